What follows belongs to an exercise in optimizing a design on an open flow for small area, a short achievable clock period and few clock cycles per item; a production flow would make more cautious choices.
Only simulation tests tie the RTL to the original design; equivalence was not proved.
Runs are listed by start time; runs that overlapped did not see each other's results, and the first one shown may already differ from the original design.
The series may have gaps, and a smaller design here may also do less where the tests do not look.

--- design/flow/design.v ---
package cheb_pkg;
  localparam int FRAC_BITS  = 30;
  localparam int MAX_DEGREE = 63;
  localparam int ACT_W   = 2;
  localparam int DEG_W   = 6;
  localparam int POINT_W = 32;
  localparam int VAL_W   = 63;
  localparam int IN_TDATA_W  = ((DEG_W + POINT_W + 7) / 8) * 8;
  localparam int OUT_TDATA_W = ((VAL_W + 7) / 8) * 8;
  localparam int OPA_W  = POINT_W + 1;
  localparam int LO_W   = 32;
  localparam int HI_W   = VAL_W - LO_W;
  localparam int MUL_W  = OPA_W + LO_W;
  localparam int PROD_W = OPA_W + VAL_W;
  localparam int CNT_W = $clog2(MAX_DEGREE + 2);
  localparam int DIV_BITS = VAL_W + FRAC_BITS;
  localparam int DCNT_W   = $clog2(DIV_BITS);
  localparam int REM_W    = VAL_W + 1;
  localparam int QUO_W    = 64;
  localparam logic [VAL_W-1:0] VMAX   = {1'b0, {(VAL_W-1){1'b1}}};
  localparam logic [VAL_W-1:0] VMIN   = {1'b1, {(VAL_W-1){1'b0}}};
  localparam logic [VAL_W-1:0] ONE_FX = VAL_W'(1) << FRAC_BITS;
  localparam logic [PROD_W-1:0] LIM_P  = PROD_W'(1) << (VAL_W - 1);
  localparam logic [PROD_W-1:0] VMAX_P = LIM_P - PROD_W'(1);
  localparam logic [PROD_W-1:0] OVF_P  = LIM_P << 1;
  localparam logic [PROD_W-1:0] HALF_P = PROD_W'(1) << (FRAC_BITS - 1);
  localparam logic [ACT_W-1:0] ACT_T  = 2'd0;
  localparam logic [ACT_W-1:0] ACT_U  = 2'd1;
  localparam logic [ACT_W-1:0] ACT_DU = 2'd2;
  typedef enum logic [3:0] {
    S_IDLE,
    S_OPS,
    S_MLO,
    S_MHI,
    S_ACC,
    S_RND,
    S_SUB,
    S_DLOAD,
    S_DIV,
    S_DRND,
    S_DSAT,
    S_DONE
  } state_e;
  typedef enum logic [2:0] {
    PH_DEN,
    PH_TREC,
    PH_UREC,
    PH_KT,
    PH_XU
  } phase_e;
endpackage
module chebyshev_polynomial_evaluator (
  input  logic                                clk_i,
  input  logic                                rst_ni,
  input  logic                                s_axis_tvalid,
  output logic                                s_axis_tready,
  input  logic [cheb_pkg::IN_TDATA_W-1:0]     s_axis_tdata,
  input  logic [cheb_pkg::ACT_W-1:0]          s_axis_tuser,
  output logic                                m_axis_tvalid,
  input  logic                                m_axis_tready,
  output logic [cheb_pkg::OUT_TDATA_W-1:0]    m_axis_tdata,
  output logic                                m_axis_tuser
);
  localparam int VAL_W  = cheb_pkg::VAL_W;
  localparam int OPA_W  = cheb_pkg::OPA_W;
  localparam int PROD_W = cheb_pkg::PROD_W;
  localparam int CNT_W  = cheb_pkg::CNT_W;
  localparam int REM_W  = cheb_pkg::REM_W;
  function automatic logic [VAL_W-1:0] sat_mag(input logic neg,
                                               input logic [PROD_W-1:0] m);
    logic [VAL_W-1:0] r;
    if (neg) begin
      r = (m >= cheb_pkg::LIM_P) ? cheb_pkg::VMIN : VAL_W'(0) - m[VAL_W-1:0];
    end else begin
      r = (m > cheb_pkg::VMAX_P) ? cheb_pkg::VMAX : m[VAL_W-1:0];
    end
    sat_mag = r;
  endfunction
  function automatic logic [VAL_W-1:0] sat_diff(input logic [VAL_W:0] d);
    logic [VAL_W-1:0] r;
    if (d[VAL_W] != d[VAL_W-1]) begin
      r = d[VAL_W] ? cheb_pkg::VMIN : cheb_pkg::VMAX;
    end else begin
      r = d[VAL_W-1:0];
    end
    sat_diff = r;
  endfunction
  function automatic logic [VAL_W-1:0] mag63(input logic [VAL_W-1:0] v);
    mag63 = v[VAL_W-1] ? VAL_W'(0) - v : v;
  endfunction
  cheb_pkg::state_e state_q, state_d;
  cheb_pkg::phase_e phase_q, phase_d;
  logic             out_valid_q;
  logic [cheb_pkg::ACT_W-1:0]   action_q;
  logic [cheb_pkg::POINT_W-1:0] x_q;
  logic [CNT_W-1:0]             n_q;
  logic [CNT_W-1:0]             cnt_q;
  logic [VAL_W-1:0]             a_q;     
  logic [VAL_W-1:0]             b_q;     
  logic [VAL_W-1:0]             t_q;     
  logic [VAL_W-1:0]             den_q;   
  logic [VAL_W-1:0]             value_q;
  logic                         status_q;
  logic [OPA_W-1:0]             amag_q;
  logic [VAL_W-1:0]             bmag_q;
  logic                         neg_q;
  logic                         round_q;
  logic [cheb_pkg::MUL_W-1:0]   pp0_q, pp1_q;
  logic [PROD_W-1:0]            sum_q;
  logic [VAL_W-1:0]             r_q;
  logic [cheb_pkg::DIV_BITS-1:0] dvd_q;
  logic [VAL_W-1:0]              dsor_q;
  logic [REM_W-1:0]              rem_q;
  logic [cheb_pkg::QUO_W-1:0]    quo_q;
  logic                          over_q;
  logic [cheb_pkg::DCNT_W-1:0]   dcnt_q;
  logic [VAL_W-1:0] out_value_q;
  logic             out_status_q;
  logic [cheb_pkg::DEG_W-1:0]   deg_in;
  logic [cheb_pkg::POINT_W-1:0] point_in;
  logic [CNT_W-1:0]             n_in;
  logic [VAL_W-1:0]             point_ext;
  logic                         in_fire;
  assign deg_in    = s_axis_tdata[cheb_pkg::DEG_W-1:0];
  assign point_in  = s_axis_tdata[cheb_pkg::DEG_W +: cheb_pkg::POINT_W];
  assign n_in      = (CNT_W'(deg_in) > CNT_W'(cheb_pkg::MAX_DEGREE)) ?
                     CNT_W'(cheb_pkg::MAX_DEGREE) : CNT_W'(deg_in);
  assign point_ext = {{(VAL_W-cheb_pkg::POINT_W){point_in[cheb_pkg::POINT_W-1]}}, point_in};
  assign in_fire   = s_axis_tvalid && s_axis_tready;
  logic [VAL_W-1:0] x_ext;
  logic [OPA_W-1:0] x_a, x2_a, k_a;
  logic [OPA_W-1:0] opa;
  logic [VAL_W-1:0] opb;
  logic             op_round;
  logic             rec_fin;
  assign x_ext = {{(VAL_W-cheb_pkg::POINT_W){x_q[cheb_pkg::POINT_W-1]}}, x_q};
  assign x_a   = {x_q[cheb_pkg::POINT_W-1], x_q};
  assign x2_a  = {x_q, 1'b0};
  assign k_a   = OPA_W'(n_q) + OPA_W'(1);
  assign rec_fin = ((phase_q == cheb_pkg::PH_TREC) || (phase_q == cheb_pkg::PH_UREC)) &&
                   (cnt_q == '0);
  always_comb begin
    case (phase_q)
      cheb_pkg::PH_TREC, cheb_pkg::PH_UREC: begin
        opa = x2_a;  opb = b_q;   op_round = 1'b1;
      end
      cheb_pkg::PH_KT: begin
        opa = k_a;   opb = t_q;   op_round = 1'b0;
      end
      cheb_pkg::PH_XU: begin
        opa = x_a;   opb = b_q;   op_round = 1'b1;
      end
      default: begin
        opa = x_a;   opb = x_ext; op_round = 1'b1;
      end
    endcase
  end
  logic [cheb_pkg::LO_W-1:0]  mul_chunk;
  logic [cheb_pkg::MUL_W-1:0] mul_p;
  assign mul_chunk = (state_q == cheb_pkg::S_MHI) ?
                     cheb_pkg::LO_W'(bmag_q[VAL_W-1:cheb_pkg::LO_W]) :
                     bmag_q[cheb_pkg::LO_W-1:0];
  assign mul_p     = cheb_pkg::MUL_W'(amag_q) * cheb_pkg::MUL_W'(mul_chunk);
  logic [VAL_W:0]   diff;
  logic [VAL_W-1:0] sub_c;
  always_comb begin
    case (phase_q)
      cheb_pkg::PH_DEN:  diff = {r_q[VAL_W-1], r_q} - {1'b0, cheb_pkg::ONE_FX};
      cheb_pkg::PH_KT:   diff = {r_q[VAL_W-1], r_q};
      cheb_pkg::PH_XU:   diff = {t_q[VAL_W-1], t_q} - {r_q[VAL_W-1], r_q};
      default:           diff = {r_q[VAL_W-1], r_q} - {a_q[VAL_W-1], a_q};
    endcase
  end
  assign sub_c = sat_diff(diff);
  logic [REM_W-1:0] rem_sh, rem_nx;
  logic             div_ge, div_rnd;
  assign rem_sh  = {rem_q[REM_W-2:0], dvd_q[cheb_pkg::DIV_BITS-1]};
  assign div_ge  = rem_sh >= REM_W'(dsor_q);
  assign rem_nx  = div_ge ? rem_sh - REM_W'(dsor_q) : rem_sh;
  assign div_rnd = {rem_q, 1'b0} >= (REM_W + 1)'(dsor_q);
  always_comb begin
    state_d = state_q;
    phase_d = phase_q;
    unique case (state_q)
      cheb_pkg::S_IDLE: begin
        if (in_fire) begin
          unique case (s_axis_tuser)
            cheb_pkg::ACT_T:  begin state_d = cheb_pkg::S_OPS; phase_d = cheb_pkg::PH_TREC; end
            cheb_pkg::ACT_U:  begin state_d = cheb_pkg::S_OPS; phase_d = cheb_pkg::PH_UREC; end
            cheb_pkg::ACT_DU: begin state_d = cheb_pkg::S_OPS; phase_d = cheb_pkg::PH_DEN;  end
            default:          state_d = cheb_pkg::S_DONE;
          endcase
        end
      end
      cheb_pkg::S_OPS: begin
        if (!rec_fin) begin
          state_d = cheb_pkg::S_MLO;
        end else if (action_q != cheb_pkg::ACT_DU) begin
          state_d = cheb_pkg::S_DONE;
        end else if (phase_q == cheb_pkg::PH_TREC) begin
          phase_d = cheb_pkg::PH_UREC;
        end else begin
          phase_d = cheb_pkg::PH_KT;
        end
      end
      cheb_pkg::S_MLO: state_d = cheb_pkg::S_MHI;
      cheb_pkg::S_MHI: state_d = cheb_pkg::S_ACC;
      cheb_pkg::S_ACC: state_d = cheb_pkg::S_RND;
      cheb_pkg::S_RND: state_d = cheb_pkg::S_SUB;
      cheb_pkg::S_SUB: begin
        unique case (phase_q)
          cheb_pkg::PH_DEN: begin
            if (sub_c == '0) begin
              state_d = cheb_pkg::S_DONE;
            end else begin
              state_d = cheb_pkg::S_OPS;
              phase_d = cheb_pkg::PH_TREC;
            end
          end
          cheb_pkg::PH_KT: begin
            state_d = cheb_pkg::S_OPS;
            phase_d = cheb_pkg::PH_XU;
          end
          cheb_pkg::PH_XU: state_d = cheb_pkg::S_DLOAD;
          default:         state_d = cheb_pkg::S_OPS;
        endcase
      end
      cheb_pkg::S_DLOAD: state_d = cheb_pkg::S_DIV;
      cheb_pkg::S_DIV:   if (dcnt_q == '0) state_d = cheb_pkg::S_DRND;
      cheb_pkg::S_DRND:  state_d = cheb_pkg::S_DSAT;
      cheb_pkg::S_DSAT:  state_d = cheb_pkg::S_DONE;
      cheb_pkg::S_DONE: begin
        if (!out_valid_q || m_axis_tready) state_d = cheb_pkg::S_IDLE;
      end
      default: state_d = cheb_pkg::S_IDLE;
    endcase
  end
  logic load_out;
  always_comb begin
    s_axis_tready = 1'b0;
    load_out      = 1'b0;
    unique case (state_q)
      cheb_pkg::S_IDLE: s_axis_tready = 1'b1;
      cheb_pkg::S_DONE: load_out      = !out_valid_q || m_axis_tready;
      default: ;
    endcase
  end
  always_ff @(posedge clk_i or negedge rst_ni) begin
    if (!rst_ni) begin
      state_q     <= cheb_pkg::S_IDLE;
      phase_q     <= cheb_pkg::PH_DEN;
      out_valid_q <= 1'b0;
    end else begin
      state_q <= state_d;
      phase_q <= phase_d;
      if (load_out) begin
        out_valid_q <= 1'b1;
      end else if (m_axis_tready) begin
        out_valid_q <= 1'b0;
      end
    end
  end
  always_ff @(posedge clk_i) begin
    case (state_q)
      cheb_pkg::S_IDLE: begin
        if (in_fire) begin
          action_q <= s_axis_tuser;
          x_q      <= point_in;
          n_q      <= n_in;
          cnt_q    <= n_in;
          status_q <= 1'b0;
          value_q  <= '0;
          a_q      <= (s_axis_tuser == cheb_pkg::ACT_T) ? point_ext : '0;
          b_q      <= cheb_pkg::ONE_FX;
        end
      end
      cheb_pkg::S_OPS: begin
        if (rec_fin) begin
          value_q <= b_q;
          if (phase_q == cheb_pkg::PH_TREC) begin
            t_q   <= b_q;
            a_q   <= '0;
            b_q   <= cheb_pkg::ONE_FX;
            cnt_q <= n_q;
          end
        end else begin
          amag_q  <= opa[OPA_W-1] ? OPA_W'(0) - opa : opa;
          bmag_q  <= mag63(opb);
          neg_q   <= opa[OPA_W-1] ^ opb[VAL_W-1];
          round_q <= op_round;
        end
      end
      cheb_pkg::S_MLO: pp0_q <= mul_p;
      cheb_pkg::S_MHI: pp1_q <= mul_p;
      cheb_pkg::S_ACC: begin
        sum_q <= PROD_W'(pp0_q) + (PROD_W'(pp1_q) << cheb_pkg::LO_W) +
                 (round_q ? cheb_pkg::HALF_P : PROD_W'(0));
      end
      cheb_pkg::S_RND: begin
        r_q <= sat_mag(neg_q, round_q ? (sum_q >> cheb_pkg::FRAC_BITS) : sum_q);
      end
      cheb_pkg::S_SUB: begin
        case (phase_q)
          cheb_pkg::PH_DEN: begin
            den_q <= sub_c;
            if (sub_c == '0) begin
              status_q <= 1'b1;
              value_q  <= '0;
            end
            a_q   <= x_ext;
            b_q   <= cheb_pkg::ONE_FX;
            cnt_q <= n_q + CNT_W'(1);
          end
          cheb_pkg::PH_KT: t_q <= sub_c;
          cheb_pkg::PH_XU: a_q <= sub_c;
          default: begin
            a_q   <= b_q;
            b_q   <= sub_c;
            cnt_q <= cnt_q - CNT_W'(1);
          end
        endcase
      end
      cheb_pkg::S_DLOAD: begin
        neg_q  <= a_q[VAL_W-1] ^ den_q[VAL_W-1];
        dvd_q  <= {mag63(a_q), {cheb_pkg::FRAC_BITS{1'b0}}};
        dsor_q <= mag63(den_q);
        rem_q  <= '0;
        quo_q  <= '0;
        over_q <= 1'b0;
        dcnt_q <= cheb_pkg::DCNT_W'(cheb_pkg::DIV_BITS - 1);
      end
      cheb_pkg::S_DIV: begin
        dvd_q  <= dvd_q << 1;
        rem_q  <= rem_nx;
        quo_q  <= {quo_q[cheb_pkg::QUO_W-2:0], div_ge};
        if (quo_q[cheb_pkg::QUO_W-1:cheb_pkg::QUO_W-2] != '0) over_q <= 1'b1;
        dcnt_q <= dcnt_q - cheb_pkg::DCNT_W'(1);
      end
      cheb_pkg::S_DRND: begin
        sum_q <= over_q ? cheb_pkg::OVF_P :
                 PROD_W'(quo_q) + PROD_W'(div_rnd);
      end
      cheb_pkg::S_DSAT: value_q <= sat_mag(neg_q, sum_q);
      default: ;
    endcase
    if (load_out) begin
      out_value_q  <= value_q;
      out_status_q <= status_q;
    end
  end
  assign m_axis_tvalid = out_valid_q;
  assign m_axis_tdata  = cheb_pkg::OUT_TDATA_W'(out_value_q);
  assign m_axis_tuser  = out_status_q;
endmodule
--- design/flow/run.sh ---
#!/bin/bash
# synth_recipe.tcl (not shown) runs the flow's synth.tcl, then flattens the netlist and writes it again
# the make line also repeats each setting of config.mk as NAME=value (left out here)
make -C /OpenROAD-flow-scripts/flow DESIGN_CONFIG=/design/flow/config.mk WORK_HOME=/design/flow/orfs CLKGATE_MAP_FILE= SYNTH_SCRIPT=/design/flow/synth_recipe.tcl finish
--- design/flow/config.mk ---
export PLATFORM = sky130hd
export DESIGN_NAME = chebyshev_polynomial_evaluator
export DESIGN_NICKNAME = chebyshev_polynomial_evaluator
export VERILOG_FILES = /design/flow/design.v
export SDC_FILE = /design/flow/constraint.sdc
export NUM_CORES = 4
export LEC_CHECK = 0
export CAP_MARGIN = 20
export CORE_MARGIN = 2
export CORE_UTILIZATION = 40
export SLEW_MARGIN = 20
--- design/flow/constraint.sdc ---
create_clock -name core_clock -period 11.0 [get_ports {clk_i}]
set_input_delay 2.2000 -clock core_clock [delete_from_list [all_inputs] [get_ports {clk_i}]]
set_output_delay 2.2000 -clock core_clock [all_outputs]
set_load 0.01 [all_outputs]
==> summary.txt, run 1 <==
Yosys
  – Mux cell area share after synthesis: 0.02882
  – EDFF count, synth: 1075
  – Fraction of the mapped netlist area in simple logic gates: 0.1669
  – Complex-gate fraction of the synthesized area: 0.1434
  – Post-Syn Area: around 110000 um^2
  – Flops & latches, synth: 1083
  – YS warnings: 1
  – Synth Flop Type: edfxtp_1
  – Largest family of logic cells by synthesized area: adder cells
  – Distinct cells, synth: slightly below 100
  – Asr flop ratio synth: 0.007387
  – Syn avg cell area: roughly 9.2 um^2
  – Cells after Synth: between 10000 and 15000
  – Syn Nets: 12940
  – Register area share after synthesis: 0.3078
  – Adder-cell area share of the yosys netlist: 0.2392
  – XOR/XNOR Fraction of Synth Area: 0.04182

Layout
  – Fill cells: 25500
  – Area Overhead vs Synth: 8.803%
  – Share of cells above drive strength 1: 0.05399
  – Util after Layout: 0.4374
  – Commonest non-fill, non-tap cell in the layout: nand2_1
  – Most frequent cells in the layout: nand2_1, inv_1, edfxtp_1
  – Finished Cell Area: ~110000 um^2
  – Area of the multi-input gates: 65690 um^2
  – Register area: between 30000 and 40000 um^2
  – Nets: approximately 13000

Clocking
  – Num CTS Buffers: approximately 120
  – Hold Buf Count CTS: 0
  – Clock transition at the registers of the reported paths: 0.06 ns
  – Clock Latency Late Sink: approximately 0.82 ns
  – CTS tree: done
  – Sink Count: ~1100
  – Root Driver: clkbuf_16
  – Clock buffer depth: 3
  – H-tree depth: 3

Timing
  – Tmin final: about 11 ns
  – Fin crit share: 0.9634
  – Max-Slew Margin vs Limit: 0.1251
  – Fmax: between 90 and 100 MHz
  – Max Slew Vio Count: 0
  – Final Setup Violations: 0
  – Fin. Hold Viols: 0
  – Worst setup margin: about 0.4 ns
  – Worst slew pin tran: between 1 and 1.5 ns
  – Setup_tns: 0 ns
  – Final setup skew: between 0.06 and 0.07 ns
  – Unrepaired setup endpoints after global routing: no

Run
  – Max-cap violation count: 0

Worst setup path
  – Worst path max stage delay: slightly above 0.6 ns
  – Critical Path End Type: register
  – Critical path arrival: 11.15 ns
  – Critical path class: register to register
  – CP Max Fanout: 33
  – Crit-path leading delay family: adder cells
  – Most frequent CP cell: fa_1
  – Critical path buffers and inverters: 10
  – CP required: between 10 and 15 ns
  – Setup crit start kind: register
  – CP max-delay cell: mux2_2

Global routing
  – Antenna violations before repair: 30
  – Vias in the first global route: between 80000 and 90000
  – GRT Total Usage: 0.2983
  – Largest net degree at the start of global routing: about 140
  – First-pass GRT wire length: between 500 and 600 mm
  – GRT Residual Overflow: 0

Routing
  – Vias: between 80000 and 90000
  – Drt total wl: about 400 mm
  – Met1 wire length: 164.1 mm
  – Routed met2 length: about 180 mm
  – Iter 0 DRT Violations: 10400
  – Routed length per placed instance: between 20 and 30 um
  – DR top layer: met5
  – DR pass1 iterations: 6
  – Vias per cell: ~6
  – Remaining antenna violation count: 0
  – Drc violations: 0
  – WL met3: approximately 39 mm

Die
  – Row count: between 150 and 200
  – Chip width: 517.7 um
  – I/O Pins: between 100 and 150
  – Die area: 268000 um^2
  – Starting Density: 0.4020
  – Die height: a little over 500 um
  – Core outline area: roughly 260000 um^2

Run status
  – Status: complete, no violations

Placed design
  – Placed inst area: around 110000 um^2
  – DP HPWL: ~320 mm
  – I/O Buffers: around 110
  – Dpl ws: ~0.48 ns
  – Routability cong.: a little under 1

Min path
  – Worst hold path type: register to register
==> cell usage after synthesis (all sizes together), types with 94 or more instances <==
| cell | count | area share |
|---|---|---|
| a21oi | 616 | 0.029 |
| clkbuf | 596 | 0.021 |
| mux2i | 224 | 0.021 |
| and2 | 561 | 0.033 |
| nand3 | 181 | 0.0086 |
| xor2 | 168 | 0.014 |
| fa | 929 | 0.18 |
| nand2 | 1380 | 0.049 |
| xnor2 | 336 | 0.028 |
| inv | 1358 | 0.048 |
| a21o | 203 | 0.014 |
| or3 | 94 | 0.0057 |
| edfxtp | 1075 | 0.31 |
| nor3 | 188 | 0.0089 |
| nor2 | 684 | 0.024 |
| o21ai | 715 | 0.034 |
| nand4 | 123 | 0.0073 |
| a211oi | 101 | 0.0072 |
| and3 | 132 | 0.0078 |
| ha | 504 | 0.060 |
==> repair_timing <==
| item | 4_1_cts | 5_1_grt |
|---|---|---|
| gates resized for setup | 0 | 1 |
| endpoints found under the setup margin | 0 | 1 |
| setup buffers | 0 | 0 |
==> cell type report <==
type,count,area share
Multi-Input combinational cell,8353,0.5720
Clock inverter,88,0.009327
Timing Repair Buffer,351,0.02600
Sequential cell,1083,0.2829
Inverter,1362,0.04453
Tap cell,3515,0.03830
Clock buffer,135,0.02664
Antenna cell,11,0.0002397
==> flip-flops by register name (all words and copies together) (netlist names), 64 cells and up <==
register and cells:
pp1_q 64, rem_q 64, quo_q 64, pp0_q 65
sum_q 96
==> logic make-up after synthesis <==
| kind of cell | Yosys count |
|---|---|
| compound gates | 2417 |
| mux | 295 |
| xor+xnor | 504 |
| buf+inv | 2023 |
| flops | 1083 |
| simple gates | 3669 |
| fa+ha+maj | 1467 |
| other cells | 1 |
==> routing by layer <==
metal / track usage / vias to the layer above
met5: 0 / -
met1: 0.4039 / 44650
met4: 0.1468 / 16
met3: 0.05198 / 830
li1: - / 38870
met2: 0.4611 / 4603
==> final timing paths <==
| kind | from | endpoint | slack [ns] | cells after the start |
|---|---|---|---|---|
| hold / removal | value_q[49] | out_value_q[49] | 0.38 | 0 |
| min in group asynchronous | rst_ni | phase_q[0] | 1.78 | 1 |
| hold reg to reg | value_q[49] | out_value_q[49] | 0.38 | 0 |
| max in group asynchronous | rst_ni | phase_q[2] | 8.75 | 1 |
| setup / recovery | state_q[2] | pp1_q[57] | 0.40 | 35 |
| setup reg to reg | state_q[2] | pp1_q[57] | 0.40 | 35 |
==> per-stage QoR <==
stage	hold WS (ns)	instances
floorplan	0.4003	11460
detailed placement	0.4045	14660
global route	0.4030	14890
finish	0.3754	14900
CTS	0.3894	14890
global placement	0.4065	14660
Testbench counts, summed over its fixed seeds: cycles 260,569, items 1,600.
Power of run 1 is not shown: default switching activity piles up to over one toggle a cycle in this logic, so the estimate is an artifact.
==> inputs of run 2 (changes only) <==
==> design/flow/design.v (replaced) <==
package cheb_pkg;
  localparam int FRAC_BITS = 30;
  localparam int ACT_W     = 2;
  localparam int DEG_W     = 6;
  localparam int POINT_W   = 32;
  localparam int VAL_W     = 63;
  localparam int IN_TDATA_W  = ((DEG_W + POINT_W + 7) / 8) * 8;
  localparam int OUT_TDATA_W = ((VAL_W + 7) / 8) * 8;
  localparam int OPA_W  = POINT_W + 1;
  localparam int PROD_W = OPA_W + VAL_W;
  localparam int DIV_K  = 2;
  localparam int DIV_I  = ((62 + 1 + DIV_K - 1) / DIV_K) * DIV_K;
  localparam int DIV_E  = DIV_I - 62;
  localparam int DIV_C  = DIV_I / DIV_K;
  localparam int DIV_SKIP = 24;             
  localparam logic [VAL_W-1:0] VMAX   = {1'b0, {(VAL_W-1){1'b1}}};
  localparam logic [VAL_W-1:0] VMIN   = {1'b1, {(VAL_W-1){1'b0}}};
  localparam logic [VAL_W-1:0] ONE_FX = VAL_W'(1) << FRAC_BITS;
  localparam logic [ACT_W-1:0] ACT_T  = 2'd0;
  localparam logic [ACT_W-1:0] ACT_U  = 2'd1;
  localparam logic [ACT_W-1:0] ACT_DU = 2'd2;
  typedef enum logic [2:0] {
    S_IDLE,
    S_REC,
    S_KT,
    S_NUM,
    S_DEN,
    S_DS,
    S_DONE
  } state_e;
endpackage
module chebyshev_polynomial_evaluator (
  input  logic                                clk_i,
  input  logic                                rst_ni,
  input  logic                                s_axis_tvalid,
  output logic                                s_axis_tready,
  input  logic [cheb_pkg::IN_TDATA_W-1:0]     s_axis_tdata,
  input  logic [cheb_pkg::ACT_W-1:0]          s_axis_tuser,
  output logic                                m_axis_tvalid,
  input  logic                                m_axis_tready,
  output logic [cheb_pkg::OUT_TDATA_W-1:0]    m_axis_tdata,
  output logic                                m_axis_tuser
);
  localparam int VAL_W  = cheb_pkg::VAL_W;
  localparam int OPA_W  = cheb_pkg::OPA_W;
  localparam int PROD_W = cheb_pkg::PROD_W;
  localparam int DIV_K  = cheb_pkg::DIV_K;
  localparam int DIV_E  = cheb_pkg::DIV_E;
  localparam int QW     = 62 + DIV_E;       
  localparam int NB     = (OPA_W + 1) / 2;  
  localparam int PPW    = VAL_W + 2;        
  cheb_pkg::state_e state_q, state_d;
  logic [cheb_pkg::ACT_W-1:0]   act_q;
  logic [cheb_pkg::DEG_W-1:0]   n_q;
  logic [cheb_pkg::DEG_W-1:0]   cnt_q;
  logic                         ph_t_q;    
  logic [cheb_pkg::POINT_W-1:0] x_q;
  logic [VAL_W-1:0]             a_q;       
  logic [VAL_W-1:0]             b_q;       
  logic [VAL_W-1:0]             t_q;       
  logic                         status_q;
  logic [VAL_W-1:0]             ob_q;      
  logic                         ob_st_q;
  logic                         ob_v_q;
  logic [OPA_W-1:0]             opa_q;
  logic [OPA_W+1:0]             a3_q;      
  logic                         m_rec_q;
  logic                         m_kt_q;
  logic                         m_num_q;
  logic                         m_den_q;
  logic                         m_denp_q;  
  logic                         wide_q;    
  logic                         p1_q;      
  logic [57:0]                  ph_q;      
  logic                         kov_q;     
  logic                         ksg_q;     
  logic [cheb_pkg::DEG_W-1:0]   deg_in;
  logic [cheb_pkg::POINT_W-1:0] pt_in;
  logic [VAL_W-1:0]             pt_ext, pt2_ext;
  logic                         in_fire;
  logic                         pt_unit;    
  logic                         pt_wide;    
  assign deg_in  = s_axis_tdata[cheb_pkg::DEG_W-1:0];
  assign pt_in   = s_axis_tdata[cheb_pkg::DEG_W +: cheb_pkg::POINT_W];
  assign pt_ext  = {{(VAL_W-cheb_pkg::POINT_W){pt_in[cheb_pkg::POINT_W-1]}}, pt_in};
  assign pt2_ext = {pt_ext[VAL_W-2:0], 1'b0};
  assign pt_unit = (pt_in == 32'h4000_0000) || (pt_in == 32'hC000_0000);
  assign pt_wide = !((pt_in[31:30] == 2'b00) || (pt_in[31:30] == 2'b11) || (pt_in == 32'h4000_0000));
  assign in_fire = s_axis_tvalid && s_axis_tready;
  logic [VAL_W-1:0] x_ext;
  logic             x_small;   
  assign x_ext   = {{(VAL_W-cheb_pkg::POINT_W){x_q[cheb_pkg::POINT_W-1]}}, x_q};
  assign x_small = (x_q[31:30] == 2'b00) || ((x_q[31:30] == 2'b11) && (x_q[29:0] != '0));
  localparam int NR  = 13;             
  localparam int RW  = 37;             
  localparam int W   = 96;
  localparam int BLW = 3 * NR;         
  localparam int SP  = BLW - 1;        
  localparam int PHW = W - SP;         
  function automatic logic [W-1:0] kbase(input logic den, input logic denp);
    logic [W-1:0] c;
    c = -(W'(1) << (W - 1));
    for (int i = 0; i < NR; i++) c = c - (W'(1) << (36 + 3*i));
    if (den) c = denp ? c + (W'(1) << 60) : c - (W'(1) << 60);
    kbase = c;
  endfunction
  localparam logic [W-1:0] KB_NONE = kbase(1'b0, 1'b0);
  localparam logic [W-1:0] KB_DENM = kbase(1'b1, 1'b0);
  localparam logic [W-1:0] KB_DENP = kbase(1'b1, 1'b1);
  logic [BLW:0]       bx;
  logic [BLW-1:0]     bsel;
  logic [VAL_W-SP-1:0] bh;
  logic [PHW-1:0]     phr;
  logic [35:0]        m1, m2, m3, m4;
  logic [NR*RW-1:0]   pp;
  logic [NR-1:0]      ng;
  logic [W-1:0]       kc;
  logic               pneg;
  assign bh   = b_q[VAL_W-1:SP];
  assign bsel = p1_q ? BLW'({{(BLW-(VAL_W-SP)){bh[VAL_W-SP-1]}}, bh})
                     : {b_q[SP] & !wide_q, b_q[SP-1:0]};
  assign bx   = {bsel, 1'b0};
  assign phr  = {~ph_q[PHW-1], ph_q[PHW-2:0]};
  assign m1   = {{3{opa_q[OPA_W-1]}}, opa_q};
  assign m2   = {{2{opa_q[OPA_W-1]}}, opa_q, 1'b0};
  assign m4   = {opa_q[OPA_W-1], opa_q, 2'b0};
  assign m3   = {a3_q[34], a3_q};
  assign pneg = opa_q[OPA_W-1] ^ b_q[VAL_W-1];
  always_comb begin
    logic [3:0]  g;
    logic [35:0] m;
    logic        nd;
    for (int i = 0; i < NR; i++) begin
      g  = bx[3*i +: 4];
      nd = g[3] & ~(g[2] & g[1] & g[0]);
      case (g)
        4'b0001, 4'b0010, 4'b1101, 4'b1110: m = m1;
        4'b0011, 4'b0100, 4'b1011, 4'b1100: m = m2;
        4'b0101, 4'b0110, 4'b1001, 4'b1010: m = m3;
        4'b0111, 4'b1000:                   m = m4;
        default:                            m = '0;
      endcase
      m = m ^ {36{nd}};
      pp[i*RW +: RW] = {~m[35], m};
      ng[i]          = nd;
    end
  end
  always_comb begin
    if (m_den_q && !p1_q) kc = m_denp_q ? KB_DENP : KB_DENM;
    else                  kc = KB_NONE;
    kc[29:0] = (m_kt_q || p1_q) ? 30'd0 : (pneg ? 30'h1FFF_FFFF : 30'h2000_0000);
  end
  logic [W-1:0] s1, c1, ar, s2, c2, y, yk;
  cheb_mul_tree u_tree (.pp(pp), .ng(ng), .ph(phr), .kc(kc), .s(s1), .c(c1));
  logic ar_en;
  assign ar_en = m_rec_q && !p1_q;
  assign ar    = ar_en ? (W'({{(W-30-VAL_W){~a_q[VAL_W-1]}}, ~a_q}) << 30) : '0;
  always_comb begin
    s2 = s1;
    c2 = c1;
    c2[30] = ar_en;
    for (int j = 30; j < W; j++) begin
      s2[j] = s1[j] ^ c1[j] ^ ar[j];
      if (j < W - 1) c2[j+1] = (s1[j] & c1[j]) | (s1[j] & ar[j]) | (c1[j] & ar[j]);
    end
  end
  assign y  = s2 + c2;         
  assign yk = s1 + c1;         
  logic p_ovf;
  assign p_ovf = (m_rec_q || m_num_q) && (yk[W-1:W-4] != '0) && (yk[W-1:W-4] != '1);
  logic [VAL_W-1:0] ysat;
  assign ysat = ((y[W-1:W-4] != '0) && (y[W-1:W-4] != '1)) ?
                (y[W-1] ? cheb_pkg::VMIN : cheb_pkg::VMAX) : y[92:30];
  logic [63:0]      zx, zy, z;
  logic [VAL_W-1:0] zsat;
  assign zx   = m_den_q ? ~{t_q[VAL_W-1], t_q} :
                (pneg ? {1'b1, cheb_pkg::VMIN} : {1'b0, cheb_pkg::VMAX});
  assign zy   = m_rec_q ? ~{a_q[VAL_W-1], a_q} : (m_den_q ? {a_q[VAL_W-1], a_q} : '0);
  assign z    = zx + zy + 64'(m_rec_q || m_den_q);
  assign zsat = (z[63] != z[62]) ? (z[63] ? cheb_pkg::VMIN : cheb_pkg::VMAX) : z[62:0];
  logic [VAL_W-1:0] r;
  assign r = p_ovf ? zsat : ysat;
  logic kt_ovf;
  assign kt_ovf = (y[W-1:VAL_W-1] != '0) && (y[W-1:VAL_W-1] != '1);
  typedef enum logic [1:0] {DV_IDLE, DV_RUN, DV_DONE} dv_state_e;
  dv_state_e        dv_state_q;
  logic [31:0]      dv_d_q;
  logic [31:0]      dv_rem_q;
  logic [QW-1:0]    dv_q_q;
  logic             dv_neg_q;
  logic [4:0]       dv_cnt_q;
  logic [31:0]      rem_nx;
  logic [QW-1:0]    q_nx;
  always_comb begin
    logic [32:0] rs;
    logic [33:0] sb;
    rem_nx = dv_rem_q;
    q_nx   = dv_q_q;
    for (int i = 0; i < DIV_K; i++) begin
      rs     = {rem_nx, q_nx[QW-1]};
      sb     = {1'b0, rs} - {2'b0, dv_d_q};
      rem_nx = sb[33] ? rs[31:0] : sb[31:0];
      q_nx   = {q_nx[QW-2:0], ~sb[33]};
    end
  end
  localparam int DIV_SKIP = cheb_pkg::DIV_SKIP;
  logic [31:0]      dsor;
  logic [VAL_W-1:0] nmag;
  logic             d_ovf, d_neg, d_skip;
  assign dsor   = t_q[31:0];
  assign nmag   = a_q[VAL_W-1] ? VAL_W'(0) - a_q : a_q;
  assign d_ovf  = (nmag[62:32] >= dsor[30:0]) && (dsor[31] == 1'b0);
  assign d_skip = (nmag[62:64-DIV_SKIP] == '0) && (nmag[63-DIV_SKIP:32-DIV_SKIP] < dsor);
  assign d_neg  = a_q[VAL_W-1] ^ x_small;
  logic [62:0]      qv;
  logic [VAL_W-1:0] fin;
  assign qv  = {1'b0, dv_q_q[QW-1:DIV_E]} + 63'(dv_q_q[DIV_E-1]);
  assign fin = qv[62] ? (dv_neg_q ? cheb_pkg::VMIN : cheb_pkg::VMAX)
                      : (dv_neg_q ? VAL_W'(0) - qv : qv);
  logic dv_idle, dv_done, hand_off;
  assign dv_idle  = (dv_state_q == DV_IDLE);
  assign dv_done  = (dv_state_q == DV_DONE);
  assign hand_off = (state_q == cheb_pkg::S_DS) && dv_idle && !ob_v_q;
  always_ff @(posedge clk_i or negedge rst_ni) begin
    if (!rst_ni) begin
      dv_state_q <= DV_IDLE;
    end else begin
      case (dv_state_q)
        DV_IDLE: if (hand_off) dv_state_q <= d_ovf ? DV_DONE : DV_RUN;
        DV_RUN:  if (dv_cnt_q == 5'd1) dv_state_q <= DV_DONE;
        default: if (m_axis_tready) dv_state_q <= DV_IDLE;
      endcase
    end
  end
  always_ff @(posedge clk_i) begin
    case (dv_state_q)
      DV_IDLE: begin
        if (hand_off) begin
          dv_neg_q <= d_neg;
          dv_d_q   <= dsor;
          if (d_ovf) begin
            dv_q_q <= '1;    
          end else if (d_skip) begin
            dv_cnt_q <= 5'(cheb_pkg::DIV_C - DIV_SKIP / DIV_K);
            dv_rem_q <= nmag[63-DIV_SKIP:32-DIV_SKIP];
            dv_q_q   <= QW'({nmag[31-DIV_SKIP:0], {(QW-32+DIV_SKIP){1'b0}}});
          end else begin
            dv_cnt_q <= 5'(cheb_pkg::DIV_C);
            dv_rem_q <= {1'b0, nmag[62:32]};
            dv_q_q   <= QW'({nmag[31:0], {(QW-32){1'b0}}});
          end
        end
      end
      DV_RUN: begin
        dv_rem_q <= rem_nx;
        dv_q_q   <= q_nx;
        dv_cnt_q <= dv_cnt_q - 5'd1;
      end
      default: ;
    endcase
  end
  logic last;
  assign last = (cnt_q == cheb_pkg::DEG_W'(1));
  logic step;
  assign step = !p1_q;
  logic main_out, main_park, main_free;
  assign main_out  = (state_q == cheb_pkg::S_DONE) && dv_idle && !ob_v_q;
  assign main_park = (state_q == cheb_pkg::S_DONE) && !dv_idle && !ob_v_q;
  assign main_free = (main_out && m_axis_tready) || main_park;
  assign s_axis_tready = (state_q == cheb_pkg::S_IDLE) || main_free || hand_off;
  always_comb begin
    state_d = state_q;
    case (state_q)
      cheb_pkg::S_IDLE, cheb_pkg::S_DONE, cheb_pkg::S_DS: begin
        if (in_fire) begin
          state_d = cheb_pkg::S_DONE;
          if (s_axis_tuser == cheb_pkg::ACT_DU) begin
            if (!pt_unit) state_d = (deg_in == '0) ? cheb_pkg::S_KT : cheb_pkg::S_REC;
          end else if (s_axis_tuser != 2'd3) begin
            if (deg_in > 6'd1) state_d = cheb_pkg::S_REC;
          end
        end else if (main_free) begin
          state_d = cheb_pkg::S_IDLE;
        end else if (hand_off) begin
          state_d = cheb_pkg::S_IDLE;
        end
      end
      cheb_pkg::S_REC: begin
        if (last && step) begin
          if (act_q != cheb_pkg::ACT_DU) state_d = cheb_pkg::S_DONE;
          else if (ph_t_q)               state_d = cheb_pkg::S_KT;
        end
      end
      cheb_pkg::S_KT:   if (step) state_d = cheb_pkg::S_NUM;
      cheb_pkg::S_NUM:  if (step) state_d = cheb_pkg::S_DEN;
      cheb_pkg::S_DEN:  if (step) state_d = cheb_pkg::S_DS;
      default:          state_d = cheb_pkg::S_IDLE;
    endcase
  end
  always_ff @(posedge clk_i or negedge rst_ni) begin
    if (!rst_ni) begin
      state_q <= cheb_pkg::S_IDLE;
    end else begin
      state_q <= state_d;
    end
  end
  logic [cheb_pkg::POINT_W-1:0] x_d;
  logic [cheb_pkg::DEG_W-1:0]   n_d;
  assign x_d = in_fire ? pt_in : x_q;
  assign n_d = in_fire ? deg_in : n_q;
  logic [OPA_W-1:0] opa_d;
  always_comb begin
    case (state_d)
      cheb_pkg::S_KT:  opa_d = OPA_W'(n_d) + OPA_W'(1);
      cheb_pkg::S_NUM: opa_d = {x_d[31], x_d};
      cheb_pkg::S_DEN: opa_d = x_small ? OPA_W'(0) - {x_d[31], x_d} : {x_d[31], x_d};
      default:         opa_d = {x_d, 1'b0};
    endcase
  end
  always_ff @(posedge clk_i) begin
    opa_q    <= opa_d;
    a3_q     <= {{2{opa_d[OPA_W-1]}}, opa_d} + {opa_d[OPA_W-1], opa_d, 1'b0};
    m_rec_q  <= (state_d == cheb_pkg::S_REC);
    m_kt_q   <= (state_d == cheb_pkg::S_KT);
    m_num_q  <= (state_d == cheb_pkg::S_NUM);
    m_den_q  <= (state_d == cheb_pkg::S_DEN);
    m_denp_q <= x_small;
  end
  function automatic logic mul_state(input cheb_pkg::state_e st);
    mul_state = (st == cheb_pkg::S_REC) || (st == cheb_pkg::S_KT) ||
                (st == cheb_pkg::S_NUM) || (st == cheb_pkg::S_DEN);
  endfunction
  always_ff @(posedge clk_i) begin
    if (in_fire) wide_q <= pt_wide;
    p1_q <= mul_state(state_d) && (in_fire ? pt_wide : wide_q) &&
            !(mul_state(state_q) && p1_q);
    ph_q <= p1_q ? y[57:0] : '0;
  end
  always_ff @(posedge clk_i) begin
    case (state_q)
      cheb_pkg::S_IDLE, cheb_pkg::S_DONE, cheb_pkg::S_DS: begin
        if (in_fire) begin
          act_q    <= s_axis_tuser;
          n_q      <= deg_in;
          x_q      <= pt_in;
          status_q <= 1'b0;
          a_q      <= cheb_pkg::ONE_FX;
          cnt_q    <= deg_in - 6'd1;
          ph_t_q   <= 1'b0;
          case (s_axis_tuser)
            cheb_pkg::ACT_T: b_q <= (deg_in == '0) ? cheb_pkg::ONE_FX : pt_ext;
            cheb_pkg::ACT_U: b_q <= (deg_in == '0) ? cheb_pkg::ONE_FX : pt2_ext;
            cheb_pkg::ACT_DU: begin
              if (pt_unit) begin
                b_q      <= '0;
                status_q <= 1'b1;
              end else if (deg_in == 6'd0) begin
                t_q <= cheb_pkg::ONE_FX;
                b_q <= pt_ext;
              end else if (deg_in == 6'd1) begin
                t_q    <= pt2_ext;
                b_q    <= pt_ext;
                cnt_q  <= 6'd1;
                ph_t_q <= 1'b1;
              end else begin
                b_q <= pt2_ext;
              end
            end
            default: b_q <= '0;
          endcase
        end
      end
      cheb_pkg::S_REC: if (step) begin
        a_q   <= b_q;
        b_q   <= r;
        cnt_q <= cnt_q - 6'd1;
        if (last && act_q == cheb_pkg::ACT_DU && !ph_t_q) begin
          t_q    <= r;
          a_q    <= cheb_pkg::ONE_FX;
          b_q    <= x_ext;
          cnt_q  <= n_q;
          ph_t_q <= 1'b1;
        end
      end
      cheb_pkg::S_KT: if (step) begin
        a_q   <= y[VAL_W-1:0];    
        kov_q <= kt_ovf;
        ksg_q <= y[W-1];
        b_q   <= t_q;             
      end
      cheb_pkg::S_NUM: begin
        if (kov_q) a_q <= ksg_q ? cheb_pkg::VMIN : cheb_pkg::VMAX;
        if (step) begin
          t_q <= r;         
          b_q <= x_ext;
        end
      end
      cheb_pkg::S_DEN: if (step) begin
        t_q <= r;           
        a_q <= zsat;        
      end
      default: ;
    endcase
  end
  logic ob_out;
  assign ob_out = ob_v_q && dv_idle;
  always_ff @(posedge clk_i or negedge rst_ni) begin
    if (!rst_ni) begin
      ob_v_q <= 1'b0;
    end else if (main_park) begin
      ob_v_q <= 1'b1;
    end else if (ob_out && m_axis_tready) begin
      ob_v_q <= 1'b0;
    end
  end
  always_ff @(posedge clk_i) begin
    if (main_park) begin
      ob_q    <= b_q;
      ob_st_q <= status_q;
    end
  end
  assign m_axis_tvalid = dv_done || ob_out || main_out;
  assign m_axis_tdata  = cheb_pkg::OUT_TDATA_W'(dv_done ? fin : (ob_v_q ? ob_q : b_q));
  assign m_axis_tuser  = dv_done ? 1'b0 : (ob_v_q ? ob_st_q : status_q);
endmodule
module cheb_mul_tree (
  input  logic [480:0] pp,
  input  logic [12:0] ng,
  input  logic [57:0] ph,
  input  logic [95:0] kc,
  output logic [95:0] s,
  output logic [95:0] c
);
  logic t1, t2, t3, t4, t5, t6, t7, t8, t9, t10, t11, t12, t13, t14, t15, t16, t17, t18, t19, t20, t21, t22, t23, t24, t25, t26, t27, t28, t29, t30, t31, t32, t33, t34, t35, t36, t37, t38, t39, t40, t41, t42, t43, t44, t45, t46, t47, t48, t49, t50, t51, t52, t53, t54, t55, t56, t57, t58, t59, t60, t61, t62, t63, t64, t65, t66, t67, t68, t69, t70, t71, t72, t73, t74, t75, t76, t77, t78, t79, t80, t81, t82, t83, t84, t85, t86, t87, t88, t89, t90, t91, t92, t93, t94, t95, t96, t97, t98, t99, t100, t101, t102, t103, t104, t105, t106, t107, t108, t109, t110, t111, t112, t113, t114, t115, t116, t117, t118, t119, t120, t121, t122, t123, t124, t125, t126, t127, t128, t129, t130, t131, t132, t133, t134, t135, t136, t137, t138, t139, t140, t141, t142, t143, t144, t145, t146, t147, t148, t149, t150, t151, t152, t153, t154, t155, t156, t157, t158, t159, t160, t161, t162, t163, t164, t165, t166, t167, t168, t169, t170, t171, t172, t173, t174, t175, t176, t177, t178, t179, t180, t181, t182, t183, t184, t185, t186, t187, t188, t189, t190, t191, t192, t193, t194, t195, t196, t197, t198, t199, t200, t201, t202, t203, t204, t205, t206, t207, t208, t209, t210, t211, t212, t213, t214, t215, t216, t217, t218, t219, t220, t221, t222, t223, t224, t225, t226, t227, t228, t229, t230, t231, t232, t233, t234, t235, t236, t237, t238, t239, t240, t241, t242, t243, t244, t245, t246, t247, t248, t249, t250, t251, t252, t253, t254, t255, t256, t257, t258, t259, t260, t261, t262, t263, t264, t265, t266, t267, t268, t269, t270, t271, t272, t273, t274, t275, t276, t277, t278, t279, t280, t281, t282, t283, t284, t285, t286, t287, t288, t289, t290, t291, t292, t293, t294, t295, t296, t297, t298, t299, t300, t301, t302, t303, t304, t305, t306, t307, t308, t309, t310, t311, t312, t313, t314, t315, t316, t317, t318, t319, t320, t321, t322, t323, t324, t325, t326, t327, t328, t329, t330, t331, t332, t333, t334, t335, t336, t337, t338, t339, t340, t341, t342, t343, t344, t345, t346, t347, t348, t349, t350, t351, t352, t353, t354, t355, t356, t357, t358, t359, t360, t361, t362, t363, t364, t365, t366, t367, t368, t369, t370, t371, t372, t373, t374, t375, t376, t377, t378, t379, t380, t381, t382, t383, t384, t385, t386, t387, t388, t389, t390, t391, t392, t393, t394, t395, t396, t397, t398, t399, t400, t401, t402, t403, t404, t405, t406, t407, t408, t409, t410, t411, t412, t413, t414, t415, t416, t417, t418, t419, t420, t421, t422, t423, t424, t425, t426, t427, t428, t429, t430, t431, t432, t433, t434, t435, t436, t437, t438, t439, t440, t441, t442, t443, t444, t445, t446, t447, t448, t449, t450, t451, t452, t453, t454, t455, t456, t457, t458, t459, t460, t461, t462, t463, t464, t465, t466, t467, t468, t469, t470, t471, t472, t473, t474, t475, t476, t477, t478, t479, t480, t481, t482, t483, t484, t485, t486, t487, t488, t489, t490, t491, t492, t493, t494, t495, t496, t497, t498, t499, t500, t501, t502, t503, t504, t505, t506, t507, t508, t509, t510, t511, t512, t513, t514, t515, t516, t517, t518, t519, t520, t521, t522, t523, t524, t525, t526, t527, t528, t529, t530, t531, t532, t533, t534, t535, t536, t537, t538, t539, t540, t541, t542, t543, t544, t545, t546, t547, t548, t549, t550, t551, t552, t553, t554, t555, t556, t557, t558, t559, t560, t561, t562, t563, t564, t565, t566, t567, t568, t569, t570, t571, t572, t573, t574, t575, t576, t577, t578, t579, t580, t581, t582, t583, t584, t585, t586, t587, t588, t589, t590, t591, t592, t593, t594, t595, t596, t597, t598, t599, t600, t601, t602, t603, t604, t605, t606, t607, t608, t609, t610, t611, t612, t613, t614, t615, t616, t617, t618, t619, t620, t621, t622, t623, t624, t625, t626, t627, t628, t629, t630, t631, t632, t633, t634, t635, t636, t637, t638, t639, t640, t641, t642, t643, t644, t645, t646, t647, t648, t649, t650, t651, t652, t653, t654, t655, t656, t657, t658, t659, t660, t661, t662, t663, t664, t665, t666, t667, t668, t669, t670, t671, t672, t673, t674, t675, t676, t677, t678, t679, t680, t681, t682, t683, t684, t685, t686, t687, t688, t689, t690, t691, t692, t693, t694, t695, t696, t697, t698, t699, t700, t701, t702, t703, t704, t705, t706, t707, t708, t709, t710, t711, t712, t713, t714, t715, t716, t717, t718, t719, t720, t721, t722, t723, t724, t725, t726, t727, t728, t729, t730, t731, t732, t733, t734, t735, t736, t737, t738, t739, t740, t741, t742, t743, t744, t745, t746, t747, t748, t749, t750, t751, t752, t753, t754, t755, t756, t757, t758, t759, t760, t761, t762, t763, t764, t765, t766, t767, t768, t769, t770, t771, t772, t773, t774, t775, t776, t777, t778, t779, t780, t781, t782, t783, t784, t785, t786, t787, t788, t789, t790, t791, t792, t793, t794, t795, t796, t797, t798, t799, t800, t801, t802, t803, t804, t805, t806, t807, t808, t809, t810, t811, t812, t813, t814, t815, t816, t817, t818, t819, t820, t821, t822, t823, t824, t825, t826, t827, t828, t829, t830, t831, t832, t833, t834, t835, t836, t837, t838, t839, t840, t841, t842, t843, t844, t845, t846, t847, t848, t849, t850, t851, t852, t853, t854, t855, t856, t857, t858, t859, t860, t861, t862, t863, t864, t865, t866, t867, t868, t869, t870, t871, t872, t873, t874, t875, t876, t877, t878, t879, t880, t881, t882, t883, t884, t885, t886, t887, t888, t889, t890, t891, t892, t893, t894, t895, t896, t897, t898, t899, t900, t901, t902, t903, t904, t905, t906, t907, t908, t909, t910, t911, t912, t913, t914, t915, t916, t917, t918, t919, t920, t921, t922, t923, t924, t925, t926, t927, t928, t929, t930, t931, t932, t933, t934, t935, t936, t937, t938, t939, t940, t941, t942, t943, t944, t945, t946, t947, t948, t949, t950, t951, t952, t953, t954, t955, t956, t957, t958, t959, t960, t961, t962, t963, t964, t965, t966, t967, t968, t969, t970, t971, t972, t973, t974, t975, t976, t977, t978, t979, t980, t981, t982, t983, t984, t985, t986, t987, t988, t989, t990, t991, t992, t993, t994, t995, t996, t997, t998, t999, t1000, t1001, t1002, t1003, t1004, t1005, t1006, t1007, t1008, t1009, t1010, t1011, t1012, t1013, t1014, t1015, t1016, t1017, t1018, t1019, t1020, t1021, t1022, t1023, t1024, t1025, t1026, t1027, t1028, t1029, t1030, t1031, t1032, t1033, t1034, t1035, t1036, t1037, t1038;
  assign t1 = pp[36] ^ pp[70] ^ pp[104];
  assign t2 = (pp[36] & pp[70]) | (pp[36] & pp[104]) | (pp[70] & pp[104]);
  assign t3 = pp[71] ^ pp[105];
  assign t4 = pp[71] & pp[105];
  assign t5 = pp[72] ^ pp[106] ^ pp[140];
  assign t6 = (pp[72] & pp[106]) | (pp[72] & pp[140]) | (pp[106] & pp[140]);
  assign t7 = pp[73] ^ pp[107];
  assign t8 = pp[73] & pp[107];
  assign t9 = pp[108] ^ pp[142];
  assign t10 = pp[108] & pp[142];
  assign t11 = pp[109] ^ pp[143];
  assign t12 = pp[109] & pp[143];
  assign t13 = pp[21] ^ pp[55];
  assign t14 = pp[21] & pp[55];
  assign t15 = pp[22] ^ pp[56];
  assign t16 = pp[22] & pp[56];
  assign t17 = pp[23] ^ pp[57];
  assign t18 = pp[23] & pp[57];
  assign t19 = pp[24] ^ pp[58] ^ pp[92];
  assign t20 = (pp[24] & pp[58]) | (pp[24] & pp[92]) | (pp[58] & pp[92]);
  assign t21 = pp[126] ^ pp[160];
  assign t22 = pp[126] & pp[160];
  assign t23 = pp[25] ^ pp[59] ^ pp[93];
  assign t24 = (pp[25] & pp[59]) | (pp[25] & pp[93]) | (pp[59] & pp[93]);
  assign t25 = pp[127] ^ pp[161];
  assign t26 = pp[127] & pp[161];
  assign t27 = pp[26] ^ pp[60] ^ pp[94];
  assign t28 = (pp[26] & pp[60]) | (pp[26] & pp[94]) | (pp[60] & pp[94]);
  assign t29 = pp[128] ^ pp[162];
  assign t30 = pp[128] & pp[162];
  assign t31 = pp[27] ^ pp[61] ^ pp[95];
  assign t32 = (pp[27] & pp[61]) | (pp[27] & pp[95]) | (pp[61] & pp[95]);
  assign t33 = pp[129] ^ pp[163] ^ pp[197];
  assign t34 = (pp[129] & pp[163]) | (pp[129] & pp[197]) | (pp[163] & pp[197]);
  assign t35 = pp[231] ^ pp[265];
  assign t36 = pp[231] & pp[265];
  assign t37 = pp[28] ^ pp[62] ^ pp[96];
  assign t38 = (pp[28] & pp[62]) | (pp[28] & pp[96]) | (pp[62] & pp[96]);
  assign t39 = pp[130] ^ pp[164] ^ pp[198];
  assign t40 = (pp[130] & pp[164]) | (pp[130] & pp[198]) | (pp[164] & pp[198]);
  assign t41 = pp[232] ^ pp[266];
  assign t42 = pp[232] & pp[266];
  assign t43 = pp[29] ^ pp[63] ^ pp[97];
  assign t44 = (pp[29] & pp[63]) | (pp[29] & pp[97]) | (pp[63] & pp[97]);
  assign t45 = pp[131] ^ pp[165] ^ pp[199];
  assign t46 = (pp[131] & pp[165]) | (pp[131] & pp[199]) | (pp[165] & pp[199]);
  assign t47 = pp[233] ^ pp[267];
  assign t48 = pp[233] & pp[267];
  assign t49 = pp[30] ^ pp[64] ^ pp[98];
  assign t50 = (pp[30] & pp[64]) | (pp[30] & pp[98]) | (pp[64] & pp[98]);
  assign t51 = pp[132] ^ pp[166] ^ pp[200];
  assign t52 = (pp[132] & pp[166]) | (pp[132] & pp[200]) | (pp[166] & pp[200]);
  assign t53 = pp[234] ^ pp[268] ^ pp[302];
  assign t54 = (pp[234] & pp[268]) | (pp[234] & pp[302]) | (pp[268] & pp[302]);
  assign t55 = pp[31] ^ pp[65] ^ pp[99];
  assign t56 = (pp[31] & pp[65]) | (pp[31] & pp[99]) | (pp[65] & pp[99]);
  assign t57 = pp[133] ^ pp[167] ^ pp[201];
  assign t58 = (pp[133] & pp[167]) | (pp[133] & pp[201]) | (pp[167] & pp[201]);
  assign t59 = pp[235] ^ pp[269];
  assign t60 = pp[235] & pp[269];
  assign t61 = pp[32] ^ pp[66] ^ pp[100];
  assign t62 = (pp[32] & pp[66]) | (pp[32] & pp[100]) | (pp[66] & pp[100]);
  assign t63 = pp[134] ^ pp[168] ^ pp[202];
  assign t64 = (pp[134] & pp[168]) | (pp[134] & pp[202]) | (pp[168] & pp[202]);
  assign t65 = pp[236] ^ pp[270];
  assign t66 = pp[236] & pp[270];
  assign t67 = pp[33] ^ pp[67] ^ pp[101];
  assign t68 = (pp[33] & pp[67]) | (pp[33] & pp[101]) | (pp[67] & pp[101]);
  assign t69 = pp[135] ^ pp[169] ^ pp[203];
  assign t70 = (pp[135] & pp[169]) | (pp[135] & pp[203]) | (pp[169] & pp[203]);
  assign t71 = pp[237] ^ pp[271] ^ pp[305];
  assign t72 = (pp[237] & pp[271]) | (pp[237] & pp[305]) | (pp[271] & pp[305]);
  assign t73 = pp[339] ^ pp[373];
  assign t74 = pp[339] & pp[373];
  assign t75 = pp[34] ^ pp[68] ^ pp[102];
  assign t76 = (pp[34] & pp[68]) | (pp[34] & pp[102]) | (pp[68] & pp[102]);
  assign t77 = pp[136] ^ pp[170] ^ pp[204];
  assign t78 = (pp[136] & pp[170]) | (pp[136] & pp[204]) | (pp[170] & pp[204]);
  assign t79 = pp[238] ^ pp[272] ^ pp[306];
  assign t80 = (pp[238] & pp[272]) | (pp[238] & pp[306]) | (pp[272] & pp[306]);
  assign t81 = pp[340] ^ pp[374];
  assign t82 = pp[340] & pp[374];
  assign t83 = pp[35] ^ pp[69] ^ pp[103];
  assign t84 = (pp[35] & pp[69]) | (pp[35] & pp[103]) | (pp[69] & pp[103]);
  assign t85 = pp[137] ^ pp[171] ^ pp[205];
  assign t86 = (pp[137] & pp[171]) | (pp[137] & pp[205]) | (pp[171] & pp[205]);
  assign t87 = pp[239] ^ pp[273] ^ pp[307];
  assign t88 = (pp[239] & pp[273]) | (pp[239] & pp[307]) | (pp[273] & pp[307]);
  assign t89 = pp[341] ^ pp[375];
  assign t90 = pp[341] & pp[375];
  assign t91 = t1 ^ pp[138] ^ pp[172];
  assign t92 = (t1 & pp[138]) | (t1 & pp[172]) | (pp[138] & pp[172]);
  assign t93 = pp[206] ^ pp[240] ^ pp[274];
  assign t94 = (pp[206] & pp[240]) | (pp[206] & pp[274]) | (pp[240] & pp[274]);
  assign t95 = pp[308] ^ pp[342] ^ pp[376];
  assign t96 = (pp[308] & pp[342]) | (pp[308] & pp[376]) | (pp[342] & pp[376]);
  assign t97 = pp[410] ^ pp[444] ^ ng[12];
  assign t98 = (pp[410] & pp[444]) | (pp[410] & ng[12]) | (pp[444] & ng[12]);
  assign t99 = t2 ^ t3 ^ pp[139];
  assign t100 = (t2 & t3) | (t2 & pp[139]) | (t3 & pp[139]);
  assign t101 = pp[173] ^ pp[207] ^ pp[241];
  assign t102 = (pp[173] & pp[207]) | (pp[173] & pp[241]) | (pp[207] & pp[241]);
  assign t103 = pp[275] ^ pp[309] ^ pp[343];
  assign t104 = (pp[275] & pp[309]) | (pp[275] & pp[343]) | (pp[309] & pp[343]);
  assign t105 = pp[377] ^ pp[411] ^ pp[445];
  assign t106 = (pp[377] & pp[411]) | (pp[377] & pp[445]) | (pp[411] & pp[445]);
  assign t107 = t4 ^ t5 ^ pp[174];
  assign t108 = (t4 & t5) | (t4 & pp[174]) | (t5 & pp[174]);
  assign t109 = pp[208] ^ pp[242] ^ pp[276];
  assign t110 = (pp[208] & pp[242]) | (pp[208] & pp[276]) | (pp[242] & pp[276]);
  assign t111 = pp[310] ^ pp[344] ^ pp[378];
  assign t112 = (pp[310] & pp[344]) | (pp[310] & pp[378]) | (pp[344] & pp[378]);
  assign t113 = pp[412] ^ pp[446] ^ ph[0];
  assign t114 = (pp[412] & pp[446]) | (pp[412] & ph[0]) | (pp[446] & ph[0]);
  assign t115 = t6 ^ t7 ^ pp[141];
  assign t116 = (t6 & t7) | (t6 & pp[141]) | (t7 & pp[141]);
  assign t117 = pp[175] ^ pp[209] ^ pp[243];
  assign t118 = (pp[175] & pp[209]) | (pp[175] & pp[243]) | (pp[209] & pp[243]);
  assign t119 = pp[277] ^ pp[311] ^ pp[345];
  assign t120 = (pp[277] & pp[311]) | (pp[277] & pp[345]) | (pp[311] & pp[345]);
  assign t121 = pp[379] ^ pp[413] ^ pp[447];
  assign t122 = (pp[379] & pp[413]) | (pp[379] & pp[447]) | (pp[413] & pp[447]);
  assign t123 = t8 ^ t9 ^ pp[176];
  assign t124 = (t8 & t9) | (t8 & pp[176]) | (t9 & pp[176]);
  assign t125 = pp[210] ^ pp[244] ^ pp[278];
  assign t126 = (pp[210] & pp[244]) | (pp[210] & pp[278]) | (pp[244] & pp[278]);
  assign t127 = pp[312] ^ pp[346] ^ pp[380];
  assign t128 = (pp[312] & pp[346]) | (pp[312] & pp[380]) | (pp[346] & pp[380]);
  assign t129 = pp[414] ^ pp[448] ^ ph[2];
  assign t130 = (pp[414] & pp[448]) | (pp[414] & ph[2]) | (pp[448] & ph[2]);
  assign t131 = t10 ^ t11 ^ pp[177];
  assign t132 = (t10 & t11) | (t10 & pp[177]) | (t11 & pp[177]);
  assign t133 = pp[211] ^ pp[245] ^ pp[279];
  assign t134 = (pp[211] & pp[245]) | (pp[211] & pp[279]) | (pp[245] & pp[279]);
  assign t135 = pp[313] ^ pp[347] ^ pp[381];
  assign t136 = (pp[313] & pp[347]) | (pp[313] & pp[381]) | (pp[347] & pp[381]);
  assign t137 = pp[415] ^ pp[449] ^ ph[3];
  assign t138 = (pp[415] & pp[449]) | (pp[415] & ph[3]) | (pp[449] & ph[3]);
  assign t139 = t12 ^ pp[110] ^ pp[144];
  assign t140 = (t12 & pp[110]) | (t12 & pp[144]) | (pp[110] & pp[144]);
  assign t141 = pp[178] ^ pp[212] ^ pp[246];
  assign t142 = (pp[178] & pp[212]) | (pp[178] & pp[246]) | (pp[212] & pp[246]);
  assign t143 = pp[280] ^ pp[314] ^ pp[348];
  assign t144 = (pp[280] & pp[314]) | (pp[280] & pp[348]) | (pp[314] & pp[348]);
  assign t145 = pp[382] ^ pp[416] ^ pp[450];
  assign t146 = (pp[382] & pp[416]) | (pp[382] & pp[450]) | (pp[416] & pp[450]);
  assign t147 = pp[145] ^ pp[179] ^ pp[213];
  assign t148 = (pp[145] & pp[179]) | (pp[145] & pp[213]) | (pp[179] & pp[213]);
  assign t149 = pp[247] ^ pp[281] ^ pp[315];
  assign t150 = (pp[247] & pp[281]) | (pp[247] & pp[315]) | (pp[281] & pp[315]);
  assign t151 = pp[349] ^ pp[383] ^ pp[417];
  assign t152 = (pp[349] & pp[383]) | (pp[349] & pp[417]) | (pp[383] & pp[417]);
  assign t153 = pp[451] ^ ph[5];
  assign t154 = pp[451] & ph[5];
  assign t155 = pp[146] ^ pp[180] ^ pp[214];
  assign t156 = (pp[146] & pp[180]) | (pp[146] & pp[214]) | (pp[180] & pp[214]);
  assign t157 = pp[248] ^ pp[282] ^ pp[316];
  assign t158 = (pp[248] & pp[282]) | (pp[248] & pp[316]) | (pp[282] & pp[316]);
  assign t159 = pp[350] ^ pp[384] ^ pp[418];
  assign t160 = (pp[350] & pp[384]) | (pp[350] & pp[418]) | (pp[384] & pp[418]);
  assign t161 = pp[452] ^ ph[6];
  assign t162 = pp[452] & ph[6];
  assign t163 = pp[147] ^ pp[181] ^ pp[215];
  assign t164 = (pp[147] & pp[181]) | (pp[147] & pp[215]) | (pp[181] & pp[215]);
  assign t165 = pp[249] ^ pp[283] ^ pp[317];
  assign t166 = (pp[249] & pp[283]) | (pp[249] & pp[317]) | (pp[283] & pp[317]);
  assign t167 = pp[351] ^ pp[385] ^ pp[419];
  assign t168 = (pp[351] & pp[385]) | (pp[351] & pp[419]) | (pp[385] & pp[419]);
  assign t169 = pp[182] ^ pp[216] ^ pp[250];
  assign t170 = (pp[182] & pp[216]) | (pp[182] & pp[250]) | (pp[216] & pp[250]);
  assign t171 = pp[284] ^ pp[318] ^ pp[352];
  assign t172 = (pp[284] & pp[318]) | (pp[284] & pp[352]) | (pp[318] & pp[352]);
  assign t173 = pp[386] ^ pp[420];
  assign t174 = pp[386] & pp[420];
  assign t175 = pp[183] ^ pp[217] ^ pp[251];
  assign t176 = (pp[183] & pp[217]) | (pp[183] & pp[251]) | (pp[217] & pp[251]);
  assign t177 = pp[285] ^ pp[319] ^ pp[353];
  assign t178 = (pp[285] & pp[319]) | (pp[285] & pp[353]) | (pp[319] & pp[353]);
  assign t179 = pp[387] ^ pp[421];
  assign t180 = pp[387] & pp[421];
  assign t181 = pp[184] ^ pp[218] ^ pp[252];
  assign t182 = (pp[184] & pp[218]) | (pp[184] & pp[252]) | (pp[218] & pp[252]);
  assign t183 = pp[286] ^ pp[320] ^ pp[354];
  assign t184 = (pp[286] & pp[320]) | (pp[286] & pp[354]) | (pp[320] & pp[354]);
  assign t185 = pp[219] ^ pp[253] ^ pp[287];
  assign t186 = (pp[219] & pp[253]) | (pp[219] & pp[287]) | (pp[253] & pp[287]);
  assign t187 = pp[321] ^ pp[355];
  assign t188 = pp[321] & pp[355];
  assign t189 = pp[220] ^ pp[254] ^ pp[288];
  assign t190 = (pp[220] & pp[254]) | (pp[220] & pp[288]) | (pp[254] & pp[288]);
  assign t191 = pp[322] ^ pp[356];
  assign t192 = pp[322] & pp[356];
  assign t193 = pp[221] ^ pp[255] ^ pp[289];
  assign t194 = (pp[221] & pp[255]) | (pp[221] & pp[289]) | (pp[255] & pp[289]);
  assign t195 = pp[256] ^ pp[290];
  assign t196 = pp[256] & pp[290];
  assign t197 = pp[257] ^ pp[291];
  assign t198 = pp[257] & pp[291];
  assign t199 = pp[12] ^ pp[46];
  assign t200 = pp[12] & pp[46];
  assign t201 = pp[13] ^ pp[47];
  assign t202 = pp[13] & pp[47];
  assign t203 = pp[14] ^ pp[48];
  assign t204 = pp[14] & pp[48];
  assign t205 = pp[15] ^ pp[49] ^ pp[83];
  assign t206 = (pp[15] & pp[49]) | (pp[15] & pp[83]) | (pp[49] & pp[83]);
  assign t207 = pp[117] ^ pp[151];
  assign t208 = pp[117] & pp[151];
  assign t209 = pp[16] ^ pp[50] ^ pp[84];
  assign t210 = (pp[16] & pp[50]) | (pp[16] & pp[84]) | (pp[50] & pp[84]);
  assign t211 = pp[118] ^ pp[152];
  assign t212 = pp[118] & pp[152];
  assign t213 = pp[17] ^ pp[51] ^ pp[85];
  assign t214 = (pp[17] & pp[51]) | (pp[17] & pp[85]) | (pp[51] & pp[85]);
  assign t215 = pp[119] ^ pp[153];
  assign t216 = pp[119] & pp[153];
  assign t217 = pp[18] ^ pp[52] ^ pp[86];
  assign t218 = (pp[18] & pp[52]) | (pp[18] & pp[86]) | (pp[52] & pp[86]);
  assign t219 = pp[120] ^ pp[154] ^ pp[188];
  assign t220 = (pp[120] & pp[154]) | (pp[120] & pp[188]) | (pp[154] & pp[188]);
  assign t221 = pp[222] ^ ng[6];
  assign t222 = pp[222] & ng[6];
  assign t223 = pp[19] ^ pp[53] ^ pp[87];
  assign t224 = (pp[19] & pp[53]) | (pp[19] & pp[87]) | (pp[53] & pp[87]);
  assign t225 = pp[121] ^ pp[155] ^ pp[189];
  assign t226 = (pp[121] & pp[155]) | (pp[121] & pp[189]) | (pp[155] & pp[189]);
  assign t227 = pp[223] ^ kc[19];
  assign t228 = pp[223] & kc[19];
  assign t229 = pp[20] ^ pp[54] ^ pp[88];
  assign t230 = (pp[20] & pp[54]) | (pp[20] & pp[88]) | (pp[54] & pp[88]);
  assign t231 = pp[122] ^ pp[156] ^ pp[190];
  assign t232 = (pp[122] & pp[156]) | (pp[122] & pp[190]) | (pp[156] & pp[190]);
  assign t233 = pp[224] ^ kc[20];
  assign t234 = pp[224] & kc[20];
  assign t235 = t13 ^ pp[89] ^ pp[123];
  assign t236 = (t13 & pp[89]) | (t13 & pp[123]) | (pp[89] & pp[123]);
  assign t237 = pp[157] ^ pp[191] ^ pp[225];
  assign t238 = (pp[157] & pp[191]) | (pp[157] & pp[225]) | (pp[191] & pp[225]);
  assign t239 = pp[259] ^ ng[7] ^ kc[21];
  assign t240 = (pp[259] & ng[7]) | (pp[259] & kc[21]) | (ng[7] & kc[21]);
  assign t241 = t14 ^ t15 ^ pp[90];
  assign t242 = (t14 & t15) | (t14 & pp[90]) | (t15 & pp[90]);
  assign t243 = pp[124] ^ pp[158] ^ pp[192];
  assign t244 = (pp[124] & pp[158]) | (pp[124] & pp[192]) | (pp[158] & pp[192]);
  assign t245 = pp[226] ^ pp[260] ^ kc[22];
  assign t246 = (pp[226] & pp[260]) | (pp[226] & kc[22]) | (pp[260] & kc[22]);
  assign t247 = t16 ^ t17 ^ pp[91];
  assign t248 = (t16 & t17) | (t16 & pp[91]) | (t17 & pp[91]);
  assign t249 = pp[125] ^ pp[159] ^ pp[193];
  assign t250 = (pp[125] & pp[159]) | (pp[125] & pp[193]) | (pp[159] & pp[193]);
  assign t251 = pp[227] ^ pp[261] ^ kc[23];
  assign t252 = (pp[227] & pp[261]) | (pp[227] & kc[23]) | (pp[261] & kc[23]);
  assign t253 = t18 ^ t19 ^ t21;
  assign t254 = (t18 & t19) | (t18 & t21) | (t19 & t21);
  assign t255 = pp[194] ^ pp[228] ^ pp[262];
  assign t256 = (pp[194] & pp[228]) | (pp[194] & pp[262]) | (pp[228] & pp[262]);
  assign t257 = pp[296] ^ ng[8] ^ kc[24];
  assign t258 = (pp[296] & ng[8]) | (pp[296] & kc[24]) | (ng[8] & kc[24]);
  assign t259 = t20 ^ t22 ^ t23;
  assign t260 = (t20 & t22) | (t20 & t23) | (t22 & t23);
  assign t261 = t25 ^ pp[195] ^ pp[229];
  assign t262 = (t25 & pp[195]) | (t25 & pp[229]) | (pp[195] & pp[229]);
  assign t263 = pp[263] ^ pp[297] ^ kc[25];
  assign t264 = (pp[263] & pp[297]) | (pp[263] & kc[25]) | (pp[297] & kc[25]);
  assign t265 = t24 ^ t26 ^ t27;
  assign t266 = (t24 & t26) | (t24 & t27) | (t26 & t27);
  assign t267 = t29 ^ pp[196] ^ pp[230];
  assign t268 = (t29 & pp[196]) | (t29 & pp[230]) | (pp[196] & pp[230]);
  assign t269 = pp[264] ^ pp[298] ^ kc[26];
  assign t270 = (pp[264] & pp[298]) | (pp[264] & kc[26]) | (pp[298] & kc[26]);
  assign t271 = t28 ^ t30 ^ t31;
  assign t272 = (t28 & t30) | (t28 & t31) | (t30 & t31);
  assign t273 = t33 ^ t35 ^ pp[299];
  assign t274 = (t33 & t35) | (t33 & pp[299]) | (t35 & pp[299]);
  assign t275 = pp[333] ^ ng[9] ^ kc[27];
  assign t276 = (pp[333] & ng[9]) | (pp[333] & kc[27]) | (ng[9] & kc[27]);
  assign t277 = t32 ^ t34 ^ t36;
  assign t278 = (t32 & t34) | (t32 & t36) | (t34 & t36);
  assign t279 = t37 ^ t39 ^ t41;
  assign t280 = (t37 & t39) | (t37 & t41) | (t39 & t41);
  assign t281 = pp[300] ^ pp[334] ^ kc[28];
  assign t282 = (pp[300] & pp[334]) | (pp[300] & kc[28]) | (pp[334] & kc[28]);
  assign t283 = t38 ^ t40 ^ t42;
  assign t284 = (t38 & t40) | (t38 & t42) | (t40 & t42);
  assign t285 = t43 ^ t45 ^ t47;
  assign t286 = (t43 & t45) | (t43 & t47) | (t45 & t47);
  assign t287 = pp[301] ^ pp[335] ^ kc[29];
  assign t288 = (pp[301] & pp[335]) | (pp[301] & kc[29]) | (pp[335] & kc[29]);
  assign t289 = t44 ^ t46 ^ t48;
  assign t290 = (t44 & t46) | (t44 & t48) | (t46 & t48);
  assign t291 = t49 ^ t51 ^ t53;
  assign t292 = (t49 & t51) | (t49 & t53) | (t51 & t53);
  assign t293 = pp[336] ^ pp[370] ^ ng[10];
  assign t294 = (pp[336] & pp[370]) | (pp[336] & ng[10]) | (pp[370] & ng[10]);
  assign t295 = t50 ^ t52 ^ t54;
  assign t296 = (t50 & t52) | (t50 & t54) | (t52 & t54);
  assign t297 = t55 ^ t57 ^ t59;
  assign t298 = (t55 & t57) | (t55 & t59) | (t57 & t59);
  assign t299 = pp[303] ^ pp[337] ^ pp[371];
  assign t300 = (pp[303] & pp[337]) | (pp[303] & pp[371]) | (pp[337] & pp[371]);
  assign t301 = t56 ^ t58 ^ t60;
  assign t302 = (t56 & t58) | (t56 & t60) | (t58 & t60);
  assign t303 = t61 ^ t63 ^ t65;
  assign t304 = (t61 & t63) | (t61 & t65) | (t63 & t65);
  assign t305 = pp[304] ^ pp[338] ^ pp[372];
  assign t306 = (pp[304] & pp[338]) | (pp[304] & pp[372]) | (pp[338] & pp[372]);
  assign t307 = t62 ^ t64 ^ t66;
  assign t308 = (t62 & t64) | (t62 & t66) | (t64 & t66);
  assign t309 = t67 ^ t69 ^ t71;
  assign t310 = (t67 & t69) | (t67 & t71) | (t69 & t71);
  assign t311 = t73 ^ pp[407] ^ ng[11];
  assign t312 = (t73 & pp[407]) | (t73 & ng[11]) | (pp[407] & ng[11]);
  assign t313 = t68 ^ t70 ^ t72;
  assign t314 = (t68 & t70) | (t68 & t72) | (t70 & t72);
  assign t315 = t74 ^ t75 ^ t77;
  assign t316 = (t74 & t75) | (t74 & t77) | (t75 & t77);
  assign t317 = t79 ^ t81 ^ pp[408];
  assign t318 = (t79 & t81) | (t79 & pp[408]) | (t81 & pp[408]);
  assign t319 = t76 ^ t78 ^ t80;
  assign t320 = (t76 & t78) | (t76 & t80) | (t78 & t80);
  assign t321 = t82 ^ t83 ^ t85;
  assign t322 = (t82 & t83) | (t82 & t85) | (t83 & t85);
  assign t323 = t87 ^ t89 ^ pp[409];
  assign t324 = (t87 & t89) | (t87 & pp[409]) | (t89 & pp[409]);
  assign t325 = t84 ^ t86 ^ t88;
  assign t326 = (t84 & t86) | (t84 & t88) | (t86 & t88);
  assign t327 = t90 ^ t91 ^ t93;
  assign t328 = (t90 & t91) | (t90 & t93) | (t91 & t93);
  assign t329 = t95 ^ t97 ^ kc[36];
  assign t330 = (t95 & t97) | (t95 & kc[36]) | (t97 & kc[36]);
  assign t331 = t92 ^ t94 ^ t96;
  assign t332 = (t92 & t94) | (t92 & t96) | (t94 & t96);
  assign t333 = t98 ^ t99 ^ t101;
  assign t334 = (t98 & t99) | (t98 & t101) | (t99 & t101);
  assign t335 = t103 ^ t105 ^ kc[37];
  assign t336 = (t103 & t105) | (t103 & kc[37]) | (t105 & kc[37]);
  assign t337 = t100 ^ t102 ^ t104;
  assign t338 = (t100 & t102) | (t100 & t104) | (t102 & t104);
  assign t339 = t106 ^ t107 ^ t109;
  assign t340 = (t106 & t107) | (t106 & t109) | (t107 & t109);
  assign t341 = t111 ^ t113 ^ kc[38];
  assign t342 = (t111 & t113) | (t111 & kc[38]) | (t113 & kc[38]);
  assign t343 = t108 ^ t110 ^ t112;
  assign t344 = (t108 & t110) | (t108 & t112) | (t110 & t112);
  assign t345 = t114 ^ t115 ^ t117;
  assign t346 = (t114 & t115) | (t114 & t117) | (t115 & t117);
  assign t347 = t119 ^ t121 ^ ph[1];
  assign t348 = (t119 & t121) | (t119 & ph[1]) | (t121 & ph[1]);
  assign t349 = t116 ^ t118 ^ t120;
  assign t350 = (t116 & t118) | (t116 & t120) | (t118 & t120);
  assign t351 = t122 ^ t123 ^ t125;
  assign t352 = (t122 & t123) | (t122 & t125) | (t123 & t125);
  assign t353 = t127 ^ t129 ^ kc[40];
  assign t354 = (t127 & t129) | (t127 & kc[40]) | (t129 & kc[40]);
  assign t355 = t124 ^ t126 ^ t128;
  assign t356 = (t124 & t126) | (t124 & t128) | (t126 & t128);
  assign t357 = t130 ^ t131 ^ t133;
  assign t358 = (t130 & t131) | (t130 & t133) | (t131 & t133);
  assign t359 = t135 ^ t137 ^ kc[41];
  assign t360 = (t135 & t137) | (t135 & kc[41]) | (t137 & kc[41]);
  assign t361 = t132 ^ t134 ^ t136;
  assign t362 = (t132 & t134) | (t132 & t136) | (t134 & t136);
  assign t363 = t138 ^ t139 ^ t141;
  assign t364 = (t138 & t139) | (t138 & t141) | (t139 & t141);
  assign t365 = t143 ^ t145 ^ ph[4];
  assign t366 = (t143 & t145) | (t143 & ph[4]) | (t145 & ph[4]);
  assign t367 = t140 ^ t142 ^ t144;
  assign t368 = (t140 & t142) | (t140 & t144) | (t142 & t144);
  assign t369 = t146 ^ t147 ^ t149;
  assign t370 = (t146 & t147) | (t146 & t149) | (t147 & t149);
  assign t371 = t151 ^ t153 ^ kc[43];
  assign t372 = (t151 & t153) | (t151 & kc[43]) | (t153 & kc[43]);
  assign t373 = t148 ^ t150 ^ t152;
  assign t374 = (t148 & t150) | (t148 & t152) | (t150 & t152);
  assign t375 = t154 ^ t155 ^ t157;
  assign t376 = (t154 & t155) | (t154 & t157) | (t155 & t157);
  assign t377 = t159 ^ t161 ^ kc[44];
  assign t378 = (t159 & t161) | (t159 & kc[44]) | (t161 & kc[44]);
  assign t379 = t156 ^ t158 ^ t160;
  assign t380 = (t156 & t158) | (t156 & t160) | (t158 & t160);
  assign t381 = t162 ^ t163 ^ t165;
  assign t382 = (t162 & t163) | (t162 & t165) | (t163 & t165);
  assign t383 = t167 ^ pp[453] ^ ph[7];
  assign t384 = (t167 & pp[453]) | (t167 & ph[7]) | (pp[453] & ph[7]);
  assign t385 = t164 ^ t166 ^ t168;
  assign t386 = (t164 & t166) | (t164 & t168) | (t166 & t168);
  assign t387 = t169 ^ t171 ^ t173;
  assign t388 = (t169 & t171) | (t169 & t173) | (t171 & t173);
  assign t389 = pp[454] ^ ph[8] ^ kc[46];
  assign t390 = (pp[454] & ph[8]) | (pp[454] & kc[46]) | (ph[8] & kc[46]);
  assign t391 = t170 ^ t172 ^ t174;
  assign t392 = (t170 & t172) | (t170 & t174) | (t172 & t174);
  assign t393 = t175 ^ t177 ^ t179;
  assign t394 = (t175 & t177) | (t175 & t179) | (t177 & t179);
  assign t395 = pp[455] ^ ph[9] ^ kc[47];
  assign t396 = (pp[455] & ph[9]) | (pp[455] & kc[47]) | (ph[9] & kc[47]);
  assign t397 = t176 ^ t178 ^ t180;
  assign t398 = (t176 & t178) | (t176 & t180) | (t178 & t180);
  assign t399 = t181 ^ t183 ^ pp[388];
  assign t400 = (t181 & t183) | (t181 & pp[388]) | (t183 & pp[388]);
  assign t401 = pp[422] ^ pp[456] ^ ph[10];
  assign t402 = (pp[422] & pp[456]) | (pp[422] & ph[10]) | (pp[456] & ph[10]);
  assign t403 = t182 ^ t184 ^ t185;
  assign t404 = (t182 & t184) | (t182 & t185) | (t184 & t185);
  assign t405 = t187 ^ pp[389] ^ pp[423];
  assign t406 = (t187 & pp[389]) | (t187 & pp[423]) | (pp[389] & pp[423]);
  assign t407 = pp[457] ^ ph[11] ^ kc[49];
  assign t408 = (pp[457] & ph[11]) | (pp[457] & kc[49]) | (ph[11] & kc[49]);
  assign t409 = t186 ^ t188 ^ t189;
  assign t410 = (t186 & t188) | (t186 & t189) | (t188 & t189);
  assign t411 = t191 ^ pp[390] ^ pp[424];
  assign t412 = (t191 & pp[390]) | (t191 & pp[424]) | (pp[390] & pp[424]);
  assign t413 = pp[458] ^ ph[12] ^ kc[50];
  assign t414 = (pp[458] & ph[12]) | (pp[458] & kc[50]) | (ph[12] & kc[50]);
  assign t415 = t190 ^ t192 ^ t193;
  assign t416 = (t190 & t192) | (t190 & t193) | (t192 & t193);
  assign t417 = pp[323] ^ pp[357] ^ pp[391];
  assign t418 = (pp[323] & pp[357]) | (pp[323] & pp[391]) | (pp[357] & pp[391]);
  assign t419 = pp[425] ^ pp[459] ^ ph[13];
  assign t420 = (pp[425] & pp[459]) | (pp[425] & ph[13]) | (pp[459] & ph[13]);
  assign t421 = t194 ^ t195 ^ pp[324];
  assign t422 = (t194 & t195) | (t194 & pp[324]) | (t195 & pp[324]);
  assign t423 = pp[358] ^ pp[392] ^ pp[426];
  assign t424 = (pp[358] & pp[392]) | (pp[358] & pp[426]) | (pp[392] & pp[426]);
  assign t425 = pp[460] ^ ph[14] ^ kc[52];
  assign t426 = (pp[460] & ph[14]) | (pp[460] & kc[52]) | (ph[14] & kc[52]);
  assign t427 = t196 ^ t197 ^ pp[325];
  assign t428 = (t196 & t197) | (t196 & pp[325]) | (t197 & pp[325]);
  assign t429 = pp[359] ^ pp[393] ^ pp[427];
  assign t430 = (pp[359] & pp[393]) | (pp[359] & pp[427]) | (pp[393] & pp[427]);
  assign t431 = pp[461] ^ ph[15] ^ kc[53];
  assign t432 = (pp[461] & ph[15]) | (pp[461] & kc[53]) | (ph[15] & kc[53]);
  assign t433 = t198 ^ pp[258] ^ pp[292];
  assign t434 = (t198 & pp[258]) | (t198 & pp[292]) | (pp[258] & pp[292]);
  assign t435 = pp[326] ^ pp[360] ^ pp[394];
  assign t436 = (pp[326] & pp[360]) | (pp[326] & pp[394]) | (pp[360] & pp[394]);
  assign t437 = pp[428] ^ pp[462] ^ ph[16];
  assign t438 = (pp[428] & pp[462]) | (pp[428] & ph[16]) | (pp[462] & ph[16]);
  assign t439 = pp[293] ^ pp[327] ^ pp[361];
  assign t440 = (pp[293] & pp[327]) | (pp[293] & pp[361]) | (pp[327] & pp[361]);
  assign t441 = pp[395] ^ pp[429] ^ pp[463];
  assign t442 = (pp[395] & pp[429]) | (pp[395] & pp[463]) | (pp[429] & pp[463]);
  assign t443 = ph[17] ^ kc[55];
  assign t444 = ph[17] & kc[55];
  assign t445 = pp[294] ^ pp[328] ^ pp[362];
  assign t446 = (pp[294] & pp[328]) | (pp[294] & pp[362]) | (pp[328] & pp[362]);
  assign t447 = pp[396] ^ pp[430] ^ pp[464];
  assign t448 = (pp[396] & pp[430]) | (pp[396] & pp[464]) | (pp[430] & pp[464]);
  assign t449 = ph[18] ^ kc[56];
  assign t450 = ph[18] & kc[56];
  assign t451 = pp[295] ^ pp[329] ^ pp[363];
  assign t452 = (pp[295] & pp[329]) | (pp[295] & pp[363]) | (pp[329] & pp[363]);
  assign t453 = pp[397] ^ pp[431] ^ pp[465];
  assign t454 = (pp[397] & pp[431]) | (pp[397] & pp[465]) | (pp[431] & pp[465]);
  assign t455 = pp[330] ^ pp[364] ^ pp[398];
  assign t456 = (pp[330] & pp[364]) | (pp[330] & pp[398]) | (pp[364] & pp[398]);
  assign t457 = pp[432] ^ pp[466];
  assign t458 = pp[432] & pp[466];
  assign t459 = pp[331] ^ pp[365] ^ pp[399];
  assign t460 = (pp[331] & pp[365]) | (pp[331] & pp[399]) | (pp[365] & pp[399]);
  assign t461 = pp[433] ^ pp[467];
  assign t462 = pp[433] & pp[467];
  assign t463 = pp[332] ^ pp[366] ^ pp[400];
  assign t464 = (pp[332] & pp[366]) | (pp[332] & pp[400]) | (pp[366] & pp[400]);
  assign t465 = pp[434] ^ pp[468];
  assign t466 = pp[434] & pp[468];
  assign t467 = pp[367] ^ pp[401] ^ pp[435];
  assign t468 = (pp[367] & pp[401]) | (pp[367] & pp[435]) | (pp[401] & pp[435]);
  assign t469 = pp[368] ^ pp[402];
  assign t470 = pp[368] & pp[402];
  assign t471 = pp[6] ^ pp[40];
  assign t472 = pp[6] & pp[40];
  assign t473 = pp[7] ^ pp[41];
  assign t474 = pp[7] & pp[41];
  assign t475 = pp[8] ^ pp[42];
  assign t476 = pp[8] & pp[42];
  assign t477 = pp[9] ^ pp[43] ^ pp[77];
  assign t478 = (pp[9] & pp[43]) | (pp[9] & pp[77]) | (pp[43] & pp[77]);
  assign t479 = pp[111] ^ ng[3];
  assign t480 = pp[111] & ng[3];
  assign t481 = pp[10] ^ pp[44] ^ pp[78];
  assign t482 = (pp[10] & pp[44]) | (pp[10] & pp[78]) | (pp[44] & pp[78]);
  assign t483 = pp[112] ^ kc[10];
  assign t484 = pp[112] & kc[10];
  assign t485 = pp[11] ^ pp[45] ^ pp[79];
  assign t486 = (pp[11] & pp[45]) | (pp[11] & pp[79]) | (pp[45] & pp[79]);
  assign t487 = pp[113] ^ kc[11];
  assign t488 = pp[113] & kc[11];
  assign t489 = t199 ^ pp[80] ^ pp[114];
  assign t490 = (t199 & pp[80]) | (t199 & pp[114]) | (pp[80] & pp[114]);
  assign t491 = pp[148] ^ ng[4] ^ kc[12];
  assign t492 = (pp[148] & ng[4]) | (pp[148] & kc[12]) | (ng[4] & kc[12]);
  assign t493 = t200 ^ t201 ^ pp[81];
  assign t494 = (t200 & t201) | (t200 & pp[81]) | (t201 & pp[81]);
  assign t495 = pp[115] ^ pp[149] ^ kc[13];
  assign t496 = (pp[115] & pp[149]) | (pp[115] & kc[13]) | (pp[149] & kc[13]);
  assign t497 = t202 ^ t203 ^ pp[82];
  assign t498 = (t202 & t203) | (t202 & pp[82]) | (t203 & pp[82]);
  assign t499 = pp[116] ^ pp[150] ^ kc[14];
  assign t500 = (pp[116] & pp[150]) | (pp[116] & kc[14]) | (pp[150] & kc[14]);
  assign t501 = t204 ^ t205 ^ t207;
  assign t502 = (t204 & t205) | (t204 & t207) | (t205 & t207);
  assign t503 = pp[185] ^ ng[5] ^ kc[15];
  assign t504 = (pp[185] & ng[5]) | (pp[185] & kc[15]) | (ng[5] & kc[15]);
  assign t505 = t206 ^ t208 ^ t209;
  assign t506 = (t206 & t208) | (t206 & t209) | (t208 & t209);
  assign t507 = t211 ^ pp[186] ^ kc[16];
  assign t508 = (t211 & pp[186]) | (t211 & kc[16]) | (pp[186] & kc[16]);
  assign t509 = t210 ^ t212 ^ t213;
  assign t510 = (t210 & t212) | (t210 & t213) | (t212 & t213);
  assign t511 = t215 ^ pp[187] ^ kc[17];
  assign t512 = (t215 & pp[187]) | (t215 & kc[17]) | (pp[187] & kc[17]);
  assign t513 = t214 ^ t216 ^ t217;
  assign t514 = (t214 & t216) | (t214 & t217) | (t216 & t217);
  assign t515 = t219 ^ t221 ^ kc[18];
  assign t516 = (t219 & t221) | (t219 & kc[18]) | (t221 & kc[18]);
  assign t517 = t218 ^ t220 ^ t222;
  assign t518 = (t218 & t220) | (t218 & t222) | (t220 & t222);
  assign t519 = t223 ^ t225 ^ t227;
  assign t520 = (t223 & t225) | (t223 & t227) | (t225 & t227);
  assign t521 = t224 ^ t226 ^ t228;
  assign t522 = (t224 & t226) | (t224 & t228) | (t226 & t228);
  assign t523 = t229 ^ t231 ^ t233;
  assign t524 = (t229 & t231) | (t229 & t233) | (t231 & t233);
  assign t525 = t230 ^ t232 ^ t234;
  assign t526 = (t230 & t232) | (t230 & t234) | (t232 & t234);
  assign t527 = t235 ^ t237 ^ t239;
  assign t528 = (t235 & t237) | (t235 & t239) | (t237 & t239);
  assign t529 = t236 ^ t238 ^ t240;
  assign t530 = (t236 & t238) | (t236 & t240) | (t238 & t240);
  assign t531 = t241 ^ t243 ^ t245;
  assign t532 = (t241 & t243) | (t241 & t245) | (t243 & t245);
  assign t533 = t242 ^ t244 ^ t246;
  assign t534 = (t242 & t244) | (t242 & t246) | (t244 & t246);
  assign t535 = t247 ^ t249 ^ t251;
  assign t536 = (t247 & t249) | (t247 & t251) | (t249 & t251);
  assign t537 = t248 ^ t250 ^ t252;
  assign t538 = (t248 & t250) | (t248 & t252) | (t250 & t252);
  assign t539 = t253 ^ t255 ^ t257;
  assign t540 = (t253 & t255) | (t253 & t257) | (t255 & t257);
  assign t541 = t254 ^ t256 ^ t258;
  assign t542 = (t254 & t256) | (t254 & t258) | (t256 & t258);
  assign t543 = t259 ^ t261 ^ t263;
  assign t544 = (t259 & t261) | (t259 & t263) | (t261 & t263);
  assign t545 = t260 ^ t262 ^ t264;
  assign t546 = (t260 & t262) | (t260 & t264) | (t262 & t264);
  assign t547 = t265 ^ t267 ^ t269;
  assign t548 = (t265 & t267) | (t265 & t269) | (t267 & t269);
  assign t549 = t266 ^ t268 ^ t270;
  assign t550 = (t266 & t268) | (t266 & t270) | (t268 & t270);
  assign t551 = t271 ^ t273 ^ t275;
  assign t552 = (t271 & t273) | (t271 & t275) | (t273 & t275);
  assign t553 = t272 ^ t274 ^ t276;
  assign t554 = (t272 & t274) | (t272 & t276) | (t274 & t276);
  assign t555 = t277 ^ t279 ^ t281;
  assign t556 = (t277 & t279) | (t277 & t281) | (t279 & t281);
  assign t557 = t278 ^ t280 ^ t282;
  assign t558 = (t278 & t280) | (t278 & t282) | (t280 & t282);
  assign t559 = t283 ^ t285 ^ t287;
  assign t560 = (t283 & t285) | (t283 & t287) | (t285 & t287);
  assign t561 = t284 ^ t286 ^ t288;
  assign t562 = (t284 & t286) | (t284 & t288) | (t286 & t288);
  assign t563 = t289 ^ t291 ^ t293;
  assign t564 = (t289 & t291) | (t289 & t293) | (t291 & t293);
  assign t565 = t290 ^ t292 ^ t294;
  assign t566 = (t290 & t292) | (t290 & t294) | (t292 & t294);
  assign t567 = t295 ^ t297 ^ t299;
  assign t568 = (t295 & t297) | (t295 & t299) | (t297 & t299);
  assign t569 = t296 ^ t298 ^ t300;
  assign t570 = (t296 & t298) | (t296 & t300) | (t298 & t300);
  assign t571 = t301 ^ t303 ^ t305;
  assign t572 = (t301 & t303) | (t301 & t305) | (t303 & t305);
  assign t573 = t302 ^ t304 ^ t306;
  assign t574 = (t302 & t304) | (t302 & t306) | (t304 & t306);
  assign t575 = t307 ^ t309 ^ t311;
  assign t576 = (t307 & t309) | (t307 & t311) | (t309 & t311);
  assign t577 = t308 ^ t310 ^ t312;
  assign t578 = (t308 & t310) | (t308 & t312) | (t310 & t312);
  assign t579 = t313 ^ t315 ^ t317;
  assign t580 = (t313 & t315) | (t313 & t317) | (t315 & t317);
  assign t581 = t314 ^ t316 ^ t318;
  assign t582 = (t314 & t316) | (t314 & t318) | (t316 & t318);
  assign t583 = t319 ^ t321 ^ t323;
  assign t584 = (t319 & t321) | (t319 & t323) | (t321 & t323);
  assign t585 = t320 ^ t322 ^ t324;
  assign t586 = (t320 & t322) | (t320 & t324) | (t322 & t324);
  assign t587 = t325 ^ t327 ^ t329;
  assign t588 = (t325 & t327) | (t325 & t329) | (t327 & t329);
  assign t589 = t326 ^ t328 ^ t330;
  assign t590 = (t326 & t328) | (t326 & t330) | (t328 & t330);
  assign t591 = t331 ^ t333 ^ t335;
  assign t592 = (t331 & t333) | (t331 & t335) | (t333 & t335);
  assign t593 = t332 ^ t334 ^ t336;
  assign t594 = (t332 & t334) | (t332 & t336) | (t334 & t336);
  assign t595 = t337 ^ t339 ^ t341;
  assign t596 = (t337 & t339) | (t337 & t341) | (t339 & t341);
  assign t597 = t338 ^ t340 ^ t342;
  assign t598 = (t338 & t340) | (t338 & t342) | (t340 & t342);
  assign t599 = t343 ^ t345 ^ t347;
  assign t600 = (t343 & t345) | (t343 & t347) | (t345 & t347);
  assign t601 = t344 ^ t346 ^ t348;
  assign t602 = (t344 & t346) | (t344 & t348) | (t346 & t348);
  assign t603 = t349 ^ t351 ^ t353;
  assign t604 = (t349 & t351) | (t349 & t353) | (t351 & t353);
  assign t605 = t350 ^ t352 ^ t354;
  assign t606 = (t350 & t352) | (t350 & t354) | (t352 & t354);
  assign t607 = t355 ^ t357 ^ t359;
  assign t608 = (t355 & t357) | (t355 & t359) | (t357 & t359);
  assign t609 = t356 ^ t358 ^ t360;
  assign t610 = (t356 & t358) | (t356 & t360) | (t358 & t360);
  assign t611 = t361 ^ t363 ^ t365;
  assign t612 = (t361 & t363) | (t361 & t365) | (t363 & t365);
  assign t613 = t362 ^ t364 ^ t366;
  assign t614 = (t362 & t364) | (t362 & t366) | (t364 & t366);
  assign t615 = t367 ^ t369 ^ t371;
  assign t616 = (t367 & t369) | (t367 & t371) | (t369 & t371);
  assign t617 = t368 ^ t370 ^ t372;
  assign t618 = (t368 & t370) | (t368 & t372) | (t370 & t372);
  assign t619 = t373 ^ t375 ^ t377;
  assign t620 = (t373 & t375) | (t373 & t377) | (t375 & t377);
  assign t621 = t374 ^ t376 ^ t378;
  assign t622 = (t374 & t376) | (t374 & t378) | (t376 & t378);
  assign t623 = t379 ^ t381 ^ t383;
  assign t624 = (t379 & t381) | (t379 & t383) | (t381 & t383);
  assign t625 = t380 ^ t382 ^ t384;
  assign t626 = (t380 & t382) | (t380 & t384) | (t382 & t384);
  assign t627 = t385 ^ t387 ^ t389;
  assign t628 = (t385 & t387) | (t385 & t389) | (t387 & t389);
  assign t629 = t386 ^ t388 ^ t390;
  assign t630 = (t386 & t388) | (t386 & t390) | (t388 & t390);
  assign t631 = t391 ^ t393 ^ t395;
  assign t632 = (t391 & t393) | (t391 & t395) | (t393 & t395);
  assign t633 = t392 ^ t394 ^ t396;
  assign t634 = (t392 & t394) | (t392 & t396) | (t394 & t396);
  assign t635 = t397 ^ t399 ^ t401;
  assign t636 = (t397 & t399) | (t397 & t401) | (t399 & t401);
  assign t637 = t398 ^ t400 ^ t402;
  assign t638 = (t398 & t400) | (t398 & t402) | (t400 & t402);
  assign t639 = t403 ^ t405 ^ t407;
  assign t640 = (t403 & t405) | (t403 & t407) | (t405 & t407);
  assign t641 = t404 ^ t406 ^ t408;
  assign t642 = (t404 & t406) | (t404 & t408) | (t406 & t408);
  assign t643 = t409 ^ t411 ^ t413;
  assign t644 = (t409 & t411) | (t409 & t413) | (t411 & t413);
  assign t645 = t410 ^ t412 ^ t414;
  assign t646 = (t410 & t412) | (t410 & t414) | (t412 & t414);
  assign t647 = t415 ^ t417 ^ t419;
  assign t648 = (t415 & t417) | (t415 & t419) | (t417 & t419);
  assign t649 = t416 ^ t418 ^ t420;
  assign t650 = (t416 & t418) | (t416 & t420) | (t418 & t420);
  assign t651 = t421 ^ t423 ^ t425;
  assign t652 = (t421 & t423) | (t421 & t425) | (t423 & t425);
  assign t653 = t422 ^ t424 ^ t426;
  assign t654 = (t422 & t424) | (t422 & t426) | (t424 & t426);
  assign t655 = t427 ^ t429 ^ t431;
  assign t656 = (t427 & t429) | (t427 & t431) | (t429 & t431);
  assign t657 = t428 ^ t430 ^ t432;
  assign t658 = (t428 & t430) | (t428 & t432) | (t430 & t432);
  assign t659 = t433 ^ t435 ^ t437;
  assign t660 = (t433 & t435) | (t433 & t437) | (t435 & t437);
  assign t661 = t434 ^ t436 ^ t438;
  assign t662 = (t434 & t436) | (t434 & t438) | (t436 & t438);
  assign t663 = t439 ^ t441 ^ t443;
  assign t664 = (t439 & t441) | (t439 & t443) | (t441 & t443);
  assign t665 = t440 ^ t442 ^ t444;
  assign t666 = (t440 & t442) | (t440 & t444) | (t442 & t444);
  assign t667 = t445 ^ t447 ^ t449;
  assign t668 = (t445 & t447) | (t445 & t449) | (t447 & t449);
  assign t669 = t446 ^ t448 ^ t450;
  assign t670 = (t446 & t448) | (t446 & t450) | (t448 & t450);
  assign t671 = t451 ^ t453 ^ ph[19];
  assign t672 = (t451 & t453) | (t451 & ph[19]) | (t453 & ph[19]);
  assign t673 = t452 ^ t454 ^ t455;
  assign t674 = (t452 & t454) | (t452 & t455) | (t454 & t455);
  assign t675 = t457 ^ ph[20] ^ kc[58];
  assign t676 = (t457 & ph[20]) | (t457 & kc[58]) | (ph[20] & kc[58]);
  assign t677 = t456 ^ t458 ^ t459;
  assign t678 = (t456 & t458) | (t456 & t459) | (t458 & t459);
  assign t679 = t461 ^ ph[21] ^ kc[59];
  assign t680 = (t461 & ph[21]) | (t461 & kc[59]) | (ph[21] & kc[59]);
  assign t681 = t460 ^ t462 ^ t463;
  assign t682 = (t460 & t462) | (t460 & t463) | (t462 & t463);
  assign t683 = t465 ^ ph[22] ^ kc[60];
  assign t684 = (t465 & ph[22]) | (t465 & kc[60]) | (ph[22] & kc[60]);
  assign t685 = t464 ^ t466 ^ t467;
  assign t686 = (t464 & t466) | (t464 & t467) | (t466 & t467);
  assign t687 = pp[469] ^ ph[23] ^ kc[61];
  assign t688 = (pp[469] & ph[23]) | (pp[469] & kc[61]) | (ph[23] & kc[61]);
  assign t689 = t468 ^ t469 ^ pp[436];
  assign t690 = (t468 & t469) | (t468 & pp[436]) | (t469 & pp[436]);
  assign t691 = pp[470] ^ ph[24] ^ kc[62];
  assign t692 = (pp[470] & ph[24]) | (pp[470] & kc[62]) | (ph[24] & kc[62]);
  assign t693 = t470 ^ pp[369] ^ pp[403];
  assign t694 = (t470 & pp[369]) | (t470 & pp[403]) | (pp[369] & pp[403]);
  assign t695 = pp[437] ^ pp[471] ^ ph[25];
  assign t696 = (pp[437] & pp[471]) | (pp[437] & ph[25]) | (pp[471] & ph[25]);
  assign t697 = pp[404] ^ pp[438] ^ pp[472];
  assign t698 = (pp[404] & pp[438]) | (pp[404] & pp[472]) | (pp[438] & pp[472]);
  assign t699 = ph[26] ^ kc[64];
  assign t700 = ph[26] & kc[64];
  assign t701 = pp[405] ^ pp[439] ^ pp[473];
  assign t702 = (pp[405] & pp[439]) | (pp[405] & pp[473]) | (pp[439] & pp[473]);
  assign t703 = ph[27] ^ kc[65];
  assign t704 = ph[27] & kc[65];
  assign t705 = pp[406] ^ pp[440] ^ pp[474];
  assign t706 = (pp[406] & pp[440]) | (pp[406] & pp[474]) | (pp[440] & pp[474]);
  assign t707 = pp[441] ^ pp[475];
  assign t708 = pp[441] & pp[475];
  assign t709 = pp[442] ^ pp[476];
  assign t710 = pp[442] & pp[476];
  assign t711 = pp[3] ^ pp[37];
  assign t712 = pp[3] & pp[37];
  assign t713 = pp[4] ^ pp[38];
  assign t714 = pp[4] & pp[38];
  assign t715 = pp[5] ^ pp[39];
  assign t716 = pp[5] & pp[39];
  assign t717 = t471 ^ pp[74] ^ ng[2];
  assign t718 = (t471 & pp[74]) | (t471 & ng[2]) | (pp[74] & ng[2]);
  assign t719 = t472 ^ t473 ^ pp[75];
  assign t720 = (t472 & t473) | (t472 & pp[75]) | (t473 & pp[75]);
  assign t721 = t474 ^ t475 ^ pp[76];
  assign t722 = (t474 & t475) | (t474 & pp[76]) | (t475 & pp[76]);
  assign t723 = t476 ^ t477 ^ t479;
  assign t724 = (t476 & t477) | (t476 & t479) | (t477 & t479);
  assign t725 = t478 ^ t480 ^ t481;
  assign t726 = (t478 & t480) | (t478 & t481) | (t480 & t481);
  assign t727 = t482 ^ t484 ^ t485;
  assign t728 = (t482 & t484) | (t482 & t485) | (t484 & t485);
  assign t729 = t486 ^ t488 ^ t489;
  assign t730 = (t486 & t488) | (t486 & t489) | (t488 & t489);
  assign t731 = t490 ^ t492 ^ t493;
  assign t732 = (t490 & t492) | (t490 & t493) | (t492 & t493);
  assign t733 = t494 ^ t496 ^ t497;
  assign t734 = (t494 & t496) | (t494 & t497) | (t496 & t497);
  assign t735 = t498 ^ t500 ^ t501;
  assign t736 = (t498 & t500) | (t498 & t501) | (t500 & t501);
  assign t737 = t502 ^ t504 ^ t505;
  assign t738 = (t502 & t504) | (t502 & t505) | (t504 & t505);
  assign t739 = t506 ^ t508 ^ t509;
  assign t740 = (t506 & t508) | (t506 & t509) | (t508 & t509);
  assign t741 = t510 ^ t512 ^ t513;
  assign t742 = (t510 & t512) | (t510 & t513) | (t512 & t513);
  assign t743 = t514 ^ t516 ^ t517;
  assign t744 = (t514 & t516) | (t514 & t517) | (t516 & t517);
  assign t745 = t518 ^ t520 ^ t521;
  assign t746 = (t518 & t520) | (t518 & t521) | (t520 & t521);
  assign t747 = t522 ^ t524 ^ t525;
  assign t748 = (t522 & t524) | (t522 & t525) | (t524 & t525);
  assign t749 = t526 ^ t528 ^ t529;
  assign t750 = (t526 & t528) | (t526 & t529) | (t528 & t529);
  assign t751 = t530 ^ t532 ^ t533;
  assign t752 = (t530 & t532) | (t530 & t533) | (t532 & t533);
  assign t753 = t534 ^ t536 ^ t537;
  assign t754 = (t534 & t536) | (t534 & t537) | (t536 & t537);
  assign t755 = t538 ^ t540 ^ t541;
  assign t756 = (t538 & t540) | (t538 & t541) | (t540 & t541);
  assign t757 = t542 ^ t544 ^ t545;
  assign t758 = (t542 & t544) | (t542 & t545) | (t544 & t545);
  assign t759 = t546 ^ t548 ^ t549;
  assign t760 = (t546 & t548) | (t546 & t549) | (t548 & t549);
  assign t761 = t550 ^ t552 ^ t553;
  assign t762 = (t550 & t552) | (t550 & t553) | (t552 & t553);
  assign t763 = t554 ^ t556 ^ t557;
  assign t764 = (t554 & t556) | (t554 & t557) | (t556 & t557);
  assign t765 = t558 ^ t560 ^ t561;
  assign t766 = (t558 & t560) | (t558 & t561) | (t560 & t561);
  assign t767 = t562 ^ t564 ^ t565;
  assign t768 = (t562 & t564) | (t562 & t565) | (t564 & t565);
  assign t769 = t566 ^ t568 ^ t569;
  assign t770 = (t566 & t568) | (t566 & t569) | (t568 & t569);
  assign t771 = t570 ^ t572 ^ t573;
  assign t772 = (t570 & t572) | (t570 & t573) | (t572 & t573);
  assign t773 = t574 ^ t576 ^ t577;
  assign t774 = (t574 & t576) | (t574 & t577) | (t576 & t577);
  assign t775 = t578 ^ t580 ^ t581;
  assign t776 = (t578 & t580) | (t578 & t581) | (t580 & t581);
  assign t777 = t582 ^ t584 ^ t585;
  assign t778 = (t582 & t584) | (t582 & t585) | (t584 & t585);
  assign t779 = t586 ^ t588 ^ t589;
  assign t780 = (t586 & t588) | (t586 & t589) | (t588 & t589);
  assign t781 = t590 ^ t592 ^ t593;
  assign t782 = (t590 & t592) | (t590 & t593) | (t592 & t593);
  assign t783 = t594 ^ t596 ^ t597;
  assign t784 = (t594 & t596) | (t594 & t597) | (t596 & t597);
  assign t785 = t598 ^ t600 ^ t601;
  assign t786 = (t598 & t600) | (t598 & t601) | (t600 & t601);
  assign t787 = t602 ^ t604 ^ t605;
  assign t788 = (t602 & t604) | (t602 & t605) | (t604 & t605);
  assign t789 = t606 ^ t608 ^ t609;
  assign t790 = (t606 & t608) | (t606 & t609) | (t608 & t609);
  assign t791 = t610 ^ t612 ^ t613;
  assign t792 = (t610 & t612) | (t610 & t613) | (t612 & t613);
  assign t793 = t614 ^ t616 ^ t617;
  assign t794 = (t614 & t616) | (t614 & t617) | (t616 & t617);
  assign t795 = t618 ^ t620 ^ t621;
  assign t796 = (t618 & t620) | (t618 & t621) | (t620 & t621);
  assign t797 = t622 ^ t624 ^ t625;
  assign t798 = (t622 & t624) | (t622 & t625) | (t624 & t625);
  assign t799 = t626 ^ t628 ^ t629;
  assign t800 = (t626 & t628) | (t626 & t629) | (t628 & t629);
  assign t801 = t630 ^ t632 ^ t633;
  assign t802 = (t630 & t632) | (t630 & t633) | (t632 & t633);
  assign t803 = t634 ^ t636 ^ t637;
  assign t804 = (t634 & t636) | (t634 & t637) | (t636 & t637);
  assign t805 = t638 ^ t640 ^ t641;
  assign t806 = (t638 & t640) | (t638 & t641) | (t640 & t641);
  assign t807 = t642 ^ t644 ^ t645;
  assign t808 = (t642 & t644) | (t642 & t645) | (t644 & t645);
  assign t809 = t646 ^ t648 ^ t649;
  assign t810 = (t646 & t648) | (t646 & t649) | (t648 & t649);
  assign t811 = t650 ^ t652 ^ t653;
  assign t812 = (t650 & t652) | (t650 & t653) | (t652 & t653);
  assign t813 = t654 ^ t656 ^ t657;
  assign t814 = (t654 & t656) | (t654 & t657) | (t656 & t657);
  assign t815 = t658 ^ t660 ^ t661;
  assign t816 = (t658 & t660) | (t658 & t661) | (t660 & t661);
  assign t817 = t662 ^ t664 ^ t665;
  assign t818 = (t662 & t664) | (t662 & t665) | (t664 & t665);
  assign t819 = t666 ^ t668 ^ t669;
  assign t820 = (t666 & t668) | (t666 & t669) | (t668 & t669);
  assign t821 = t670 ^ t672 ^ t673;
  assign t822 = (t670 & t672) | (t670 & t673) | (t672 & t673);
  assign t823 = t674 ^ t676 ^ t677;
  assign t824 = (t674 & t676) | (t674 & t677) | (t676 & t677);
  assign t825 = t678 ^ t680 ^ t681;
  assign t826 = (t678 & t680) | (t678 & t681) | (t680 & t681);
  assign t827 = t682 ^ t684 ^ t685;
  assign t828 = (t682 & t684) | (t682 & t685) | (t684 & t685);
  assign t829 = t686 ^ t688 ^ t689;
  assign t830 = (t686 & t688) | (t686 & t689) | (t688 & t689);
  assign t831 = t690 ^ t692 ^ t693;
  assign t832 = (t690 & t692) | (t690 & t693) | (t692 & t693);
  assign t833 = t694 ^ t696 ^ t697;
  assign t834 = (t694 & t696) | (t694 & t697) | (t696 & t697);
  assign t835 = t698 ^ t700 ^ t701;
  assign t836 = (t698 & t700) | (t698 & t701) | (t700 & t701);
  assign t837 = t702 ^ t704 ^ t705;
  assign t838 = (t702 & t704) | (t702 & t705) | (t704 & t705);
  assign t839 = t706 ^ t707 ^ ph[29];
  assign t840 = (t706 & t707) | (t706 & ph[29]) | (t707 & ph[29]);
  assign t841 = t708 ^ t709 ^ ph[30];
  assign t842 = (t708 & t709) | (t708 & ph[30]) | (t709 & ph[30]);
  assign t843 = t710 ^ pp[443] ^ pp[477];
  assign t844 = (t710 & pp[443]) | (t710 & pp[477]) | (pp[443] & pp[477]);
  assign t845 = pp[478] ^ ph[32];
  assign t846 = pp[478] & ph[32];
  assign t847 = pp[479] ^ ph[33];
  assign t848 = pp[479] & ph[33];
  assign t849 = pp[0] ^ ng[0];
  assign t850 = pp[0] & ng[0];
  assign t851 = pp[1] ^ kc[1];
  assign t852 = pp[1] & kc[1];
  assign t853 = pp[2] ^ kc[2];
  assign t854 = pp[2] & kc[2];
  assign t855 = t711 ^ ng[1] ^ kc[3];
  assign t856 = (t711 & ng[1]) | (t711 & kc[3]) | (ng[1] & kc[3]);
  assign t857 = t712 ^ t713 ^ kc[4];
  assign t858 = (t712 & t713) | (t712 & kc[4]) | (t713 & kc[4]);
  assign t859 = t714 ^ t715 ^ kc[5];
  assign t860 = (t714 & t715) | (t714 & kc[5]) | (t715 & kc[5]);
  assign t861 = t716 ^ t717 ^ kc[6];
  assign t862 = (t716 & t717) | (t716 & kc[6]) | (t717 & kc[6]);
  assign t863 = t718 ^ t719 ^ kc[7];
  assign t864 = (t718 & t719) | (t718 & kc[7]) | (t719 & kc[7]);
  assign t865 = t720 ^ t721 ^ kc[8];
  assign t866 = (t720 & t721) | (t720 & kc[8]) | (t721 & kc[8]);
  assign t867 = t722 ^ t723 ^ kc[9];
  assign t868 = (t722 & t723) | (t722 & kc[9]) | (t723 & kc[9]);
  assign t869 = t724 ^ t725 ^ t483;
  assign t870 = (t724 & t725) | (t724 & t483) | (t725 & t483);
  assign t871 = t726 ^ t727 ^ t487;
  assign t872 = (t726 & t727) | (t726 & t487) | (t727 & t487);
  assign t873 = t728 ^ t729 ^ t491;
  assign t874 = (t728 & t729) | (t728 & t491) | (t729 & t491);
  assign t875 = t730 ^ t731 ^ t495;
  assign t876 = (t730 & t731) | (t730 & t495) | (t731 & t495);
  assign t877 = t732 ^ t733 ^ t499;
  assign t878 = (t732 & t733) | (t732 & t499) | (t733 & t499);
  assign t879 = t734 ^ t735 ^ t503;
  assign t880 = (t734 & t735) | (t734 & t503) | (t735 & t503);
  assign t881 = t736 ^ t737 ^ t507;
  assign t882 = (t736 & t737) | (t736 & t507) | (t737 & t507);
  assign t883 = t738 ^ t739 ^ t511;
  assign t884 = (t738 & t739) | (t738 & t511) | (t739 & t511);
  assign t885 = t740 ^ t741 ^ t515;
  assign t886 = (t740 & t741) | (t740 & t515) | (t741 & t515);
  assign t887 = t742 ^ t743 ^ t519;
  assign t888 = (t742 & t743) | (t742 & t519) | (t743 & t519);
  assign t889 = t744 ^ t745 ^ t523;
  assign t890 = (t744 & t745) | (t744 & t523) | (t745 & t523);
  assign t891 = t746 ^ t747 ^ t527;
  assign t892 = (t746 & t747) | (t746 & t527) | (t747 & t527);
  assign t893 = t748 ^ t749 ^ t531;
  assign t894 = (t748 & t749) | (t748 & t531) | (t749 & t531);
  assign t895 = t750 ^ t751 ^ t535;
  assign t896 = (t750 & t751) | (t750 & t535) | (t751 & t535);
  assign t897 = t752 ^ t753 ^ t539;
  assign t898 = (t752 & t753) | (t752 & t539) | (t753 & t539);
  assign t899 = t754 ^ t755 ^ t543;
  assign t900 = (t754 & t755) | (t754 & t543) | (t755 & t543);
  assign t901 = t756 ^ t757 ^ t547;
  assign t902 = (t756 & t757) | (t756 & t547) | (t757 & t547);
  assign t903 = t758 ^ t759 ^ t551;
  assign t904 = (t758 & t759) | (t758 & t551) | (t759 & t551);
  assign t905 = t760 ^ t761 ^ t555;
  assign t906 = (t760 & t761) | (t760 & t555) | (t761 & t555);
  assign t907 = t762 ^ t763 ^ t559;
  assign t908 = (t762 & t763) | (t762 & t559) | (t763 & t559);
  assign t909 = t764 ^ t765 ^ t563;
  assign t910 = (t764 & t765) | (t764 & t563) | (t765 & t563);
  assign t911 = t766 ^ t767 ^ t567;
  assign t912 = (t766 & t767) | (t766 & t567) | (t767 & t567);
  assign t913 = t768 ^ t769 ^ t571;
  assign t914 = (t768 & t769) | (t768 & t571) | (t769 & t571);
  assign t915 = t770 ^ t771 ^ t575;
  assign t916 = (t770 & t771) | (t770 & t575) | (t771 & t575);
  assign t917 = t772 ^ t773 ^ t579;
  assign t918 = (t772 & t773) | (t772 & t579) | (t773 & t579);
  assign t919 = t774 ^ t775 ^ t583;
  assign t920 = (t774 & t775) | (t774 & t583) | (t775 & t583);
  assign t921 = t776 ^ t777 ^ t587;
  assign t922 = (t776 & t777) | (t776 & t587) | (t777 & t587);
  assign t923 = t778 ^ t779 ^ t591;
  assign t924 = (t778 & t779) | (t778 & t591) | (t779 & t591);
  assign t925 = t780 ^ t781 ^ t595;
  assign t926 = (t780 & t781) | (t780 & t595) | (t781 & t595);
  assign t927 = t782 ^ t783 ^ t599;
  assign t928 = (t782 & t783) | (t782 & t599) | (t783 & t599);
  assign t929 = t784 ^ t785 ^ t603;
  assign t930 = (t784 & t785) | (t784 & t603) | (t785 & t603);
  assign t931 = t786 ^ t787 ^ t607;
  assign t932 = (t786 & t787) | (t786 & t607) | (t787 & t607);
  assign t933 = t788 ^ t789 ^ t611;
  assign t934 = (t788 & t789) | (t788 & t611) | (t789 & t611);
  assign t935 = t790 ^ t791 ^ t615;
  assign t936 = (t790 & t791) | (t790 & t615) | (t791 & t615);
  assign t937 = t792 ^ t793 ^ t619;
  assign t938 = (t792 & t793) | (t792 & t619) | (t793 & t619);
  assign t939 = t794 ^ t795 ^ t623;
  assign t940 = (t794 & t795) | (t794 & t623) | (t795 & t623);
  assign t941 = t796 ^ t797 ^ t627;
  assign t942 = (t796 & t797) | (t796 & t627) | (t797 & t627);
  assign t943 = t798 ^ t799 ^ t631;
  assign t944 = (t798 & t799) | (t798 & t631) | (t799 & t631);
  assign t945 = t800 ^ t801 ^ t635;
  assign t946 = (t800 & t801) | (t800 & t635) | (t801 & t635);
  assign t947 = t802 ^ t803 ^ t639;
  assign t948 = (t802 & t803) | (t802 & t639) | (t803 & t639);
  assign t949 = t804 ^ t805 ^ t643;
  assign t950 = (t804 & t805) | (t804 & t643) | (t805 & t643);
  assign t951 = t806 ^ t807 ^ t647;
  assign t952 = (t806 & t807) | (t806 & t647) | (t807 & t647);
  assign t953 = t808 ^ t809 ^ t651;
  assign t954 = (t808 & t809) | (t808 & t651) | (t809 & t651);
  assign t955 = t810 ^ t811 ^ t655;
  assign t956 = (t810 & t811) | (t810 & t655) | (t811 & t655);
  assign t957 = t812 ^ t813 ^ t659;
  assign t958 = (t812 & t813) | (t812 & t659) | (t813 & t659);
  assign t959 = t814 ^ t815 ^ t663;
  assign t960 = (t814 & t815) | (t814 & t663) | (t815 & t663);
  assign t961 = t816 ^ t817 ^ t667;
  assign t962 = (t816 & t817) | (t816 & t667) | (t817 & t667);
  assign t963 = t818 ^ t819 ^ t671;
  assign t964 = (t818 & t819) | (t818 & t671) | (t819 & t671);
  assign t965 = t820 ^ t821 ^ t675;
  assign t966 = (t820 & t821) | (t820 & t675) | (t821 & t675);
  assign t967 = t822 ^ t823 ^ t679;
  assign t968 = (t822 & t823) | (t822 & t679) | (t823 & t679);
  assign t969 = t824 ^ t825 ^ t683;
  assign t970 = (t824 & t825) | (t824 & t683) | (t825 & t683);
  assign t971 = t826 ^ t827 ^ t687;
  assign t972 = (t826 & t827) | (t826 & t687) | (t827 & t687);
  assign t973 = t828 ^ t829 ^ t691;
  assign t974 = (t828 & t829) | (t828 & t691) | (t829 & t691);
  assign t975 = t830 ^ t831 ^ t695;
  assign t976 = (t830 & t831) | (t830 & t695) | (t831 & t695);
  assign t977 = t832 ^ t833 ^ t699;
  assign t978 = (t832 & t833) | (t832 & t699) | (t833 & t699);
  assign t979 = t834 ^ t835 ^ t703;
  assign t980 = (t834 & t835) | (t834 & t703) | (t835 & t703);
  assign t981 = t836 ^ t837 ^ ph[28];
  assign t982 = (t836 & t837) | (t836 & ph[28]) | (t837 & ph[28]);
  assign t983 = t838 ^ t839 ^ kc[67];
  assign t984 = (t838 & t839) | (t838 & kc[67]) | (t839 & kc[67]);
  assign t985 = t840 ^ t841 ^ kc[68];
  assign t986 = (t840 & t841) | (t840 & kc[68]) | (t841 & kc[68]);
  assign t987 = t842 ^ t843 ^ ph[31];
  assign t988 = (t842 & t843) | (t842 & ph[31]) | (t843 & ph[31]);
  assign t989 = t844 ^ t845 ^ kc[70];
  assign t990 = (t844 & t845) | (t844 & kc[70]) | (t845 & kc[70]);
  assign t991 = t846 ^ t847 ^ kc[71];
  assign t992 = (t846 & t847) | (t846 & kc[71]) | (t847 & kc[71]);
  assign t993 = t848 ^ pp[480] ^ ph[34];
  assign t994 = (t848 & pp[480]) | (t848 & ph[34]) | (pp[480] & ph[34]);
  assign t995 = ph[35] ^ kc[73];
  assign t996 = ph[35] & kc[73];
  assign t997 = ph[36] ^ kc[74];
  assign t998 = ph[36] & kc[74];
  assign t999 = ph[37] ^ kc[75];
  assign t1000 = ph[37] & kc[75];
  assign t1001 = ph[38] ^ kc[76];
  assign t1002 = ph[38] & kc[76];
  assign t1003 = ph[39] ^ kc[77];
  assign t1004 = ph[39] & kc[77];
  assign t1005 = ph[40] ^ kc[78];
  assign t1006 = ph[40] & kc[78];
  assign t1007 = ph[41] ^ kc[79];
  assign t1008 = ph[41] & kc[79];
  assign t1009 = ph[42] ^ kc[80];
  assign t1010 = ph[42] & kc[80];
  assign t1011 = ph[43] ^ kc[81];
  assign t1012 = ph[43] & kc[81];
  assign t1013 = ph[44] ^ kc[82];
  assign t1014 = ph[44] & kc[82];
  assign t1015 = ph[45] ^ kc[83];
  assign t1016 = ph[45] & kc[83];
  assign t1017 = ph[46] ^ kc[84];
  assign t1018 = ph[46] & kc[84];
  assign t1019 = ph[47] ^ kc[85];
  assign t1020 = ph[47] & kc[85];
  assign t1021 = ph[48] ^ kc[86];
  assign t1022 = ph[48] & kc[86];
  assign t1023 = ph[49] ^ kc[87];
  assign t1024 = ph[49] & kc[87];
  assign t1025 = ph[50] ^ kc[88];
  assign t1026 = ph[50] & kc[88];
  assign t1027 = ph[51] ^ kc[89];
  assign t1028 = ph[51] & kc[89];
  assign t1029 = ph[52] ^ kc[90];
  assign t1030 = ph[52] & kc[90];
  assign t1031 = ph[53] ^ kc[91];
  assign t1032 = ph[53] & kc[91];
  assign t1033 = ph[54] ^ kc[92];
  assign t1034 = ph[54] & kc[92];
  assign t1035 = ph[55] ^ kc[93];
  assign t1036 = ph[55] & kc[93];
  assign t1037 = ph[56] ^ kc[94];
  assign t1038 = ph[56] & kc[94];
  assign s[0] = t849;
  assign c[0] = kc[0];
  assign s[1] = t850;
  assign c[1] = t851;
  assign s[2] = t852;
  assign c[2] = t853;
  assign s[3] = t854;
  assign c[3] = t855;
  assign s[4] = t856;
  assign c[4] = t857;
  assign s[5] = t858;
  assign c[5] = t859;
  assign s[6] = t860;
  assign c[6] = t861;
  assign s[7] = t862;
  assign c[7] = t863;
  assign s[8] = t864;
  assign c[8] = t865;
  assign s[9] = t866;
  assign c[9] = t867;
  assign s[10] = t868;
  assign c[10] = t869;
  assign s[11] = t870;
  assign c[11] = t871;
  assign s[12] = t872;
  assign c[12] = t873;
  assign s[13] = t874;
  assign c[13] = t875;
  assign s[14] = t876;
  assign c[14] = t877;
  assign s[15] = t878;
  assign c[15] = t879;
  assign s[16] = t880;
  assign c[16] = t881;
  assign s[17] = t882;
  assign c[17] = t883;
  assign s[18] = t884;
  assign c[18] = t885;
  assign s[19] = t886;
  assign c[19] = t887;
  assign s[20] = t888;
  assign c[20] = t889;
  assign s[21] = t890;
  assign c[21] = t891;
  assign s[22] = t892;
  assign c[22] = t893;
  assign s[23] = t894;
  assign c[23] = t895;
  assign s[24] = t896;
  assign c[24] = t897;
  assign s[25] = t898;
  assign c[25] = t899;
  assign s[26] = t900;
  assign c[26] = t901;
  assign s[27] = t902;
  assign c[27] = t903;
  assign s[28] = t904;
  assign c[28] = t905;
  assign s[29] = t906;
  assign c[29] = t907;
  assign s[30] = t908;
  assign c[30] = t909;
  assign s[31] = t910;
  assign c[31] = t911;
  assign s[32] = t912;
  assign c[32] = t913;
  assign s[33] = t914;
  assign c[33] = t915;
  assign s[34] = t916;
  assign c[34] = t917;
  assign s[35] = t918;
  assign c[35] = t919;
  assign s[36] = t920;
  assign c[36] = t921;
  assign s[37] = t922;
  assign c[37] = t923;
  assign s[38] = t924;
  assign c[38] = t925;
  assign s[39] = t926;
  assign c[39] = t927;
  assign s[40] = t928;
  assign c[40] = t929;
  assign s[41] = t930;
  assign c[41] = t931;
  assign s[42] = t932;
  assign c[42] = t933;
  assign s[43] = t934;
  assign c[43] = t935;
  assign s[44] = t936;
  assign c[44] = t937;
  assign s[45] = t938;
  assign c[45] = t939;
  assign s[46] = t940;
  assign c[46] = t941;
  assign s[47] = t942;
  assign c[47] = t943;
  assign s[48] = t944;
  assign c[48] = t945;
  assign s[49] = t946;
  assign c[49] = t947;
  assign s[50] = t948;
  assign c[50] = t949;
  assign s[51] = t950;
  assign c[51] = t951;
  assign s[52] = t952;
  assign c[52] = t953;
  assign s[53] = t954;
  assign c[53] = t955;
  assign s[54] = t956;
  assign c[54] = t957;
  assign s[55] = t958;
  assign c[55] = t959;
  assign s[56] = t960;
  assign c[56] = t961;
  assign s[57] = t962;
  assign c[57] = t963;
  assign s[58] = t964;
  assign c[58] = t965;
  assign s[59] = t966;
  assign c[59] = t967;
  assign s[60] = t968;
  assign c[60] = t969;
  assign s[61] = t970;
  assign c[61] = t971;
  assign s[62] = t972;
  assign c[62] = t973;
  assign s[63] = t974;
  assign c[63] = t975;
  assign s[64] = t976;
  assign c[64] = t977;
  assign s[65] = t978;
  assign c[65] = t979;
  assign s[66] = t980;
  assign c[66] = t981;
  assign s[67] = t982;
  assign c[67] = t983;
  assign s[68] = t984;
  assign c[68] = t985;
  assign s[69] = t986;
  assign c[69] = t987;
  assign s[70] = t988;
  assign c[70] = t989;
  assign s[71] = t990;
  assign c[71] = t991;
  assign s[72] = t992;
  assign c[72] = t993;
  assign s[73] = t994;
  assign c[73] = t995;
  assign s[74] = t996;
  assign c[74] = t997;
  assign s[75] = t998;
  assign c[75] = t999;
  assign s[76] = t1000;
  assign c[76] = t1001;
  assign s[77] = t1002;
  assign c[77] = t1003;
  assign s[78] = t1004;
  assign c[78] = t1005;
  assign s[79] = t1006;
  assign c[79] = t1007;
  assign s[80] = t1008;
  assign c[80] = t1009;
  assign s[81] = t1010;
  assign c[81] = t1011;
  assign s[82] = t1012;
  assign c[82] = t1013;
  assign s[83] = t1014;
  assign c[83] = t1015;
  assign s[84] = t1016;
  assign c[84] = t1017;
  assign s[85] = t1018;
  assign c[85] = t1019;
  assign s[86] = t1020;
  assign c[86] = t1021;
  assign s[87] = t1022;
  assign c[87] = t1023;
  assign s[88] = t1024;
  assign c[88] = t1025;
  assign s[89] = t1026;
  assign c[89] = t1027;
  assign s[90] = t1028;
  assign c[90] = t1029;
  assign s[91] = t1030;
  assign c[91] = t1031;
  assign s[92] = t1032;
  assign c[92] = t1033;
  assign s[93] = t1034;
  assign c[93] = t1035;
  assign s[94] = t1036;
  assign c[94] = t1037;
  assign s[95] = t1038;
  assign c[95] = ph[57];
endmodule
--- a/design/flow/config.mk
+++ b/design/flow/config.mk
@@ -10,2 +10,3 @@
 export CORE_UTILIZATION = 40
+export SETUP_SLACK_MARGIN = 1.0
 export SLEW_MARGIN = 20
==> run 2 against run 1 <==
Compared with the run above:
- design area shrank 19%
- synthesized area down 22%
- clock-buffer cell count shrank 44
- non-clock buffer count up 423
- die area down 22%
- critical path depth decreased by 1
- global-route usage increased by 10 points
- highest routed layer unchanged
==> summary.txt, run 2 <==
Yosys
  – EDFF count, synth: approximately 440
  – Flops & latches, synth: around 570
  – Syn Nets: about 11000
  – Synth area leaders: edfxtp_1, fa_1, ha_1
  – Post-synth top area share: 0.1603
  – Register area share after synthesis: 0.1942
  – Syn avg cell area: roughly 8.0 um^2
  – Synth Flop Type: edfxtp_1
  – Post-Syn Area: 81860 um^2
  – Asr flop ratio synth: 0.01045
  – Distinct cells, synth: 94
  – Cells after Synth: just over 10000
  – Synth top cells by count: nand2_1, inv_1, clkbuf_1, a21oi_1, xnor2_1
  – Count leader, synth: nand2_1
  – Largest area contributor in the netlist: edfxtp_1
  – YS warnings: 1

Global routing
  – GRT Total Usage: 0.4007
  – First-pass GRT wire length: about 600 mm
  – Largest net degree at the start of global routing: 100
  – Vias in the first global route: between 70000 and 80000
  – GRT Residual Overflow: 0
  – Antenna violations before repair: 45

Die
  – Starting Density: 0.4014
  – I/O Pins: ~110
  – Core outline area: 204000 um^2
  – Row count: around 170
  – Die height: ~460 um
  – Chip width: between 400 and 500 um
  – Die area: approximately 210000 um^2

Worst setup path
  – FF-to-FF path depth: 34
  – Critical path arrival: roughly 11 ns
  – Critical path buffers and inverters: 8
  – CP max-delay cell: fa_2
  – Crit-path leading delay family: adder cells
  – Setup crit start kind: register
  – Critical path class: register to register
  – Crit path depth: 34
  – Worst path max stage delay: between 0.6 and 0.7 ns
  – CP Max Fanout: 33
  – Most frequent CP cell: fa_1
  – Critical Path End Type: register
  – CP required: 11.47 ns

Min path
  – Worst hold path type: register to register
  – Hold path cells: 1

Routing
  – Remaining antenna violation count: 0
  – Vias: 86760
  – Iter 0 DRT Violations: around 15000
  – Vias per cell: around 6.6
  – DR pass1 iterations: 13
  – Drt total wl: about 440 mm
  – Drc violations: 0
  – Routed length per placed instance: ~33 um

Clocking
  – Sink Count: 574
  – H-tree depth: 3
  – Clock Latency Late Sink: roughly 0.75 ns
  – Clock buffer depth: 3
  – Root Driver: clkbuf_16
  – CTS tree: done
  – Num CTS Buffers: between 70 and 80
  – Clock transition at the registers of the reported paths: roughly 0.060 ns

Run
  – Max-cap violation count: 0

Timing
  – Tmin final: slightly above 10 ns
  – Fin crit share: 0.9204
  – Final Setup Violations: 0
  – Fin. Hold Viols: 0
  – Fmax: ~99 MHz
  – Max-Slew Margin vs Limit: 0.1354
  – Max Slew Vio Count: 0
  – Final setup skew: ~0.065 ns
  – Unrepaired setup endpoints after global routing: yes
  – Worst slew pin tran: roughly 1.3 ns
  – Fin Hold WS: 0.5887 ns

Placed design
  – I/O Buffers: about 110
  – DP HPWL: between 300 and 400 mm
  – Placed instance count: ~13000
  – Routability cong.: 1.120

Run status
  – Status: complete, no violations

Layout
  – Commonest non-fill, non-tap cell in the layout: nand2_1
  – Most frequent cells in the layout: nand2_1, inv_1, a21oi_1
  – Share of cells above drive strength 1: 0.1162
  – Fill cells: between 20000 and 25000
  – Final Non-Filler Cells: roughly 13000
  – Max reg flops: between 60 and 70
  – Largest reg by FF count: dv_q_q
  – Area Overhead vs Synth: 13.64%
  – Nets: 11320
[run 2: changes by cell type after synthesis, sizes merged, moves of 74 or more]
cell    previous run  this run
and3             132        58
edfxtp          1075       437
a222oi             3       373
a21oi            616       755
o21ai            715       574
clkbuf           596       766
dfxtp              0       131
inv             1358       884
and2             561        86
xnor2            336       604
fa               929       475
nor2             684       588
[run 2: final timing paths]
check,from,slack [ns],endpoint
hold / removal,dv_q_q[2],0.59,dv_q_q[4]
min in group asynchronous,rst_ni,1.84,ob_v_q
setup / recovery,p1_q,0.88,b_q[21]
max in group asynchronous,rst_ni,8.74,ob_v_q
hold reg to reg,dv_q_q[2],0.59,dv_q_q[4]
setup reg to reg,p1_q,0.88,b_q[21]
[run 2: area by class of cell]
class	instances	area, um^2	share of cell area
tap	2688	3363	0.03615
inverter	892	3358	0.03610
sequential	574	15910	0.1711
clock inverter	45	610.6	0.006564
timing repair buffer	774	6730	0.07235
multi-input combinational	8007	61000	0.6557
clock buffer	91	2029	0.02182
antenna	10	25.02	0.0002690
[run 2: cell families (layout without fill, tap and decap cells)]
| group | Yosys count | in the layout | share of synthesized area |
|---|---|---|---|
| other | 1 | 11 | 0.00004581 |
| buffers and inverters | 1716 | 1802 | 0.07907 |
| multiplexers | 294 | 294 | 0.03746 |
| flip-flops | 574 | 574 | 0.1942 |
| XOR/XNOR | 835 | 835 | 0.08934 |
| AND/OR/NAND/NOR | 3053 | 3055 | 0.1711 |
| AO/OA/AOI/OAI | 2857 | 2858 | 0.2384 |
| adder cells (fa/ha/maj) | 964 | 964 | 0.1905 |
[run 2: repair_timing]
action / CTS / global route
endpoints found under the setup margin: 130 / 127
setup buffers: 35 / 36
pin swaps: 11 / 74
resized for setup: 72 / 196
hold buffers: 0 / 0
gates cloned: 1 / 7
[run 2: stage by stage]
step                      utilization  TNS, ns  cell area (um^2)  worst slack, ns
final                          0.4561        0             93030           0.8754
after global routing           0.4560        0             93000           0.9519
after CTS                      0.4493        0             91630           0.9665
after detailed placement       0.4332   -2.924             88360          -0.1794
after global placement         0.4331   -1.469             88330          -0.1327
after floorplan                     -        0             81870           0.9920
[run 2: per-layer routing]
metal  vias to the layer above  GRT usage  wire (um)
met2                      6164     0.5545     172000
met5                         -          0        241
met3                      1196     0.1298      60840
met4                        38     0.2424      32940
li1                      36970          -          -
met1                     42390     0.5378     171300
Testbench counts for the RTL of run 2, summed over its fixed seeds: cycles 38,084, items 1,600.
Power of run 2 is left out for the same reason.
==> inputs of run 3 (changes only) <==
--- a/design/flow/design.v
+++ b/design/flow/design.v
@@ -216,5 +216,6 @@
   logic [VAL_W-1:0] fin;
-  assign qv  = {1'b0, dv_q_q[QW-1:DIV_E]} + 63'(dv_q_q[DIV_E-1]);
-  assign fin = qv[62] ? (dv_neg_q ? cheb_pkg::VMIN : cheb_pkg::VMAX)
-                      : (dv_neg_q ? VAL_W'(0) - qv : qv);
+  logic q_top;
+  assign q_top = (dv_q_q[QW-1:DIV_E] == '1) && dv_q_q[DIV_E-1];    
+  assign qv  = {dv_neg_q, dv_q_q[QW-1:DIV_E] ^ {62{dv_neg_q}}} + 63'(dv_q_q[DIV_E-1] ^ dv_neg_q);
+  assign fin = q_top ? (dv_neg_q ? cheb_pkg::VMIN : cheb_pkg::VMAX) : qv;
   logic dv_idle, dv_done, hand_off;
--- a/design/flow/config.mk
+++ b/design/flow/config.mk
@@ -10,3 +10,3 @@
 export CORE_UTILIZATION = 40
-export SETUP_SLACK_MARGIN = 1.0
+export SETUP_SLACK_MARGIN = 0.7
 export SLEW_MARGIN = 20
==> run 3 against run 2 <==
Compared with the run above:
- non-clock buffer count increased by 51
- cell count decreased by 3.1%
- synthesized cell count decreased by 4.5%
- hold slack got worse by 0.047 ns
- clock-buffer cell count increased by 5
- clock skew increased by 0.0015 ns
- setup slack got worse by 0.055 ns
- sequential share of layout area increased by 0.46 points
- largest cell class unchanged
- first-iteration DRC count decreased by 7.3%
- global-route usage increased by 0.13 points
- routed wire length decreased by 3.8%
==> summary.txt, run 3 <==
Die
  – Chip width: around 450 um
  – Die area: ~200000 um^2
  – Row count: ~160
  – Starting Density: 0.4022
  – Core outline area: approximately 200000 um^2
  – I/O Pins: about 110
  – Die height: ~450 um

Worst setup path
  – CP max-delay cell: fa_2
  – FF-to-FF Start: p1_q
  – CP Max Fanout: 19
  – Setup crit start kind: register
  – Critical path arrival: roughly 11 ns
  – Critical path class: register to register
  – Critical Path End Type: register
  – FF-to-FF path depth: 40
  – CP required: between 10 and 15 ns
  – Most frequent CP cell: buf_4
  – Critical path origin: p1_q
  – Worst path max stage delay: 0.55 ns

Yosys
  – Register area share after synthesis: 0.2004
  – Asr flop ratio synth: 0.01045
  – Syn avg cell area: 8.070 um^2
  – Distinct cells, synth: a little over 100
  – Largest area contributor in the netlist: edfxtp_1
  – Post-Syn Area: approximately 79000 um^2
  – Flops & latches, synth: around 570
  – Syn Nets: ~11000
  – Post-synth top area share: 0.1654
  – Synth top cells by count: nand2_1, inv_1, a21oi_1, clkbuf_1, xnor2_1
  – Count leader, synth: nand2_1
  – YS warnings: 1
  – Synth area leaders: edfxtp_1, fa_1, ha_1
  – EDFF count, synth: approximately 440
  – Synth Flop Type: edfxtp_1
  – Cells after Synth: 9830

Min path
  – Worst hold path type: register to register
  – Min-delay src: dv_q_q[0]
  – Hold path cells: 1

Global routing
  – First-pass GRT wire length: a little under 600 mm
  – Vias in the first global route: ~78000
  – Largest net degree at the start of global routing: a little over 80
  – GRT Residual Overflow: 0
  – Antenna violations before repair: 18
  – GRT Total Usage: 0.4020

Timing
  – Tmin final: approximately 10 ns
  – Final Setup Violations: 0
  – Max Slew Vio Count: 0
  – Unrepaired setup endpoints after global routing: yes
  – Worst slew pin tran: 1.254 ns
  – Final setup skew: around 0.066 ns
  – Max-Slew Margin vs Limit: 0.1581
  – Fin. Hold Viols: 0
  – Fmax: between 90 and 100 MHz
  – Fin crit share: 0.9255

Layout
  – Most frequent cells in the layout: nand2_1, inv_1, a21oi_1
  – Commonest non-fill, non-tap cell in the layout: nand2_1
  – Largest reg by FF count: dv_q_q
  – Nets: about 11000
  – Finished Cell Area: 90590 um^2
  – Area Overhead vs Synth: 14.19%
  – Final Non-Filler Cells: 12680
  – Max reg flops: 64
  – Share of cells above drive strength 1: 0.1187

Routing
  – Vias: between 80000 and 90000
  – DR pass1 iterations: 14
  – Vias per cell: approximately 6.5
  – Drc violations: 0
  – Remaining antenna violation count: 0
  – Iter 0 DRT Violations: ~14000
  – Routed length per placed instance: 33.17 um
  – Drt total wl: ~420 mm

Clocking
  – Clock Latency Late Sink: slightly below 0.8 ns
  – Clock buffer depth: 3
  – Num CTS Buffers: 78
  – H-tree depth: 3
  – Hold Buf Count CTS: 0
  – CTS tree: done
  – Sink Count: ~570
  – Clock transition at the registers of the reported paths: approximately 0.06 ns
  – Root Driver: clkbuf_16

Placed design
  – I/O Buffers: about 110
  – Placed inst area: roughly 87000 um^2
  – Placed instance count: around 12000
  – DP HPWL: between 300 and 400 mm
  – Routability cong.: ~1.1

Run status
  – Status: complete, no violations

Run
  – Max-cap violation count: 0
-- run 3: changes by cell type in the layout (fill, tap and decap cells not counted), sizes merged, moves of 33 or more --
| cell | change |
|---|---|
| nor2 | -64 |
| o221ai | -58 |
| buf | +56 |
| a22oi | +55 |
| o21ai | -47 |
| nand4 | -44 |
| nand2 | -39 |
| nand3 | -36 |
| a31oi | -33 |
-- run 3: area by class of cell --
cell class	count	area, um^2
well taps	2640	3303
multi-input cells	7587	58320
fillers	19640	106600
clock buffers	96	2143
inverters	884	3322
repair buffers	825	7022
diodes	23	57.56
clock inverters	50	509.2
flip-flops and latches	574	15910
-- run 3: stage by stage --
step                      utilization  worst slack (ns)  hold slack [ns]  setup TNS (ns)
after global routing           0.4591            0.6659           0.5576               0
after detailed placement       0.4398           -0.1956           0.5309         -0.9414
after global placement         0.4396           -0.1296           0.5293         -0.3174
after CTS                      0.4544            0.7079           0.5449               0
final                          0.4593            0.8200           0.5419               0
after floorplan                     -            0.8829           0.4244               0
-- run 3: worst max-delay path: cells and delay by family (launching register included) --
| kind | cells | cell delay [ns] |
|---|---|---|
| adder cells (fa/ha/maj) | 7 | 3.34 |
| AO/OA/AOI/OAI | 10 | 2.14 |
| buffers and inverters | 12 | 2.13 |
| AND/OR/NAND/NOR | 7 | 0.99 |
| XOR/XNOR | 3 | 0.66 |
| flip-flops | 1 | 0.48 |
| multiplexers | 1 | 0.25 |
-- run 3: logic make-up (layout without fill, tap and decap cells) --
kind of cell,after synthesis,count (layout),synth area share
buf+inv,1670,1855,0.08022
compound gates,2745,2745,0.2374
flops,574,574,0.2004
fa+ha+maj,955,955,0.1954
simple gates,2779,2780,0.1582
xor+xnor,825,825,0.09109
other cells,1,24,0.00004727
mux,281,281,0.03725
-- run 3: worst paths after layout --
check	endpoint	slack, ns
max	b_q[43]	0.82
min	dv_q_q[2]	0.54
max reg2reg	b_q[43]	0.82
min reg2reg	dv_q_q[2]	0.54
max in group asynchronous	ob_v_q	8.81
min in group asynchronous	dv_state_q[0]	1.87
-- run 3: repair_timing --
item | CTS | global route
pin swaps | 3 | 26
cloned | 1 | 1
gates resized for setup | 25 | 108
setup endpoints to repair | 126 | 126
setup buffers | 11 | 32
-- run 3: metal layers --
layer,vias to the layer above,share of wire,GRT usage
li1,35280,-,-
met1,39860,0.37,0.4915
met2,5482,0.42,0.6033
met3,1308,0.11,0.09654
met4,10,0.099,0.3229
met5,-,0.00018,0
Testbench counts for the RTL of run 3, summed over its fixed seeds: cycles 38,084, items 1,600.
Power of run 3 is left out for the same reason.

afterwards: timing with drivers on the ports:
No port has a modelled driver above. Below, the same layouts with a new extraction and two added sets of constraints.
Step 1, drivers: a clkbuf_16 drives clk_i and a buf_2 each remaining input, both assumed.
Step 2, shift: input delay + t, output delay - t, t = (earliest + latest rising clock arrival at the registers) / 2. This alone moves slack from input paths to output paths.
Slacks: ideal ports / drivers / drivers and shift; pairs: ideal ports / drivers.
| run | t, ns | setup WS [ns] | hold WS [ns] | worst setup path at the end | worst data-port slew with drivers (ns) |
|---|---|---|---|---|---|
| run 1 | 0.883 | 0.403 / 0.403 / 0.403 | 0.375 / 0.375 / 0.375 | register to register | 0.08 |
| run 2 | 0.810 | 0.875 / 0.875 / 0.836 | 0.589 / 0.589 / 0.589 | input to register | 0.06 |
| run 3 | 0.844 | 0.820 / 0.820 / 0.333 | 0.542 / 0.542 / 0.542 | input to register | 0.09 |
After both steps setup and hold are still met in every run listed. The setup slack of run 3, which loses most, moves by 0.000 ns with the drivers and by -0.487 ns with both steps.
